This is an optimization exercise on Yosys and OpenROAD, whose aim is small area, a short achievable clock period and few clock cycles per item, not a production implementation.
Where RTL was checked, it was by simulation tests only, not by an equivalence proof against the original.
Runs are listed by start time; runs that overlapped did not see each other's results, and the first one shown may already differ from the original design.
Not every run is shown, and edits may drop behaviour that the tests do not exercise.
Function not checked in runs 1 and 12: the RTL went through the layout flow alone.

$ cat design/flow/design.v
module aes_sbox
(
    input  logic [7:0] in_byte,
    output logic [7:0] out_byte
);
    logic U0, U1, U2, U3, U4, U5, U6, U7;
    logic T1, T2, T3, T4, T5, T6, T7, T8, T9, T10, T11, T12, T13, T14;
    logic T15, T16, T17, T18, T19, T20, T21, T22, T23, T24, T25, T26, T27;
    logic M1, M2, M3, M4, M5, M6, M7, M8, M9, M10, M11, M12, M13, M14, M15, M16;
    logic M17, M18, M19, M20, M21, M22, M23, M24, M25, M26, M27, M28, M29, M30;
    logic M31, M32, M33, M34, M35, M36, M37, M38, M39, M40, M41, M42, M43, M44, M45;
    logic M46, M47, M48, M49, M50, M51, M52, M53, M54, M55, M56, M57, M58, M59;
    logic M60, M61, M62, M63;
    logic L0, L1, L2, L3, L4, L5, L6, L7, L8, L9, L10, L11, L12, L13, L14, L15;
    logic L16, L17, L18, L19, L20, L21, L22, L23, L24, L25, L26, L27, L28, L29;
    assign {U0, U1, U2, U3, U4, U5, U6, U7} = in_byte;
    assign T1  = U0 ^ U3;
    assign T2  = U0 ^ U5;
    assign T3  = U0 ^ U6;
    assign T4  = U3 ^ U5;
    assign T5  = U4 ^ U6;
    assign T6  = T1 ^ T5;
    assign T7  = U1 ^ U2;
    assign T8  = U7 ^ T6;
    assign T9  = U7 ^ T7;
    assign T10 = T6 ^ T7;
    assign T11 = U1 ^ U5;
    assign T12 = U2 ^ U5;
    assign T13 = T3 ^ T4;
    assign T14 = T6 ^ T11;
    assign T15 = T5 ^ T11;
    assign T16 = T5 ^ T12;
    assign T17 = T9 ^ T16;
    assign T18 = U3 ^ U7;
    assign T19 = T7 ^ T18;
    assign T20 = T1 ^ T19;
    assign T21 = U6 ^ U7;
    assign T22 = T7 ^ T21;
    assign T23 = T2 ^ T22;
    assign T24 = T2 ^ T10;
    assign T25 = T20 ^ T17;
    assign T26 = T3 ^ T16;
    assign T27 = T1 ^ T12;
    assign M1  = T13 & T6;
    assign M2  = T23 & T8;
    assign M3  = T14 ^ M1;
    assign M4  = T19 & U7;
    assign M5  = M4 ^ M1;
    assign M6  = T3 & T16;
    assign M7  = T22 & T9;
    assign M8  = T26 ^ M6;
    assign M9  = T20 & T17;
    assign M10 = M9 ^ M6;
    assign M11 = T1 & T15;
    assign M12 = T4 & T27;
    assign M13 = M12 ^ M11;
    assign M14 = T2 & T10;
    assign M15 = M14 ^ M11;
    assign M16 = M3 ^ M2;
    assign M17 = M5 ^ T24;
    assign M18 = M8 ^ M7;
    assign M19 = M10 ^ M15;
    assign M20 = M16 ^ M13;
    assign M21 = M17 ^ M15;
    assign M22 = M18 ^ M13;
    assign M23 = M19 ^ T25;
    assign M24 = M22 ^ M23;
    assign M25 = M22 & M20;
    assign M26 = M21 ^ M25;
    assign M27 = M20 ^ M21;
    assign M28 = M23 ^ M25;
    assign M29 = M28 & M27;
    assign M30 = M26 & M24;
    assign M31 = M20 & M23;
    assign M32 = M27 & M31;
    assign M33 = M27 ^ M25;
    assign M34 = M21 & M22;
    assign M35 = M24 & M34;
    assign M36 = M24 ^ M25;
    assign M37 = M21 ^ M29;
    assign M38 = M32 ^ M33;
    assign M39 = M23 ^ M30;
    assign M40 = M35 ^ M36;
    assign M41 = M38 ^ M40;
    assign M42 = M37 ^ M39;
    assign M43 = M37 ^ M38;
    assign M44 = M39 ^ M40;
    assign M45 = M42 ^ M41;
    assign M46 = M44 & T6;
    assign M47 = M40 & T8;
    assign M48 = M39 & U7;
    assign M49 = M43 & T16;
    assign M50 = M38 & T9;
    assign M51 = M37 & T17;
    assign M52 = M42 & T15;
    assign M53 = M45 & T27;
    assign M54 = M41 & T10;
    assign M55 = M44 & T13;
    assign M56 = M40 & T23;
    assign M57 = M39 & T19;
    assign M58 = M43 & T3;
    assign M59 = M38 & T22;
    assign M60 = M37 & T20;
    assign M61 = M42 & T1;
    assign M62 = M45 & T4;
    assign M63 = M41 & T2;
    assign L0  = M61 ^ M62;
    assign L1  = M50 ^ M56;
    assign L2  = M46 ^ M48;
    assign L3  = M47 ^ M55;
    assign L4  = M54 ^ M58;
    assign L5  = M49 ^ M61;
    assign L6  = M62 ^ L5;
    assign L7  = M46 ^ L3;
    assign L8  = M51 ^ M59;
    assign L9  = M52 ^ M53;
    assign L10 = M53 ^ L4;
    assign L11 = M60 ^ L2;
    assign L12 = M48 ^ M51;
    assign L13 = M50 ^ L0;
    assign L14 = M52 ^ M61;
    assign L15 = M55 ^ L1;
    assign L16 = M56 ^ L0;
    assign L17 = M57 ^ L1;
    assign L18 = M58 ^ L8;
    assign L19 = M63 ^ L4;
    assign L20 = L0 ^ L1;
    assign L21 = L1 ^ L7;
    assign L22 = L3 ^ L12;
    assign L23 = L18 ^ L2;
    assign L24 = L15 ^ L9;
    assign L25 = L6 ^ L10;
    assign L26 = L7 ^ L9;
    assign L27 = L8 ^ L10;
    assign L28 = L11 ^ L14;
    assign L29 = L11 ^ L17;
    assign out_byte[7] = L6 ^ L24;
    assign out_byte[6] = ~(L16 ^ L26);
    assign out_byte[5] = ~(L19 ^ L28);
    assign out_byte[4] = L6 ^ L21;
    assign out_byte[3] = L20 ^ L22;
    assign out_byte[2] = L25 ^ L29;
    assign out_byte[1] = ~(L13 ^ L27);
    assign out_byte[0] = ~(L6 ^ L23);
endmodule
module aes_mix_columns
(
    input  logic [127:0] in_block,
    input  logic         enable,
    output logic [127:0] delta
);
    function automatic logic [7:0] gf_xtime(input logic [7:0] a);
        gf_xtime = {a[6:0], 1'b0} ^ (a[7] ? 8'h1b : 8'h00);
    endfunction
    always_comb
    begin
        for (int c = 0; c < 4; c++)
        begin
            logic [7:0] a0, a1, a2, a3;
            logic [7:0] s01, s12, s23, s30, t;
            a0  = in_block[127 - 32*c      -: 8];
            a1  = in_block[127 - 32*c - 8  -: 8];
            a2  = in_block[127 - 32*c - 16 -: 8];
            a3  = in_block[127 - 32*c - 24 -: 8];
            s01 = a0 ^ a1;
            s12 = a1 ^ a2;
            s23 = a2 ^ a3;
            s30 = a3 ^ a0;
            t   = s01 ^ s23;
            delta[127 - 32*c      -: 8] = (t ^ gf_xtime(s01)) & {8{enable}};
            delta[127 - 32*c - 8  -: 8] = (t ^ gf_xtime(s12)) & {8{enable}};
            delta[127 - 32*c - 16 -: 8] = (t ^ gf_xtime(s23)) & {8{enable}};
            delta[127 - 32*c - 24 -: 8] = (t ^ gf_xtime(s30)) & {8{enable}};
        end
    end
endmodule
module aes_round_datapath
(
    input  logic         clk,
    input  logic         op_load,
    input  logic         op_mix,
    input  logic [127:0] plain_text,
    input  logic [127:0] round_key,
    output logic [127:0] state
);
    logic [127:0] sub_block;
    logic [127:0] shifted;
    logic [127:0] delta;
    for (genvar i = 0; i < 16; i++)
    begin : g_sbox
        aes_sbox sbox_i (
            .in_byte  (state[127 - 8*i -: 8]),
            .out_byte (sub_block[127 - 8*i -: 8])
        );
    end
    always_comb
    begin
        for (int c = 0; c < 4; c++)
        begin
            for (int r = 0; r < 4; r++)
            begin
                shifted[127 - 8*(4*c + r) -: 8] = sub_block[127 - 8*(4*((c + r) % 4) + r) -: 8];
            end
        end
    end
    aes_mix_columns mix_columns_i (
        .in_block  (shifted),
        .enable    (op_mix),
        .delta     (delta)
    );
    always_ff @(posedge clk)
    begin
        state <= (op_load ? plain_text : shifted) ^ delta ^ round_key;
    end
endmodule
module aes_round_ctrl
(
    input  logic       clk,
    input  logic       reset_n,
    input  logic       start,
    output logic       op_load,
    output logic       op_mix,
    output logic [3:0] round_num,
    output logic       valid
);
    logic [3:0] count;
    always_ff @(posedge clk or negedge reset_n)
    begin
        if (!reset_n)
        begin
            count <= 4'd0;
        end
        else if (count == 4'd0)
        begin
            count <= start ? 4'd1 : 4'd0;
        end
        else if (count == 4'd11)
        begin
            count <= 4'd0;
        end
        else
        begin
            count <= count + 4'd1;
        end
    end
    assign op_load   = (count == 4'd0);
    assign op_mix    = (count != 4'd0) && (count != 4'd10);
    assign round_num = count;
    assign valid     = (count == 4'd11);
endmodule
module aes_cipher_core
(
    input  logic         clk,
    input  logic         reset_n,
    input  logic         start,
    input  logic [127:0] plain_text,
    input  logic [127:0] round_key,
    output logic [3:0]   round_num,
    output logic         valid,
    output logic [127:0] cipher_text
);
    logic op_load;
    logic op_mix;
    aes_round_ctrl round_ctrl_i (
        .clk       (clk),
        .reset_n   (reset_n),
        .start     (start),
        .op_load   (op_load),
        .op_mix    (op_mix),
        .round_num (round_num),
        .valid     (valid)
    );
    aes_round_datapath round_datapath_i (
        .clk        (clk),
        .op_load    (op_load),
        .op_mix     (op_mix),
        .plain_text (plain_text),
        .round_key  (round_key),
        .state      (cipher_text)
    );
endmodule
$ cat design/flow/run.sh
#!/bin/bash
# synth_recipe.tcl (not shown) runs the flow's synth.tcl, then flattens the netlist and writes it again
# the make line also repeats each setting of config.mk as NAME=value (left out here)
make -C /OpenROAD-flow-scripts/flow DESIGN_CONFIG=/design/flow/config.mk WORK_HOME=/design/flow/orfs CLKGATE_MAP_FILE= SYNTH_SCRIPT=/design/flow/synth_recipe.tcl finish
$ cat design/flow/config.mk
export PLATFORM = sky130hd
export DESIGN_NAME = aes_cipher_core
export DESIGN_NICKNAME = aes_cipher_core
export VERILOG_FILES = /design/flow/design.v
export SDC_FILE = /design/flow/constraint.sdc
export NUM_CORES = 4
export LEC_CHECK = 0
export CAP_MARGIN = 20
export CORE_MARGIN = 2
export CORE_UTILIZATION = 40
export SLEW_MARGIN = 20
$ cat design/flow/constraint.sdc
create_clock -name core_clock -period 24.0 [get_ports {clk}]
set_input_delay 4.8000 -clock core_clock [delete_from_list [all_inputs] [get_ports {clk}]]
set_output_delay 4.8000 -clock core_clock [all_outputs]
set_load 0.01 [all_outputs]
==> results of run 1 <==
## metrics by stage
| stage | setup slack, ps | hold slack (ps) | std cells |
|---|---|---|---|
| after floorplan | 18180 | 564 | 5329 |
| after global placement | 16540 | 559 | 6830 |
| after detailed placement | 16420 | 566 | 6830 |
| after CTS | 16380 | 582 | 6861 |
| after global routing | 15780 | 593 | 6861 |
| final | 16190 | 570 | 6863 |
## registers in the layout, indices dropped and copies added (netlist names)
name / count
round_ctrl_i.count: 4
round_datapath_i.state: 128
## cell families (layout without fill, tap and decap cells)
family | after synthesis | after routing | synth area share
buffers and inverters | 416 | 568 | 0.0467
and+or+nand+nor | 1498 | 1498 | 0.167
other | 0 | 2 | 0
muxes | 142 | 142 | 0.0350
AOI/OAI and AO/OA | 1379 | 1379 | 0.219
DFF | 132 | 132 | 0.0643
adders and majority gates | 56 | 56 | 0.0157
xor gates and xnor gates | 1706 | 1706 | 0.452
## cell type report
type	instances	area, µm²	share of cell area
multi-input combinational	4781	36900	0.789
timing repair buffer	488	4640	0.0994
sequential	132	2660	0.0570
tap	1380	1730	0.0370
clock buffer	17	425	0.00911
clock inverter	14	190	0.00407
inverter	49	184	0.00394
antenna	2	5.00	0.000107
## worst reg2reg max path, stage by stage, from the launching register on
cell and delay, ps:
dfxtp_1 1060, xnor2_2 280, xnor2_1 590, xor2_1 480, ha_1 340, xnor2_1 150, xnor2_1 330, xnor3_1 880
nor2_1 340, o211ai_1 400, o311ai_1 190, a211oi_2 510, xor2_2 330, xnor3_1 500, xor2_1 420, xor3_1 450
xnor2_1 200, nor2_1 80, xnor2_1 170
## layout by cell type, fill, tap and decap left out, drive strengths merged, types with 31 or more instances in the layout
cell type      instances
and2                  41
nand3                120
a22oi                 34
xnor3                127
nor2                 484
nor2b                 36
mux2i                130
a21oi                365
buf                   97
nor3                 167
dfxtp                128
inv                   58
clkdlybuf4s50        391
o22ai                 86
or3                   42
xnor2               1082
o211ai                55
a221oi                31
nand2                442
a211oi                62
ha                    35
o21ai                326
o31ai                 35
a31oi                 65
xor2                 468
## final timing paths
kind / start / to / slack [ps] / depth (start not counted)
max: round_datapath_i.state[42] / round_datapath_i.state[116] / 16190 / 18
min: round_ctrl_i.count[0] / round_ctrl_i.count[0] / 570 / 1
max reg2reg: round_datapath_i.state[42] / round_datapath_i.state[116] / 16190 / 18
min reg2reg: round_ctrl_i.count[0] / round_ctrl_i.count[0] / 570 / 1
max in group asynchronous: reset_n / round_ctrl_i.count[1] / 19330 / 1
min in group asynchronous: reset_n / round_ctrl_i.count[0] / 4490 / 1
## routing by layer
layer	share of wire	up-vias	track usage	wire (µm)
met4	0.027	4	0.0783	4290
met3	0.085	208	0.0534	13700
met5	0.00014	-	0	23
li1	-	19155	-	-
met2	0.44	1943	0.454	71200
met1	0.45	19736	0.408	71600
==> key figures, run 1 <==
Logic synthesis
  • Yosys synthesis warning count: 3
  • Leading post-synthesis cells by instance count: 950 x xnor2_1, 471 x nor2_1, 442 x nand2_1
  • Biggest area contributors in the synthesized netlist: xnor2_1 20%, xor2_1 9.0%, xnor3_1 6.4%
  • Area of the mapped netlist: 41400 µm²
  • Most instantiated library cell after synthesis: xnor2_1
  • Post-synthesis cell type with the largest combined area: xnor2_1
  • Mapped Cells: 5329
  • Post-synth EDFFs: 0
  • Most used DFF post-synth: dfxtp_1
  • Number of storage elements in the synthesis netlist: 132
  • Number of nets produced by synthesis: 5623
  • Syn_area_per_cell: 7.77 µm²
  • Post-synth cell types: 123
  • Share of synthesized registers carrying an async set or reset: 0.0303
  • Proportion of netlist area held by the largest area contributor: 0.201
  • Sequential area share after synthesis: 0.0643

Floorplanning
  • Total die area: 106000 µm²
  • Starting density of the core: 0.402
  • Chip width: 326 µm
  • Number of top-level pins: 392
  • Number of placement rows: 118
  • Die Y: 326 µm
  • Floorplan core area: 103000 µm²

Clock network
  • Buffers from clock root to sink, at most: 2
  • Clock slew at the register clock pins of the worst setup and hold paths: 80 ps
  • Total number of H-tree levels: 4
  • Clock Latency Late Sink: 520 ps
  • TritonCTS clock tree: done
  • Count of instances resized after the clock tree is built: 0
  • Buffers inserted during post-CTS setup optimization: 0
  • Clock Tree Root: clkbuf_16
  • Inserted Clock Buffers: 17
  • Total of hold buffers inserted after clock tree synthesis: 0
  • Clk sinks: 132

Setup path
  • Critical-path cell list: xnor2_2, xnor2_1, xor2_1, ha_1, xnor2_1, xnor2_1, xnor3_1, nor2_1, o211ai_1, o311ai_1, a211oi_2, xor2_2, xnor3_1, xor2_1, xor3_1, xnor2_1, nor2_1, xnor2_1
  • Slowest Stage Delay on Critical Path: 1060 ps
  • Arrival time worst endpoint: 8200 ps
  • Biggest fanout along the worst timing path: 22
  • Most frequent CP cell: xnor2_1
  • Worst path bufs/invs: 0
  • CP Data Required Time: 24380 ps
  • Critical setup path kind: register to register
  • Kind of start point of the critical path: register
  • Category of the worst setup path capture point: register
  • Top cell family by delay on the critical path: XOR/XNOR gates
  • Crit path max-delay cell type: dfxtp_1

Outcome
  • Result of the run: finished clean

Detailed routing
  • Total via count after detailed routing: 41046
  • Routed via count divided by cell count: 5.98
  • Routed wire per std cell: 23.4 µm
  • Aggregate routed wire length: 161 mm
  • First DRT Iteration DRCs: 5454
  • ANT nets after route: 0
  • Final routed DRC violation total: 0
  • Number of optimization iterations in the first detailed-route pass: 8

STA
  • Share of the clock period used by the worst path after layout: 0.326
  • Post-layout minimum cycle time: 7810 ps
  • Setup repair after global routing missed its margin: false
  • Final Max Tran Viols: 0
  • Setup TNS: 0 ps
  • Timing-limited maximum frequency: 128 MHz
  • Final hold violation count: 0
  • Transition at the pin with the smallest max-transition slack: 1140 ps
  • Final setup vio count: 0
  • Worst slew margin: 0.239
  • Largest clock skew in the final design: 18.9 ps

Run
  • Count of max-cap constraint violations: 0

Final layout
  • Layout fillers: 10431
  • Final cell area excluding filler cells: 46700 µm²
  • Share of final-layout standard cells stronger than drive strength 1: 0.0774
  • Area added between synthesis and finish: 12.8%
  • Fraction of the core area covered by cells at the end of the flow: 0.453
  • Final layout net count: 5763

Place
  • RD Place Congestion: 0.996
  • Port buffer count: 391
  • Placed instance area: 46100 µm²
  • Final HPWL DP: 126 mm

Global route
  • Number of antenna violations at the first check in global routing: 4
  • Pin count of the biggest net entering global routing: 58
  • First-pass GRT wire length: 242 mm
  • Vias in the first global route: 37900
  • Global-route usage over all layers: 0.290
  • Sum of overflow across all layers after global routing: 0

Hold path
  • Tightest Hold Check Type: register to register
Power of run 1 is not shown: default switching activity piles up to over one toggle a cycle in this logic, so the estimate is an artifact.
==> inputs of run 2 (changes only) <==
--- a/design/flow/design.v
+++ b/design/flow/design.v
@@ -224,29 +224,35 @@
     output logic       valid
 );
     logic [3:0] count;
+    logic       done;
     always_ff @(posedge clk or negedge reset_n)
     begin
         if (!reset_n)
         begin
             count <= 4'd0;
-        end
-        else if (count == 4'd0)
-        begin
-            count <= start ? 4'd1 : 4'd0;
-        end
-        else if (count == 4'd11)
-        begin
-            count <= 4'd0;
+            done  <= 1'b0;
         end
         else
         begin
-            count <= count + 4'd1;
+            done <= (count == 4'd10);
+            if (count == 4'd0)
+            begin
+                count <= (start && !done) ? 4'd1 : 4'd0;
+            end
+            else if (count == 4'd10)
+            begin
+                count <= 4'd0;
+            end
+            else
+            begin
+                count <= count + 4'd1;
+            end
         end
     end
     assign op_load   = (count == 4'd0);
     assign op_mix    = (count != 4'd0) && (count != 4'd10);
     assign round_num = count;
-    assign valid     = (count == 4'd11);
+    assign valid     = done;
 endmodule
 module aes_cipher_core
 (
==> design/flow/flow/run.sh (new file) <==
#!/bin/bash
# Own layout flow: the standard flow (standard.sh), with two changes to how
# the layout is made:
#  * the final ABC mapping in synthesis uses an area-oriented script instead of
#    ORFS's (which maps this XOR-heavy design to nearly twice the area); every
#    step before it, and so every register and its name, is the standard one;
#  * the port buffers that global placement inserts are buf_1 cells.
# Each tool's output is written to a log of its own in the work folder.
set -euo pipefail
W=$PWD
ABC_SCRIPT=$(cat "$W/flow/abc.script")

cat > "$W/own_synth.tcl" <<EOT
proc abc {args} {
  set i [lsearch -exact \$args -script]
  if {\$i >= 0} { lset args [expr {\$i + 1}] {$ABC_SCRIPT} }
  yosys abc {*}\$args
}
source $W/synth_recipe.tcl
EOT

EXTRA=()
if [[ -f "$W/flow/make.args" ]]; then
  while IFS= read -r line; do
    [[ -n "$line" ]] && EXTRA+=("$line")
  done < "$W/flow/make.args"
fi

bash "$W/standard.sh" "SYNTH_SCRIPT=$W/own_synth.tcl" \
  "BUFFER_PORTS_ARGS=-buffer_cell sky130_fd_sc_hd__buf_1" \
  "${EXTRA[@]}" finish > "$W/flow_make.log" 2>&1
==> design/flow/flow/abc.script (new file) <==
+strash;&get,-n;&dch,-f;&nf,-R,1000;&put;
==> design/flow/flow/make.args (new file) <==
SETUP_SLACK_MARGIN=18
==> design/flow/standard.sh (new file) <==
#!/bin/bash
# synth_recipe.tcl (not shown) runs the flow's synth.tcl, then flattens the netlist and writes it again
# the make line also repeats each setting of config.mk as NAME=value (left out here)
make -C /OpenROAD-flow-scripts/flow DESIGN_CONFIG=/design/flow/config.mk WORK_HOME=/design/flow/orfs CLKGATE_MAP_FILE= SYNTH_SCRIPT=/design/flow/synth_recipe.tcl "${@:-finish}"
--- a/design/flow/config.mk
+++ b/design/flow/config.mk
@@ -6,6 +6,6 @@
 export NUM_CORES = 4
 export LEC_CHECK = 0
 export CAP_MARGIN = 20
-export CORE_MARGIN = 2
-export CORE_UTILIZATION = 40
+export CORE_AREA = 2 2 246.26 246.8
+export DIE_AREA = 0 0 248.26 248.8
 export SLEW_MARGIN = 20
removed: design/flow/run.sh
==> key figures, run 2 <==
Floorplanning
  • Number of top-level pins: 392
  • Floorplan core area: 59000 µm²
  • Die Y: 249 µm
  • Starting density of the core: 0.406
  • Number of placement rows: 89
  • Chip width: 248 µm
  • Total die area: 61800 µm²

Clock network
  • Clock slew at the register clock pins of the worst setup and hold paths: 60 ps
  • Inserted Clock Buffers: 17
  • Clock Tree Root: clkbuf_16
  • Buffers from clock root to sink, at most: 2
  • Clk sinks: 133
  • Total of hold buffers inserted after clock tree synthesis: 0
  • Clock Latency Late Sink: 510 ps
  • TritonCTS clock tree: done
  • Total number of H-tree levels: 4

Setup path
  • FF-to-FF End: round_datapath_i.state[80]
  • Slowest Stage Delay on Critical Path: 530 ps
  • Worst reg2reg path startpoint: round_datapath_i.state[94]
  • Kind of start point of the critical path: register
  • Worst path bufs/invs: 1
  • Critical setup path kind: register to output pin
  • R2r worst-path depth: 22
  • Worst setup slack for register-to-register paths: 18220 ps
  • CP Data Required Time: 19200 ps
  • Crit path max-delay cell type: dfxtp_1
  • Category of the worst setup path capture point: output pin
  • Critical-path cell list: buf_1
  • Arrival time worst endpoint: 1230 ps
  • Top cell family by delay on the critical path: flip-flops
  • Biggest fanout along the worst timing path: 4

Logic synthesis
  • Area of the mapped netlist: 24000 µm²
  • Mapped Cells: 3033
  • Yosys synthesis warning count: 3
  • Post-synth EDFFs: 0
  • Syn_area_per_cell: 7.90 µm²
  • Most used DFF post-synth: dfxtp_1
  • Share of synthesized registers carrying an async set or reset: 0.0376
  • Number of nets produced by synthesis: 3327
  • Post-synth cell types: 30
  • Proportion of netlist area held by the largest area contributor: 0.457
  • Most instantiated library cell after synthesis: xnor2_1
  • Biggest area contributors in the synthesized netlist: xnor2_1 46%, xor2_1 19%, dfxtp_1 11%
  • Sequential area share after synthesis: 0.112
  • Number of storage elements in the synthesis netlist: 133
  • Post-synthesis cell type with the largest combined area: xnor2_1
  • Leading post-synthesis cells by instance count: 1250 x xnor2_1, 531 x xor2_1, 369 x nor2_1

Final layout
  • Share of final-layout standard cells stronger than drive strength 1: 0.152
  • Commonest non-fill, non-tap cell in the layout: xnor2_1
  • Area added between synthesis and finish: 26.5%
  • Number of flip-flops in the largest register: 128
  • Final layout net count: 3786
  • Largest registers in the final layout: round_datapath_i.state: 128 flops, round_ctrl_i.count: 4 flops, round_ctrl_i.done: 1 flops
  • Commonest non-fill, non-tap cells in the layout: 1038 x xnor2_1, 439 x xor2_1, 369 x nor2_1, 351 x buf_1, 268 x nand2_1
  • Layout fillers: 5726
  • Most flop-heavy register: round_datapath_i.state
  • Final cell count without fillers: 4282

Hold path
  • Number of stages on the worst hold path: 3
  • Endpoint, Worst Hold: round_ctrl_i.count[0]
  • Tightest Hold Check Type: register to register
  • Critical hold path startpoint: round_ctrl_i.done

Run
  • Count of max-cap constraint violations: 0

Detailed routing
  • Routed via count divided by cell count: 4.84
  • Aggregate routed wire length: 77.2 mm
  • Total via count after detailed routing: 20742
  • Number of optimization iterations in the first detailed-route pass: 5
  • ANT nets after route: 0
  • Routed wire per std cell: 18.0 µm
  • Final routed DRC violation total: 0
  • First DRT Iteration DRCs: 1071

Place
  • Final HPWL DP: 63.0 mm
  • Placed insts: 4202
  • Dpl ws: 17360 ps
  • Port buffer count: 391
  • RD Place Congestion: 0.941

STA
  • Setup repair after global routing missed its margin: true
  • Largest clock skew in the final design: 11.2 ps
  • Final Max Tran Viols: 0
  • Transition at the pin with the smallest max-transition slack: 1030 ps
  • Final hold violation count: 0
  • Timing-limited maximum frequency: 166 MHz
  • Share of the clock period used by the worst path after layout: 0.251
  • Final setup vio count: 0
  • Setup TNS: 0 ps
  • Post-layout worst setup margin: 17970 ps
  • Worst slew margin: 0.311
  • Post-layout minimum cycle time: 6030 ps

Global route
  • Number of antenna violations at the first check in global routing: 3
  • First-pass GRT wire length: 114 mm
  • Global-route usage over all layers: 0.240
  • Sum of overflow across all layers after global routing: 0
  • Pin count of the biggest net entering global routing: 90
  • Vias in the first global route: 20358

Outcome
  • Result of the run: finished clean
run 2: cell types whose count changed after synthesis, moves of 112 or more:
cell	previous run	this run
clkbuf_1	153	0
a21oi_1	362	94
nand3_1	120	3
nand2_1	442	270
o21ai_0	308	50
xnor2_1	950	1250
xnor2_2	112	0
buf_2	137	0
xnor3_1	117	1
nor3_1	164	2
run 2: area by class of cell:
cell class / count / area, µm² / area share
Clock inverter: 11 / 144 / 0.00474
Clock buffer: 21 / 492 / 0.0162
Timing Repair Buffer: 440 / 1900 / 0.0625
Antenna cell: 4 / 10.0 / 0.000330
Inverter: 40 / 155 / 0.00512
Tap cell: 773 / 967 / 0.0319
Sequential cell: 133 / 2830 / 0.0933
Multi-Input combinational cell: 2860 / 23800 / 0.786
run 2: layer usage:
metal | share of wire | vias to the layer above | wire (µm) | track usage
li1 | - | 10420 | - | -
met1 | 0.44 | 9705 | 34100 | 0.310
met2 | 0.47 | 513 | 36600 | 0.396
met3 | 0.050 | 102 | 3890 | 0.0391
met4 | 0.034 | 2 | 2620 | 0.0922
met5 | 0.00017 | - | 13 | 0
run 2: worst max-delay path by stage:
stage               depth (start not counted)                     endpoint  slack (ps)                        start
floorplan                                   6    round_datapath_i.state[0]       15750        round_ctrl_i.count[0]
global placement                           21  round_datapath_i.state[103]       17380   round_datapath_i.state[87]
detailed placement                         21    round_datapath_i.state[7]       17360  round_datapath_i.state[113]
CTS                                        20   round_datapath_i.state[35]       17980   round_datapath_i.state[69]
global route                               22   round_datapath_i.state[98]       17920    round_datapath_i.state[1]
finish                                      1              cipher_text[84]       17970   round_datapath_i.state[84]
run 2: cell families after synthesis:
| group | count (synthesis) | synth area share |
|---|---|---|
| xor gates and xnor gates | 1782 | 0.652 |
| buffers and inverters | 40 | 0.00626 |
| DFF | 133 | 0.112 |
| adders and majority gates | 35 | 0.0183 |
| muxes | 57 | 0.0238 |
| AOI/OAI and AO/OA | 234 | 0.0585 |
| and+or+nand+nor | 752 | 0.129 |
run 2: through the flow:
step | area, µm² | hold WS (ps) | util
floorplan | 24000 | 564 | -
finish | 30300 | 562 | 0.514
global route | 30300 | 607 | 0.514
global placement | 26500 | 561 | 0.449
CTS | 28300 | 571 | 0.479
detailed placement | 26500 | 565 | 0.449
run 2: timing repair:
item | in CTS | in global routing
setup endpoints to repair | 213 | 128
pin swaps | 0 | 36
gates cloned | 0 | 0
gates resized for setup | 273 | 223
setup buffers | 0 | 44
Testbench counts for the RTL of run 2, summed over its fixed seeds: cycles 2,304, blocks 192.
Power of run 2 is left out for the same reason.
==> inputs of run 3 (changes only) <==
==> design/flow/flow/make.args (replaced) <==
SETUP_SLACK_MARGIN=17.5
==> key figures, run 3 <==
Setup path
  • Crit path max-delay cell type: dfxtp_1
  • Slowest Stage Delay on Critical Path: 590 ps
  • Worst reg2reg path startpoint: round_datapath_i.state[79]
  • Worst setup slack for register-to-register paths: 17820 ps
  • Worst path bufs/invs: 1
  • Kind of start point of the critical path: register
  • Top cell family by delay on the critical path: flip-flops
  • Biggest fanout along the worst timing path: 5
  • Critical setup path kind: register to output pin
  • Arrival time worst endpoint: 1410 ps
  • R2r worst-path depth: 21
  • CP Data Required Time: 19200 ps
  • FF-to-FF End: round_datapath_i.state[6]
  • Critical-path cell list: buf_1
  • Category of the worst setup path capture point: output pin

Final layout
  • Commonest non-fill, non-tap cells in the layout: 1148 x xnor2_1, 490 x xor2_1, 391 x buf_1, 369 x nor2_1, 268 x nand2_1
  • Final layout net count: 3742
  • Final cell area excluding filler cells: 28200 µm²
  • Area added between synthesis and finish: 17.8%
  • Share of final-layout standard cells stronger than drive strength 1: 0.0540
  • Commonest non-fill, non-tap cell in the layout: xnor2_1
  • Largest registers in the final layout: round_datapath_i.state: 128 flops, round_ctrl_i.count: 4 flops, round_ctrl_i.done: 1 flops
  • Number of flip-flops in the largest register: 128
  • Most flop-heavy register: round_datapath_i.state

Global route
  • Global-route usage over all layers: 0.237
  • Pin count of the biggest net entering global routing: 90
  • First-pass GRT wire length: 112 mm
  • Number of antenna violations at the first check in global routing: 2
  • Sum of overflow across all layers after global routing: 0
  • Global-route track usage on met3: 0.0403
  • Met2 Track Usage GR: 0.394
  • Grt met1 use: 0.309
  • Most heavily used metal layer in global routing: met2
  • Vias in the first global route: 20035

Logic synthesis
  • Post-synthesis cell type with the largest combined area: xnor2_1
  • Leading post-synthesis cells by instance count: 1250 x xnor2_1, 531 x xor2_1, 369 x nor2_1
  • Number of storage elements in the synthesis netlist: 133
  • Number of nets produced by synthesis: 3327
  • Sequential area share after synthesis: 0.112
  • Most instantiated library cell after synthesis: xnor2_1
  • Most used DFF post-synth: dfxtp_1
  • Proportion of netlist area held by the largest area contributor: 0.457
  • Biggest area contributors in the synthesized netlist: xnor2_1 46%, xor2_1 19%, dfxtp_1 11%
  • Yosys synthesis warning count: 3
  • Mapped Cells: 3033
  • Post-synth cell types: 30
  • Post-synth EDFFs: 0
  • Share of synthesized registers carrying an async set or reset: 0.0376
  • Area of the mapped netlist: 24000 µm²
  • Syn_area_per_cell: 7.90 µm²

Detailed routing
  • Routed via count divided by cell count: 4.85
  • Final routed DRC violation total: 0
  • ANT nets after route: 0
  • First DRT Iteration DRCs: 1201
  • Total via count after detailed routing: 20565
  • Aggregate routed wire length: 75.2 mm
  • Routed wire per std cell: 17.8 µm
  • Number of optimization iterations in the first detailed-route pass: 5

Outcome
  • Result of the run: finished clean

Floorplanning
  • Number of top-level pins: 392
  • Floorplan core area: 59000 µm²
  • Die Y: 249 µm
  • Chip width: 248 µm
  • Starting density of the core: 0.406
  • Total die area: 61800 µm²
  • Number of placement rows: 89

Place
  • Port buffer count: 391
  • Final HPWL DP: 63.0 mm
  • Placed instance area: 26500 µm²
  • RD Place Congestion: 0.941

STA
  • Post-layout minimum cycle time: 6210 ps
  • Final setup vio count: 0
  • Setup repair after global routing missed its margin: true
  • Final hold violation count: 0
  • Timing-limited maximum frequency: 161 MHz
  • Share of the clock period used by the worst path after layout: 0.259
  • Final Max Tran Viols: 0
  • Largest clock skew in the final design: 9.15 ps
  • Worst slew margin: 0.312
  • Setup TNS: 0 ps
  • Transition at the pin with the smallest max-transition slack: 1030 ps

Hold path
  • Tightest Hold Check Type: register to register
  • Number of stages on the worst hold path: 3
  • Critical hold path startpoint: round_ctrl_i.done
  • Endpoint, Worst Hold: round_ctrl_i.count[0]

Clock network
  • Inserted Clock Buffers: 17
  • Clock slew at the register clock pins of the worst setup and hold paths: 70 ps
  • TritonCTS clock tree: done
  • Buffers from clock root to sink, at most: 2
  • Clk sinks: 133
  • Buffers inserted during post-CTS setup optimization: 0
  • Clock Latency Late Sink: 500 ps
  • Clock Tree Root: clkbuf_16
  • Total of hold buffers inserted after clock tree synthesis: 0
  • Total number of H-tree levels: 4

Run
  • Count of max-cap constraint violations: 0
==> run 3: changes by cell type in the layout (fill, tap and decap cells not counted), moves of 36 or more <==
cell     delta
buf_2      -36
xor2_2     -44
dfxtp_2    -69
dfxtp_1    +83
xnor2_1   +110
buf_1      +40
xor2_1     +51
xnor2_2    -91
buf_4      -48
==> run 3: metrics by stage <==
stage	instances	hold WS, ps	util	setup slack (ps)
2_1_floorplan	3033	564	-	15750
3_3_place_gp	4202	561	0.449	17380
3_5_place_dp	4202	565	0.449	17360
4_1_cts	4234	574	0.462	17470
5_1_grt	4235	609	0.478	17420
6_report	4237	563	0.478	17790
==> run 3: cell families (layout without fill, tap and decap cells) <==
group,count (synthesis),count (layout),synth area share
buffers and inverters,40,468,0.00626
adder cells (fa/ha/maj),35,35,0.0183
multiplexers,57,57,0.0238
other,0,3,0
AO/OA/AOI/OAI,234,234,0.0585
XOR/XNOR,1782,1782,0.652
flip-flops,133,133,0.112
AND/OR/NAND/NOR,752,752,0.129
==> run 3: cell type report <==
cell class              count  area [µm²]
clock inverters            11         144
fillers                  5967       30800
clock buffers              21         492
repair buffers            396        1510
well taps                 773         967
inverters                  40         155
diodes                      3        7.51
flip-flops and latches    133        2690
multi-input cells        2860       22300
==> run 3: metal layers <==
metal	vias up	share of wire
li1	10385	-
met1	9562	0.45
met2	526	0.47
met3	92	0.054
met4	0	0.027
met5	-	0
==> run 3: worst max-delay path by stage <==
stage / startpoint / end / slack [ps] / cells past startpoint
3_5_place_dp: round_datapath_i.state[113] / round_datapath_i.state[7] / 17360 / 21
2_1_floorplan: round_ctrl_i.count[0] / round_datapath_i.state[0] / 15750 / 6
6_report: round_datapath_i.state[42] / cipher_text[42] / 17790 / 1
5_1_grt: round_datapath_i.state[49] / round_datapath_i.state[84] / 17420 / 21
4_1_cts: round_datapath_i.state[113] / round_datapath_i.state[7] / 17470 / 21
3_3_place_gp: round_datapath_i.state[87] / round_datapath_i.state[103] / 17380 / 21
==> run 3: repair_timing <==
action / in CTS / in global routing
resized for setup: 17 / 131
setup endpoints to repair: 32 / 121
pin swaps: 0 / 0
Power of run 3 is left out for the same reason.
==> inputs of run 4 (changes only) <==
==> design/flow/flow/make.args (replaced) <==
SETUP_SLACK_MARGIN=18.5
==> key figures, run 4 <==
STA
  • Final setup vio count: 0
  • Final Max Tran Viols: 0
  • Largest clock skew in the final design: 11.0 ps
  • Setup repair after global routing missed its margin: true
  • Worst slew margin: 0.283
  • Transition at the pin with the smallest max-transition slack: 1080 ps
  • Share of the clock period used by the worst path after layout: 0.245
  • Final hold violation count: 0
  • Timing-limited maximum frequency: 170 MHz
  • Post-layout minimum cycle time: 5880 ps
  • Setup TNS: 0 ps

Floorplanning
  • Number of placement rows: 89
  • Total die area: 61800 µm²
  • Floorplan core area: 59000 µm²
  • Die Y: 249 µm
  • Number of top-level pins: 392
  • Chip width: 248 µm
  • Starting density of the core: 0.406

Setup path
  • Category of the worst setup path capture point: output pin
  • Worst path bufs/invs: 1
  • Biggest fanout along the worst timing path: 6
  • CP Data Required Time: 19200 ps
  • R2r worst-path depth: 23
  • Arrival time worst endpoint: 1080 ps
  • Crit path max-delay cell type: dfxtp_4
  • Top cell family by delay on the critical path: flip-flops
  • Kind of start point of the critical path: register
  • Logic depth of the worst setup path including buffers: 1
  • Critical setup path kind: register to output pin
  • Slowest Stage Delay on Critical Path: 420 ps
  • Critical-path cell list: buf_6

Logic synthesis
  • Post-synth EDFFs: 0
  • Yosys synthesis warning count: 3
  • Proportion of netlist area held by the largest area contributor: 0.457
  • Number of storage elements in the synthesis netlist: 133
  • Syn_area_per_cell: 7.90 µm²
  • Number of nets produced by synthesis: 3327
  • Most used DFF post-synth: dfxtp_1
  • Most instantiated library cell after synthesis: xnor2_1
  • Post-synth cell types: 30
  • Area of the mapped netlist: 24000 µm²
  • Biggest area contributors in the synthesized netlist: xnor2_1 46%, xor2_1 19%, dfxtp_1 11%
  • Post-synthesis cell type with the largest combined area: xnor2_1
  • Mapped Cells: 3033
  • Share of synthesized registers carrying an async set or reset: 0.0376
  • Sequential area share after synthesis: 0.112
  • Leading post-synthesis cells by instance count: 1250 x xnor2_1, 531 x xor2_1, 369 x nor2_1

Detailed routing
  • First DRT Iteration DRCs: 1357
  • Routed via count divided by cell count: 4.98
  • Total via count after detailed routing: 23208
  • Final routed DRC violation total: 0
  • Met1 WL: 36.5 mm
  • ANT nets after route: 0
  • Amount of wire on met2 after detailed routing: 44.4 mm
  • WL met3: 4.88 mm
  • Top routing layer in use: met4
  • Number of optimization iterations in the first detailed-route pass: 5
  • Routed wire per std cell: 19.3 µm
  • Aggregate routed wire length: 89.8 mm

Place
  • Final HPWL DP: 63.0 mm
  • RD Place Congestion: 0.941
  • Port buffer count: 391

Final layout
  • Final layout net count: 4166
  • Most flop-heavy register: round_datapath_i.state
  • Commonest non-fill, non-tap cell in the layout: xnor2_1
  • Share of final-layout standard cells stronger than drive strength 1: 0.349
  • Layout fillers: 4564
  • Number of flip-flops in the largest register: 128
  • Largest registers in the final layout: round_datapath_i.state: 128 flops, round_ctrl_i.count: 4 flops, round_ctrl_i.done: 1 flops
  • Commonest non-fill, non-tap cells in the layout: 871 x xnor2_1, 406 x buf_4, 361 x nor2_1, 353 x xor2_1, 304 x xnor2_2
  • Area added between synthesis and finish: 58.2%

Clock network
  • Clock slew at the register clock pins of the worst setup and hold paths: 70 ps
  • Buffers from clock root to sink, at most: 2
  • Total of hold buffers inserted after clock tree synthesis: 0
  • Total number of H-tree levels: 4
  • TritonCTS clock tree: done
  • Clk sinks: 133
  • Inserted Clock Buffers: 17
  • Clock Tree Root: clkbuf_16
  • Clock Latency Late Sink: 520 ps

Run
  • Count of max-cap constraint violations: 0

Global route
  • Pin count of the biggest net entering global routing: 90
  • Vias in the first global route: 21523
  • Sum of overflow across all layers after global routing: 0
  • Number of antenna violations at the first check in global routing: 2
  • First-pass GRT wire length: 119 mm
  • Global-route usage over all layers: 0.252

Outcome
  • Result of the run: finished clean

Hold path
  • Number of stages on the worst hold path: 3
  • Tightest Hold Check Type: register to register
-- run 4: cell counts after synthesis --
No cell type changed its count.
-- run 4: area by class of cell --
type | instances | area, µm² | area share
clock buffers | 21 | 492 | 0.0130
flip-flops and latches | 133 | 3150 | 0.0831
inverters | 40 | 155 | 0.00409
multi-input cells | 2860 | 27100 | 0.715
clock inverters | 11 | 144 | 0.00379
repair buffers | 820 | 5910 | 0.156
well taps | 773 | 967 | 0.0255
diodes | 3 | 7.51 | 0.000198
-- run 4: stage by stage --
| step | utilization | cells | hold WS, ps | setup slack, ps | cell area (µm²) |
|---|---|---|---|---|---|
| finish | 0.643 | 4661 | 558 | 18120 | 37900 |
| global route | 0.643 | 4660 | 626 | 17910 | 37900 |
| CTS | 0.531 | 4379 | 574 | 18070 | 31300 |
| detailed placement | 0.449 | 4202 | 565 | 17360 | 26500 |
| global placement | 0.449 | 4202 | 561 | 17380 | 26500 |
| floorplan | - | 3033 | 564 | 15750 | 24000 |
-- run 4: layer usage --
metal	track usage	vias up
met3	0.0437	192
met1	0.317	11111
met4	0.104	0
li1	-	11148
met2	0.422	757
met5	0	-
-- run 4: timing repair --
| item | in CTS | in global routing |
|---|---|---|
| endpoints found under the setup margin | 261 | 261 |
| resized for setup | 764 | 577 |
| pin swaps | 6 | 219 |
| setup buffers | 145 | 279 |
-- run 4: final timing paths --
| kind | slack, ps | startpoint | endpoint |
|---|---|---|---|
| worst max-delay path | 18120 | round_datapath_i.state[41] | cipher_text[41] |
| worst min-delay path | 560 | round_ctrl_i.done | round_ctrl_i.count[0] |
| worst max register to register | 18170 | round_datapath_i.state[33] | round_datapath_i.state[1] |
| worst min register to register | 560 | round_ctrl_i.done | round_ctrl_i.count[0] |
| max in group asynchronous | 19620 | reset_n | round_ctrl_i.count[1] |
| min in group asynchronous | 4140 | reset_n | round_ctrl_i.done |
-- run 4: cell families (layout without fill, tap and decap cells) --
family | count (synthesis) | after routing | share of synthesized area
adder cells (fa/ha/maj) | 35 | 35 | 0.0183
multiplexers | 57 | 57 | 0.0238
flip-flops | 133 | 133 | 0.112
other | 0 | 3 | 0
AO/OA/AOI/OAI | 234 | 234 | 0.0585
XOR/XNOR | 1782 | 1782 | 0.652
buffers and inverters | 40 | 892 | 0.00626
AND/OR/NAND/NOR | 752 | 752 | 0.129
Power of run 4 is left out for the same reason.
==> inputs of run 5 (changes only) <==
==> design/flow/flow/make.args (replaced) <==
SETUP_SLACK_MARGIN=17.5
--- a/design/flow/config.mk
+++ b/design/flow/config.mk
@@ -6,6 +6,6 @@
 export NUM_CORES = 4
 export LEC_CHECK = 0
 export CAP_MARGIN = 20
-export CORE_AREA = 2 2 246.26 246.8
-export DIE_AREA = 0 0 248.26 248.8
+export CORE_AREA = 2 2 219.12 219.6
+export DIE_AREA = 0 0 221.12 221.6
 export SLEW_MARGIN = 20
==> key figures, run 5 <==
Detailed routing
  • Final routed DRC violation total: 0
  • First DRT Iteration DRCs: 1257
  • Aggregate routed wire length: 74.3 mm
  • Number of optimization iterations in the first detailed-route pass: 5
  • ANT nets after route: 0
  • Routed via count divided by cell count: 5.12
  • Total via count after detailed routing: 20854
  • Routed wire per std cell: 18.2 µm

STA
  • Post-layout minimum cycle time: 6220 ps
  • Transition at the pin with the smallest max-transition slack: 986 ps
  • Share of the clock period used by the worst path after layout: 0.259
  • Post-layout worst setup margin: 17780 ps
  • Setup TNS: 0 ps
  • Final hold violation count: 0
  • Worst slew margin: 0.342
  • Final Max Tran Viols: 0
  • Timing-limited maximum frequency: 161 MHz
  • Setup repair after global routing missed its margin: true
  • Largest clock skew in the final design: 18.2 ps
  • Final setup vio count: 0

Place
  • Port buffer count: 391
  • Placed insts: 4035
  • RD Place Congestion: 0.969
  • Final HPWL DP: 61.8 mm
  • Dpl ws: 16980 ps

Logic synthesis
  • Area of the mapped netlist: 24000 µm²
  • Xor and xnor fraction of the mapped netlist area: 0.652
  • Number of storage elements in the synthesis netlist: 133
  • Leading post-synthesis cells by instance count: 1250 x xnor2_1, 531 x xor2_1, 369 x nor2_1
  • Post-synth EDFFs: 0
  • Most used DFF post-synth: dfxtp_1
  • Share of synthesized registers carrying an async set or reset: 0.0376
  • Number of nets produced by synthesis: 3327
  • Adder-cell area share of the yosys netlist: 0.0183
  • Mapped Cells: 3033
  • Post-synth cell types: 30
  • Compound-cell area share of the yosys netlist: 0.0585
  • Share of cell area taken by muxes after synthesis: 0.0238
  • Proportion of netlist area held by the largest area contributor: 0.457
  • Dominant combinational cell family by area after synthesis: XOR/XNOR gates
  • Sequential area share after synthesis: 0.112
  • Most instantiated library cell after synthesis: xnor2_1
  • Yosys synthesis warning count: 3
  • Syn_area_per_cell: 7.90 µm²
  • Post-synthesis cell type with the largest combined area: xnor2_1
  • Area fraction in and, or, nand and nor cells after synthesis: 0.129
  • Biggest area contributors in the synthesized netlist: xnor2_1 46%, xor2_1 19%, dfxtp_1 11%

Final layout
  • Fraction of the core area covered by cells at the end of the flow: 0.601
  • Number of flip-flops in the largest register: 128
  • Commonest non-fill, non-tap cell in the layout: xnor2_1
  • Final cell count without fillers: 4070
  • Share of final-layout standard cells stronger than drive strength 1: 0.0520
  • Area added between synthesis and finish: 16.7%
  • Commonest non-fill, non-tap cells in the layout: 1158 x xnor2_1, 491 x xor2_1, 391 x buf_1, 369 x nor2_1, 268 x nand2_1
  • Most flop-heavy register: round_datapath_i.state
  • Layout fillers: 4346
  • Largest registers in the final layout: round_datapath_i.state: 128 flops, round_ctrl_i.count: 4 flops, round_ctrl_i.done: 1 flops
  • Final layout net count: 3743

Floorplanning
  • Number of placement rows: 79
  • Number of top-level pins: 392
  • Starting density of the core: 0.515
  • Floorplan core area: 46600 µm²
  • Total die area: 49000 µm²
  • Die Y: 222 µm
  • Chip width: 221 µm

Global route
  • Global-route usage over all layers: 0.296
  • Number of antenna violations at the first check in global routing: 2
  • Pin count of the biggest net entering global routing: 97
  • Sum of overflow across all layers after global routing: 0
  • Vias in the first global route: 21167
  • First-pass GRT wire length: 115 mm

Clock network
  • Buffers from clock root to sink, at most: 2
  • Clock Latency Late Sink: 510 ps
  • TritonCTS clock tree: done
  • Inserted Clock Buffers: 17
  • Total number of H-tree levels: 4
  • Clk sinks: 133
  • Clock slew at the register clock pins of the worst setup and hold paths: 70 ps
  • Clock Tree Root: clkbuf_16

Setup path
  • Kind of start point of the critical path: register
  • CP Data Required Time: 19200 ps
  • FF-to-FF End: round_datapath_i.state[55]
  • Start point of the critical path: round_datapath_i.state[104]
  • R2r worst-path depth: 21
  • Category of the worst setup path capture point: output pin
  • Top cell family by delay on the critical path: flip-flops
  • Critical-path cell list: buf_1
  • Arrival time worst endpoint: 1420 ps
  • Worst reg2reg path startpoint: round_datapath_i.state[57]
  • Worst setup slack for register-to-register paths: 17800 ps
  • Worst path bufs/invs: 1
  • Critical setup path kind: register to output pin
  • Biggest fanout along the worst timing path: 6
  • Crit path max-delay cell type: dfxtp_1
  • Slowest Stage Delay on Critical Path: 630 ps

Hold path
  • Number of stages on the worst hold path: 3
  • Critical hold path startpoint: round_ctrl_i.done
  • Endpoint, Worst Hold: round_ctrl_i.count[0]
  • Tightest Hold Check Type: register to register

Run
  • Count of max-cap constraint violations: 0

Outcome
  • Result of the run: finished clean
## run 5: cell count changes in the layout (fill, tap and decap cells not counted), sizes merged
cell      change
clkinv        +5
bufinv        +2
clkinvlp      -3
clkbuf        -6
inv           -3
buf         -418
diode         -2
## run 5: layout make-up
| class | instances | area [µm²] | share of cell area |
|---|---|---|---|
| inverter | 40 | 155 | 0.00555 |
| multi-input combinational | 2860 | 22200 | 0.793 |
| sequential | 133 | 2690 | 0.0962 |
| clock inverter | 12 | 200 | 0.00716 |
| timing repair buffer | 397 | 1510 | 0.0541 |
| tap | 607 | 759 | 0.0272 |
| antenna | 1 | 2.50 | 0.0000895 |
| clock buffer | 20 | 457 | 0.0163 |
## run 5: worst max-delay path by stage
stage,slack [ps],end,cells after the start
3_3_place_gp,16990,round_datapath_i.state[2],20
6_report,17780,cipher_text[104],1
4_1_cts,17500,round_datapath_i.state[71],21
5_1_grt,17380,round_datapath_i.state[37],20
2_1_floorplan,15750,round_datapath_i.state[0],6
3_5_place_dp,16980,round_datapath_i.state[2],21
## run 5: per-stage QoR
step | hold slack (ps) | area [µm²]
final | 560 | 28000
after CTS | 557 | 27100
after global routing | 605 | 28000
after detailed placement | 543 | 26300
after global placement | 532 | 26300
after floorplan | 564 | 24000
## run 5: kinds of logic (layout without fill, tap and decap cells)
| logic type | count (synthesis) | after routing |
|---|---|---|
| XOR/XNOR | 1782 | 1782 |
| AND/OR/NAND/NOR | 752 | 752 |
| AO/OA/AOI/OAI | 234 | 234 |
| flip-flops | 133 | 133 |
| multiplexers | 57 | 57 |
| buffers and inverters | 40 | 469 |
| adder cells (fa/ha/maj) | 35 | 35 |
| other | 0 | 1 |
## run 5: metal layers
layer,wire length [µm],share of wire,vias up,GRT usage
li1,-,-,10369,-
met3,3830,0.052,113,0.0492
met2,34700,0.47,564,0.494
met1,33300,0.45,9808,0.383
met4,2430,0.033,0,0.108
met5,0,0,-,0
## run 5: what timing repair did
action | 4_1_cts | 5_1_grt
gates resized for setup | 28 | 113
setup buffers | 0 | 2
hold buffers | 0 | 0
endpoints found under the setup margin | 46 | 116
pin swaps | 0 | 4
Power of run 5 is left out for the same reason.
==> inputs of run 6 (changes only) <==
==> design/flow/flow/make.args (replaced) <==
SETUP_SLACK_MARGIN=17
--- a/design/flow/config.mk
+++ b/design/flow/config.mk
@@ -6,6 +6,6 @@
 export NUM_CORES = 4
 export LEC_CHECK = 0
 export CAP_MARGIN = 20
-export CORE_AREA = 2 2 219.12 219.6
-export DIE_AREA = 0 0 221.12 221.6
+export CORE_AREA = 2 2 246.26 246.8
+export DIE_AREA = 0 0 248.26 248.8
 export SLEW_MARGIN = 20
==> key figures, run 6 <==
Detailed routing
  • First DRT Iteration DRCs: 1196
  • ANT nets after route: 0
  • Met1 WL: 33.7 mm
  • Number of optimization iterations in the first detailed-route pass: 5
  • Aggregate routed wire length: 74.5 mm
  • Routed via count divided by cell count: 4.83
  • Amount of wire on met2 after detailed routing: 34.9 mm
  • WL met3: 4.06 mm
  • Routed wire per std cell: 17.6 µm
  • Final routed DRC violation total: 0
  • Top routing layer in use: met4
  • Total via count after detailed routing: 20442

Final layout
  • Area added between synthesis and finish: 14.0%
  • Share of final-layout standard cells stronger than drive strength 1: 0.0205
  • Final cell area excluding filler cells: 27300 µm²
  • Number of flip-flops in the largest register: 128
  • Commonest non-fill, non-tap cells in the layout: 1232 x xnor2_1, 522 x xor2_1, 391 x buf_1, 369 x nor2_1, 268 x nand2_1
  • Commonest non-fill, non-tap cell in the layout: xnor2_1
  • Most flop-heavy register: round_datapath_i.state
  • Largest registers in the final layout: round_datapath_i.state: 128 flops, round_ctrl_i.count: 4 flops, round_ctrl_i.done: 1 flops
  • Final layout net count: 3742

Logic synthesis
  • Syn_area_per_cell: 7.90 µm²
  • Most instantiated library cell after synthesis: xnor2_1
  • Biggest area contributors in the synthesized netlist: xnor2_1 46%, xor2_1 19%, dfxtp_1 11%
  • Compound-cell area share of the yosys netlist: 0.0585
  • Leading post-synthesis cells by instance count: 1250 x xnor2_1, 531 x xor2_1, 369 x nor2_1
  • Share of synthesized registers carrying an async set or reset: 0.0376
  • Sequential area share after synthesis: 0.112
  • Area of the mapped netlist: 24000 µm²
  • Area fraction in and, or, nand and nor cells after synthesis: 0.129
  • Adder-cell area share of the yosys netlist: 0.0183
  • Post-synthesis cell type with the largest combined area: xnor2_1
  • Share of cell area taken by muxes after synthesis: 0.0238
  • Post-synth EDFFs: 0
  • Number of storage elements in the synthesis netlist: 133
  • Dominant combinational cell family by area after synthesis: XOR/XNOR gates
  • Number of nets produced by synthesis: 3327
  • Yosys synthesis warning count: 3
  • Proportion of netlist area held by the largest area contributor: 0.457
  • Mapped Cells: 3033
  • Xor and xnor fraction of the mapped netlist area: 0.652
  • Most used DFF post-synth: dfxtp_1
  • Post-synth cell types: 30

Floorplanning
  • Number of top-level pins: 392
  • Total die area: 61800 µm²
  • Die Y: 249 µm
  • Number of placement rows: 89
  • Floorplan core area: 59000 µm²
  • Chip width: 248 µm
  • Starting density of the core: 0.406

Setup path
  • Critical setup path kind: register to register
  • Worst path bufs/invs: 0
  • Top cell family by delay on the critical path: XOR/XNOR gates
  • Most frequent CP cell: xnor2_1
  • Crit path max-delay cell type: xnor2_1
  • Category of the worst setup path capture point: register
  • Critical-path cell list: xor2_1, xnor2_1, xnor2_1, ha_1, xnor2_1, xnor2_1, xnor2_1, nor2b_1, nor2_1, xnor2_1, xor2_1, xor2_1, nor2_1, xnor2_1, xnor2_1, xnor2_1, xnor2_1, xor2_1, nor2_1, a211oi_1, xnor2_1
  • Biggest fanout along the worst timing path: 6
  • Kind of start point of the critical path: register
  • Slowest Stage Delay on Critical Path: 660 ps
  • Arrival time worst endpoint: 7000 ps
  • CP Data Required Time: 24360 ps

STA
  • Setup repair after global routing missed its margin: true
  • Worst slew margin: 0.309
  • Final setup vio count: 0
  • Post-layout minimum cycle time: 6640 ps
  • Share of the clock period used by the worst path after layout: 0.277
  • Setup TNS: 0 ps
  • Largest clock skew in the final design: 8.21 ps
  • Final hold violation count: 0
  • Transition at the pin with the smallest max-transition slack: 1040 ps
  • Timing-limited maximum frequency: 151 MHz
  • Final Max Tran Viols: 0

Global route
  • Global-route usage over all layers: 0.236
  • Number of antenna violations at the first check in global routing: 2
  • Sum of overflow across all layers after global routing: 0
  • First-pass GRT wire length: 112 mm
  • Vias in the first global route: 20004
  • Pin count of the biggest net entering global routing: 90

Clock network
  • Total of hold buffers inserted after clock tree synthesis: 0
  • TritonCTS clock tree: done
  • Buffers inserted during post-CTS setup optimization: 0
  • Buffers from clock root to sink, at most: 2
  • Inserted Clock Buffers: 17
  • Clock slew at the register clock pins of the worst setup and hold paths: 70 ps
  • Clk sinks: 133
  • Clock Tree Root: clkbuf_16
  • Total number of H-tree levels: 4
  • Clock Latency Late Sink: 500 ps

Outcome
  • Result of the run: finished clean

Place
  • Final HPWL DP: 63.0 mm
  • RD Place Congestion: 0.941
  • Placed instance area: 26500 µm²
  • Port buffer count: 391

Run
  • Count of max-cap constraint violations: 0

Hold path
  • Tightest Hold Check Type: register to register
-- run 6: cells by family (layout without fill, tap and decap cells) --
family / after synthesis / in the layout
simple gates: 752 / 752
mux: 57 / 57
flops: 133 / 133
fa+ha+maj: 35 / 35
xor+xnor: 1782 / 1782
compound gates: 234 / 234
other cells: 0 / 2
buf+inv: 40 / 468
-- run 6: timing repair --
action,in CTS,in global routing
endpoints found under the setup margin,0,50
hold endpoints to repair,0,0
resized for setup,0,28
-- run 6: path summary, 6_finish.rpt --
path,from,end,slack [ps],cells past startpoint
max,round_datapath_i.state[94],round_datapath_i.state[71],17360,21
max in group asynchronous,reset_n,round_ctrl_i.count[0],19630,1
max reg2reg,round_datapath_i.state[94],round_datapath_i.state[71],17360,21
min,round_ctrl_i.done,round_ctrl_i.count[0],560,3
min in group asynchronous,reset_n,round_ctrl_i.count[1],4150,1
min reg2reg,round_ctrl_i.done,round_ctrl_i.count[0],560,3
-- run 6: layer usage --
metal | up-vias | global-route usage
met3 | 81 | 0.0402
met5 | - | 0
met4 | 0 | 0.0721
met2 | 507 | 0.393
met1 | 9462 | 0.309
li1 | 10392 | -
-- run 6: layout make-up --
type,instances,area (µm²)
repair buffers,396,1510
diodes,2,5.00
well taps,773,967
clock inverters,11,144
fillers,6049,31700
clock buffers,21,492
inverters,40,155
flip-flops and latches,133,2690
multi-input cells,2860,21400
-- run 6: stage by stage --
stage	hold slack (ps)	cells	util	setup slack [ps]
CTS	574	4234	0.460	17320
detailed placement	565	4202	0.449	17360
global placement	561	4202	0.449	17380
finish	563	4236	0.463	17360
floorplan	564	3033	-	15750
global route	609	4235	0.463	16910
-- run 6: worst register-to-register path: cells and delay by family, from the launching register on --
| family | cells | cell delay (ps) |
|---|---|---|
| xor gates and xnor gates | 15 | 4840 |
| DFF | 1 | 470 |
| adders and majority gates | 1 | 350 |
| and+or+nand+nor | 4 | 560 |
| AOI/OAI and AO/OA | 1 | 270 |
Power of run 6 is left out for the same reason.
==> inputs of run 7 (changes only) <==
==> design/flow/flow/abc.script (replaced) <==
+strash;dc2;&get,-n;&dch,-f;&nf,-R,1000;&put;
==> design/flow/flow/make.args (replaced) <==
SETUP_SLACK_MARGIN=17.75
==> key figures, run 7 <==
Final layout
  • Final layout net count: 3822
  • Layout fillers: 5890
  • Commonest non-fill, non-tap cell in the layout: xnor2_1
  • Area taken by multi-input logic gates: 22900 µm²
  • Largest registers in the final layout: round_datapath_i.state: 128 flops, round_ctrl_i.count: 4 flops, round_ctrl_i.done: 1 flops
  • Most flop-heavy register: round_datapath_i.state
  • Share of final-layout standard cells stronger than drive strength 1: 0.0771
  • Number of flip-flops in the largest register: 128
  • Final cell count without fillers: 4314
  • Register area: 2700 µm²
  • Final cell area excluding filler cells: 29000 µm²
  • Commonest non-fill, non-tap cells in the layout: 1032 x xnor2_1, 489 x xor2_1, 424 x nor2_1, 391 x buf_1, 235 x nand2_1
  • Area added between synthesis and finish: 20.3%

Global route
  • Global-route usage over all layers: 0.244
  • Grt met1 use: 0.324
  • First-pass GRT wire length: 115 mm
  • Pin count of the biggest net entering global routing: 111
  • Met2 Track Usage GR: 0.398
  • Vias in the first global route: 20378
  • Number of antenna violations at the first check in global routing: 1
  • Sum of overflow across all layers after global routing: 0
  • Most heavily used metal layer in global routing: met2
  • Global-route track usage on met3: 0.0399

Detailed routing
  • Total via count after detailed routing: 21176
  • First DRT Iteration DRCs: 1214
  • Aggregate routed wire length: 78.3 mm
  • Final routed DRC violation total: 0
  • Routed via count divided by cell count: 4.91
  • Routed wire per std cell: 18.1 µm
  • Number of optimization iterations in the first detailed-route pass: 5
  • ANT nets after route: 0

Floorplanning
  • Die Y: 249 µm
  • Total die area: 61800 µm²
  • Number of placement rows: 89
  • Floorplan core area: 59000 µm²
  • Number of top-level pins: 392
  • Starting density of the core: 0.408
  • Chip width: 248 µm

Logic synthesis
  • Proportion of netlist area held by the largest area contributor: 0.432
  • Area of the mapped netlist: 24100 µm²
  • Post-synthesis cell type with the largest combined area: xnor2_1
  • Most instantiated library cell after synthesis: xnor2_1
  • Sequential area share after synthesis: 0.112
  • Yosys synthesis warning count: 3
  • Post-synth cell types: 37
  • Leading post-synthesis cells by instance count: 1188 x xnor2_1, 539 x xor2_1, 424 x nor2_1
  • Number of nets produced by synthesis: 3388
  • Share of synthesized registers carrying an async set or reset: 0.0376
  • Most used DFF post-synth: dfxtp_1
  • Number of storage elements in the synthesis netlist: 133
  • Syn_area_per_cell: 7.78 µm²
  • Post-synth EDFFs: 0
  • Mapped Cells: 3094
  • Biggest area contributors in the synthesized netlist: xnor2_1 43%, xor2_1 20%, dfxtp_1 11%

Clock network
  • Total of hold buffers inserted after clock tree synthesis: 0
  • TritonCTS clock tree: done
  • Clock Latency Late Sink: 490 ps
  • Clock slew at the register clock pins of the worst setup and hold paths: 70 ps
  • Buffers from clock root to sink, at most: 2
  • Inserted Clock Buffers: 17
  • Clock Tree Root: clkbuf_16
  • Clk sinks: 133
  • Total number of H-tree levels: 4

Setup path
  • CP Data Required Time: 19200 ps
  • Arrival time worst endpoint: 1400 ps
  • Top cell family by delay on the critical path: flip-flops
  • Critical-path cell list: buf_1
  • Crit path max-delay cell type: dfxtp_1
  • Biggest fanout along the worst timing path: 5
  • Worst path bufs/invs: 1
  • Critical setup path kind: register to output pin
  • Slowest Stage Delay on Critical Path: 680 ps
  • Category of the worst setup path capture point: output pin
  • Kind of start point of the critical path: register

STA
  • Final Max Tran Viols: 0
  • Largest clock skew in the final design: 14.0 ps
  • Tightest hold margin: 450 ps
  • Worst slew margin: 0.337
  • Setup TNS: 0 ps
  • Post-layout minimum cycle time: 6200 ps
  • Final hold violation count: 0
  • Setup repair after global routing missed its margin: true
  • Transition at the pin with the smallest max-transition slack: 995 ps
  • Share of the clock period used by the worst path after layout: 0.258
  • Timing-limited maximum frequency: 161 MHz
  • Final setup vio count: 0

Place
  • Placed instance area: 26600 µm²
  • Placed insts: 4262
  • Final HPWL DP: 65.3 mm
  • RD Place Congestion: 0.976
  • Port buffer count: 391

Hold path
  • Tightest Hold Check Type: register to register

Outcome
  • Result of the run: finished clean

Run
  • Count of max-cap constraint violations: 0
==> run 7: final timing paths <==
path | start | endpoint | slack, ps | cells after the start
worst min register to register | round_ctrl_i.done | round_ctrl_i.count[0] | 450 | 1
min in group asynchronous | reset_n | round_ctrl_i.count[3] | 4160 | 1
worst min-delay path | round_ctrl_i.done | round_ctrl_i.count[0] | 450 | 1
worst max-delay path | round_datapath_i.state[72] | cipher_text[72] | 17800 | 1
worst max register to register | round_datapath_i.state[58] | round_datapath_i.state[36] | 18020 | 23
max in group asynchronous | reset_n | round_ctrl_i.count[0] | 19630 | 1
==> run 7: logic make-up after synthesis <==
logic type,synth area share
compound gates,0.0688
xor+xnor,0.628
fa+ha+maj,0.0182
buf+inv,0.00670
flops,0.112
mux,0.0225
simple gates,0.144
==> run 7: cell type report <==
type                       count  share of cell area
antenna                        1           0.0000864
clock buffer                  18              0.0152
clock inverter                13             0.00548
inverter                      43             0.00557
multi-input combinational   2918               0.790
sequential                   133              0.0932
tap                          773              0.0334
timing repair buffer         415              0.0569
==> run 7: through the flow <==
| stage | utilization | worst slack [ps] |
|---|---|---|
| final | 0.491 | 17800 |
| after global routing | 0.491 | 17630 |
| after CTS | 0.467 | 17710 |
| after detailed placement | 0.450 | 17340 |
| after global placement | 0.450 | 17310 |
| after floorplan | - | 18320 |
==> run 7: what timing repair did <==
action	in CTS	in global routing
pin swaps	0	20
resized for setup	51	174
setup endpoints to repair	88	128
setup buffers	0	20
==> run 7: per-layer routing <==
metal  vias to the layer above  part of all wire  routed length [µm]
met4                         0             0.027                2130
met2                       562              0.46               36300
met3                        94             0.053                4160
met1                      9837              0.46               35600
li1                      10683                 -                   -
met5                         -                 0                   0
Power of run 7 is left out for the same reason.
==> inputs of run 8 (changes only) <==
==> design/flow/flow/make.args (replaced) <==
SETUP_SLACK_MARGIN=17.5
--- a/design/flow/config.mk
+++ b/design/flow/config.mk
@@ -7,5 +7,6 @@
 export LEC_CHECK = 0
 export CAP_MARGIN = 20
 export CORE_AREA = 2 2 246.26 246.8
+export CTS_BUF_LIST = sky130_fd_sc_hd__clkbuf_8
 export DIE_AREA = 0 0 248.26 248.8
 export SLEW_MARGIN = 20
==> key figures, run 8 <==
Place
  • Final HPWL DP: 65.3 mm
  • RD Place Congestion: 0.976
  • Port buffer count: 391

STA
  • Timing-limited maximum frequency: 158 MHz
  • Final setup vio count: 0
  • Transition at the pin with the smallest max-transition slack: 943 ps
  • Share of the clock period used by the worst path after layout: 0.263
  • Final Max Tran Viols: 0
  • Setup TNS: 0 ps
  • Setup repair after global routing missed its margin: false
  • Worst slew margin: 0.371
  • Final hold violation count: 0
  • Post-layout minimum cycle time: 6320 ps
  • Largest clock skew in the final design: 18.7 ps

Logic synthesis
  • Post-synth cell types: 37
  • Leading post-synthesis cells by instance count: 1188 x xnor2_1, 539 x xor2_1, 424 x nor2_1
  • Sequential area share after synthesis: 0.112
  • Share of synthesized registers carrying an async set or reset: 0.0376
  • Number of storage elements in the synthesis netlist: 133
  • Post-synth EDFFs: 0
  • Most instantiated library cell after synthesis: xnor2_1
  • Proportion of netlist area held by the largest area contributor: 0.432
  • Mapped Cells: 3094
  • Biggest area contributors in the synthesized netlist: xnor2_1 43%, xor2_1 20%, dfxtp_1 11%
  • Syn_area_per_cell: 7.78 µm²
  • Area of the mapped netlist: 24100 µm²
  • Post-synthesis cell type with the largest combined area: xnor2_1
  • Number of nets produced by synthesis: 3388
  • Yosys synthesis warning count: 3
  • Most used DFF post-synth: dfxtp_1

Setup path
  • Logic depth of the worst setup path including buffers: 1
  • Critical setup path kind: register to output pin
  • Worst path bufs/invs: 1
  • CP Data Required Time: 19200 ps
  • Kind of start point of the critical path: register
  • Biggest fanout along the worst timing path: 4
  • Worst reg2reg path startpoint: round_datapath_i.state[60]
  • Slowest Stage Delay on Critical Path: 590 ps
  • Top cell family by delay on the critical path: flip-flops
  • Crit path max-delay cell type: dfxtp_1
  • R2r worst-path depth: 21
  • Critical-path cell list: buf_1
  • Worst setup slack for register-to-register paths: 17840 ps
  • FF-to-FF End: round_datapath_i.state[51]
  • Category of the worst setup path capture point: output pin
  • Arrival time worst endpoint: 1520 ps

Floorplanning
  • Number of top-level pins: 392
  • Number of placement rows: 89
  • Die Y: 249 µm
  • Total die area: 61800 µm²
  • Floorplan core area: 59000 µm²
  • Starting density of the core: 0.408
  • Chip width: 248 µm

Clock network
  • Clk sinks: 133
  • Inserted Clock Buffers: 17
  • Clock Tree Root: clkbuf_8
  • Buffers inserted during post-CTS setup optimization: 0
  • Total of hold buffers inserted after clock tree synthesis: 0
  • Clock slew at the register clock pins of the worst setup and hold paths: 90 ps
  • Clock Latency Late Sink: 570 ps
  • TritonCTS clock tree: done
  • Buffers from clock root to sink, at most: 2
  • Total number of H-tree levels: 4

Detailed routing
  • ANT nets after route: 0
  • Aggregate routed wire length: 77.2 mm
  • Routed wire per std cell: 18.0 µm
  • Total via count after detailed routing: 20857
  • Final routed DRC violation total: 0
  • Number of optimization iterations in the first detailed-route pass: 5
  • First DRT Iteration DRCs: 1193
  • Routed via count divided by cell count: 4.86

Final layout
  • Area added between synthesis and finish: 15.8%
  • Commonest non-fill, non-tap cells in the layout: 1100 x xnor2_1, 507 x xor2_1, 424 x nor2_1, 391 x buf_1, 235 x nand2_1
  • Number of flip-flops in the largest register: 128
  • Register area: 2690 µm²
  • Final layout net count: 3802
  • Area taken by multi-input logic gates: 22200 µm²
  • Largest registers in the final layout: round_datapath_i.state: 128 flops, round_ctrl_i.count: 4 flops, round_ctrl_i.done: 1 flops
  • Share of final-layout standard cells stronger than drive strength 1: 0.0452
  • Number of diodes added for antenna fixing: 0
  • Most flop-heavy register: round_datapath_i.state
  • Layout fillers: 6014
  • Commonest non-fill, non-tap cell in the layout: xnor2_1

Hold path
  • Tightest Hold Check Type: register to register
  • Endpoint, Worst Hold: round_ctrl_i.count[0]
  • Number of stages on the worst hold path: 1
  • Critical hold path startpoint: round_ctrl_i.done

Run
  • Count of max-cap constraint violations: 0

Global route
  • First-pass GRT wire length: 115 mm
  • Sum of overflow across all layers after global routing: 0
  • Number of antenna violations at the first check in global routing: 1
  • Pin count of the biggest net entering global routing: 111
  • Global-route usage over all layers: 0.243
  • Vias in the first global route: 20282

Outcome
  • Result of the run: finished clean
## run 8: logic make-up after synthesis
group / synth area share
AOI/OAI and AO/OA: 0.0688
xor gates and xnor gates: 0.628
adders and majority gates: 0.0182
buffers and inverters: 0.00670
DFF: 0.112
muxes: 0.0225
and+or+nand+nor: 0.144
## run 8: how the worst max path moves through the flow
stage | start | endpoint | slack, ps
after floorplan | round_ctrl_i.count[0] | round_datapath_i.state[0] | 18320
after global placement | round_datapath_i.state[63] | round_datapath_i.state[49] | 17310
after detailed placement | round_datapath_i.state[63] | round_datapath_i.state[39] | 17340
after CTS | round_datapath_i.state[63] | round_datapath_i.state[42] | 17450
after global routing | round_datapath_i.state[39] | round_datapath_i.state[2] | 17450
final | round_datapath_i.state[108] | cipher_text[108] | 17680
## run 8: area by class of cell
| cell class | instances | area share |
|---|---|---|
| Clock buffer | 18 | 0.00888 |
| Clock inverter | 13 | 0.00570 |
| Inverter | 43 | 0.00579 |
| Multi-Input combinational cell | 2918 | 0.795 |
| Sequential cell | 133 | 0.0964 |
| Tap cell | 773 | 0.0347 |
| Timing Repair Buffer | 395 | 0.0537 |
## run 8: per-layer routing
layer  vias to the layer above  GRT usage  share of wire
li1                      10642          -              -
met1                      9590      0.324           0.46
met3                        92     0.0426          0.056
met2                       533      0.398           0.46
met5                         -          0              0
met4                         0     0.0706          0.027
## run 8: timing repair
item | CTS | global route
cloned | 0 | 0
setup endpoints to repair | 26 | 123
pin swaps | 0 | 0
resized for setup | 16 | 107
## run 8: through the flow
step	util	instance area [µm²]	hold WS, ps	setup WS (ps)	std cells
floorplan	-	24100	493	18320	3094
global placement	0.450	26600	438	17310	4262
detailed placement	0.450	26600	455	17340	4262
CTS	0.459	27100	459	17450	4293
global route	0.472	27900	497	17450	4293
finish	0.472	27900	453	17680	4293
Power of run 8 is left out for the same reason.
==> inputs of run 9 (changes only) <==
--- a/design/flow/config.mk
+++ b/design/flow/config.mk
@@ -7,6 +7,6 @@
 export LEC_CHECK = 0
 export CAP_MARGIN = 20
 export CORE_AREA = 2 2 246.26 246.8
-export CTS_BUF_LIST = sky130_fd_sc_hd__clkbuf_8
 export DIE_AREA = 0 0 248.26 248.8
+export PLACE_DENSITY = 0.75
 export SLEW_MARGIN = 20
==> key figures, run 9 <==
Logic synthesis
  • Leading post-synthesis cells by instance count: 1188 x xnor2_1, 539 x xor2_1, 424 x nor2_1
  • Area of the mapped netlist: 24100 µm²
  • Mapped Cells: 3094
  • Most used DFF post-synth: dfxtp_1
  • Post-synthesis cell type with the largest combined area: xnor2_1
  • Syn_area_per_cell: 7.78 µm²
  • Number of storage elements in the synthesis netlist: 133
  • Share of synthesized registers carrying an async set or reset: 0.0376
  • Number of nets produced by synthesis: 3388
  • Biggest area contributors in the synthesized netlist: xnor2_1 43%, xor2_1 20%, dfxtp_1 11%
  • Sequential area share after synthesis: 0.112
  • Proportion of netlist area held by the largest area contributor: 0.432
  • Post-synth cell types: 37
  • Most instantiated library cell after synthesis: xnor2_1
  • Post-synth EDFFs: 0
  • Yosys synthesis warning count: 3

STA
  • Share of the clock period used by the worst path after layout: 0.261
  • Timing-limited maximum frequency: 160 MHz
  • Final Max Tran Viols: 0
  • Largest clock skew in the final design: 19.8 ps
  • Final setup vio count: 0
  • Post-layout minimum cycle time: 6250 ps
  • Setup TNS: 0 ps
  • Transition at the pin with the smallest max-transition slack: 984 ps
  • Setup repair after global routing missed its margin: true
  • Final hold violation count: 0
  • Tightest hold margin: 467 ps
  • Worst slew margin: 0.344

Final layout
  • Fraction of the core area covered by cells at the end of the flow: 0.475
  • Commonest non-fill, non-tap cell in the layout: xnor2_1
  • Area added between synthesis and finish: 16.4%
  • Final layout net count: 3805
  • Share of final-layout standard cells stronger than drive strength 1: 0.0434
  • Final cell count without fillers: 4297
  • Commonest non-fill, non-tap cells in the layout: 1100 x xnor2_1, 514 x xor2_1, 424 x nor2_1, 391 x buf_1, 235 x nand2_1
  • Most flop-heavy register: round_datapath_i.state
  • Largest registers in the final layout: round_datapath_i.state: 128 flops, round_ctrl_i.count: 4 flops, round_ctrl_i.done: 1 flops
  • Number of flip-flops in the largest register: 128
  • Number of diodes added for antenna fixing: 0

Place
  • Placed insts: 4262
  • Final HPWL DP: 64.5 mm
  • RD Place Congestion: 0.995
  • Port buffer count: 391

Clock network
  • Inserted Clock Buffers: 17
  • Buffers from clock root to sink, at most: 2
  • Total number of H-tree levels: 4
  • Total of hold buffers inserted after clock tree synthesis: 0
  • TritonCTS clock tree: done
  • Clock Tree Root: clkbuf_16
  • Clock slew at the register clock pins of the worst setup and hold paths: 60 ps
  • Clock Latency Late Sink: 500 ps
  • Clk sinks: 133

Global route
  • Grt met1 use: 0.314
  • Vias in the first global route: 20953
  • Most heavily used metal layer in global routing: met2
  • Pin count of the biggest net entering global routing: 89
  • Met2 Track Usage GR: 0.400
  • Global-route usage over all layers: 0.244
  • Number of antenna violations at the first check in global routing: 1
  • Sum of overflow across all layers after global routing: 0
  • First-pass GRT wire length: 116 mm
  • Global-route track usage on met3: 0.0512

Setup path
  • Biggest fanout along the worst timing path: 5
  • Crit path max-delay cell type: dfxtp_1
  • Slowest Stage Delay on Critical Path: 650 ps
  • Arrival time worst endpoint: 1450 ps
  • CP Data Required Time: 19200 ps
  • Category of the worst setup path capture point: output pin
  • Critical-path cell list: buf_1
  • Top cell family by delay on the critical path: flip-flops
  • Critical setup path kind: register to output pin
  • Kind of start point of the critical path: register
  • Worst path bufs/invs: 1

Detailed routing
  • First DRT Iteration DRCs: 1270
  • Final routed DRC violation total: 0
  • Routed via count divided by cell count: 4.98
  • Total via count after detailed routing: 21394
  • ANT nets after route: 0
  • Number of optimization iterations in the first detailed-route pass: 5
  • Aggregate routed wire length: 77.5 mm
  • Routed wire per std cell: 18.0 µm

Floorplanning
  • Die Y: 249 µm
  • Total die area: 61800 µm²
  • Starting density of the core: 0.408
  • Number of placement rows: 89
  • Floorplan core area: 59000 µm²
  • Number of top-level pins: 392
  • Chip width: 248 µm

Hold path
  • Tightest Hold Check Type: register to register

Outcome
  • Result of the run: finished clean

Run
  • Count of max-cap constraint violations: 0
## run 9: final cells by class
type | count | area [µm²]
clock buffer | 19 | 433
fill | 5786 | 31000
sequential | 133 | 2690
multi-input combinational | 2918 | 22100
tap | 773 | 967
inverter | 43 | 161
timing repair buffer | 398 | 1520
clock inverter | 13 | 156
## run 9: cell families (layout without fill, tap and decap cells)
family,count (synthesis),in the layout,synth area share
adders and majority gates,35,35,0.0182
xor gates and xnor gates,1727,1727,0.628
muxes,54,54,0.0225
DFF,133,133,0.112
AOI/OAI and AO/OA,279,279,0.0688
and+or+nand+nor,823,823,0.144
buffers and inverters,43,473,0.00670
## run 9: worst paths after layout
kind,cells past startpoint,slack (ps),start,to
max,1,17750,round_datapath_i.state[111],cipher_text[111]
max in group asynchronous,1,19640,reset_n,round_ctrl_i.count[3]
min in group asynchronous,1,4150,reset_n,round_ctrl_i.count[2]
max reg2reg,21,17840,round_datapath_i.state[7],round_datapath_i.state[122]
min reg2reg,1,470,round_ctrl_i.done,round_ctrl_i.count[0]
min,1,470,round_ctrl_i.done,round_ctrl_i.count[0]
## run 9: metal layers
metal	part of all wire	vias up
li1	-	10650
met1	0.43	9885
met2	0.46	737
met3	0.075	122
met4	0.032	0
met5	0	-
## run 9: through the flow
| step | setup WS (ps) | instance area [µm²] |
|---|---|---|
| 2_1_floorplan | 18320 | 24100 |
| 3_3_place_gp | 17270 | 26600 |
| 3_5_place_dp | 17360 | 26600 |
| 4_1_cts | 17400 | 27300 |
| 5_1_grt | 17390 | 28000 |
| 6_report | 17750 | 28000 |
## run 9: repair_timing
action | in CTS | in global routing
gates resized for setup | 12 | 102
pin swaps | 0 | 1
endpoints found under the setup margin | 16 | 122
setup buffers | 0 | 3
Power of run 9 is left out for the same reason.
==> inputs of run 10 (changes only) <==
==> design/flow/flow/make.args (replaced) <==
SETUP_SLACK_MARGIN=17.25
--- a/design/flow/config.mk
+++ b/design/flow/config.mk
@@ -8,5 +8,4 @@
 export CAP_MARGIN = 20
 export CORE_AREA = 2 2 246.26 246.8
 export DIE_AREA = 0 0 248.26 248.8
-export PLACE_DENSITY = 0.75
 export SLEW_MARGIN = 20
==> key figures, run 10 <==
STA
  • Share of the clock period used by the worst path after layout: 0.265
  • Final Max Tran Viols: 0
  • Worst slew margin: 0.358
  • Post-layout minimum cycle time: 6360 ps
  • Final hold violation count: 0
  • Setup TNS: 0 ps
  • Setup repair after global routing missed its margin: true
  • Timing-limited maximum frequency: 157 MHz
  • Largest clock skew in the final design: 14.8 ps
  • Transition at the pin with the smallest max-transition slack: 963 ps
  • Final setup vio count: 0

Logic synthesis
  • Number of nets produced by synthesis: 3388
  • Number of storage elements in the synthesis netlist: 133
  • Post-synthesis cell type with the largest combined area: xnor2_1
  • Proportion of netlist area held by the largest area contributor: 0.432
  • Most used DFF post-synth: dfxtp_1
  • Yosys synthesis warning count: 3
  • Post-synth EDFFs: 0
  • Most instantiated library cell after synthesis: xnor2_1
  • Leading post-synthesis cells by instance count: 1188 x xnor2_1, 539 x xor2_1, 424 x nor2_1
  • Sequential area share after synthesis: 0.112
  • Post-synth cell types: 37
  • Mapped Cells: 3094
  • Syn_area_per_cell: 7.78 µm²
  • Biggest area contributors in the synthesized netlist: xnor2_1 43%, xor2_1 20%, dfxtp_1 11%
  • Area of the mapped netlist: 24100 µm²
  • Share of synthesized registers carrying an async set or reset: 0.0376

Global route
  • Pin count of the biggest net entering global routing: 111
  • First-pass GRT wire length: 115 mm
  • Vias in the first global route: 20268
  • Number of antenna violations at the first check in global routing: 1
  • Sum of overflow across all layers after global routing: 0
  • Global-route usage over all layers: 0.243

Final layout
  • Share of final-layout standard cells stronger than drive strength 1: 0.0284
  • Number of flip-flops in the largest register: 128
  • Most flop-heavy register: round_datapath_i.state
  • Commonest non-fill, non-tap cell in the layout: xnor2_1
  • Final layout net count: 3802
  • Commonest non-fill, non-tap cells in the layout: 1139 x xnor2_1, 526 x xor2_1, 424 x nor2_1, 391 x buf_1, 235 x nand2_1
  • Number of diodes added for antenna fixing: 0
  • Largest registers in the final layout: round_datapath_i.state: 128 flops, round_ctrl_i.count: 4 flops, round_ctrl_i.done: 1 flops
  • Area added between synthesis and finish: 14.8%

Floorplanning
  • Number of placement rows: 89
  • Chip width: 248 µm
  • Die Y: 249 µm
  • Total die area: 61800 µm²
  • Starting density of the core: 0.408
  • Floorplan core area: 59000 µm²
  • Number of top-level pins: 392

Clock network
  • Buffers inserted during post-CTS setup optimization: 0
  • Total of hold buffers inserted after clock tree synthesis: 0
  • TritonCTS clock tree: done
  • Clk sinks: 133
  • Clock Latency Late Sink: 490 ps
  • Clock slew at the register clock pins of the worst setup and hold paths: 60 ps
  • Total number of H-tree levels: 4
  • Inserted Clock Buffers: 17
  • Buffers from clock root to sink, at most: 2
  • Clock Tree Root: clkbuf_16

Run
  • Count of max-cap constraint violations: 0

Setup path
  • Category of the worst setup path capture point: register
  • Arrival time worst endpoint: 6680 ps
  • Biggest fanout along the worst timing path: 7
  • Critical setup path kind: register to register
  • Kind of start point of the critical path: register
  • CP Data Required Time: 24320 ps

Place
  • Final HPWL DP: 65.3 mm
  • RD Place Congestion: 0.976
  • Port buffer count: 391

Hold path
  • Tightest Hold Check Type: register to register

Outcome
  • Result of the run: finished clean

Detailed routing
  • First DRT Iteration DRCs: 1130
  • Routed wire per std cell: 18.0 µm
  • Routed via count divided by cell count: 4.87
  • Final routed DRC violation total: 0
  • Aggregate routed wire length: 77.1 mm
  • Number of optimization iterations in the first detailed-route pass: 5
  • ANT nets after route: 0
  • Total via count after detailed routing: 20928
==> run 10: cell counts after synthesis <==
Identical to the previous run, type by type.
==> run 10: routing by layer <==
metal,part of all wire,track usage
met4,0.026,0.0719
met3,0.053,0.0405
met2,0.46,0.397
met1,0.46,0.324
met5,0,0
==> run 10: worst paths after layout <==
check	start	to	slack [ps]	depth (start not counted)
worst max-delay path	round_datapath_i.state[63]	round_datapath_i.state[49]	17640	22
worst min-delay path	round_ctrl_i.done	round_ctrl_i.count[0]	450	1
worst max register to register	round_datapath_i.state[63]	round_datapath_i.state[49]	17640	22
worst min register to register	round_ctrl_i.done	round_ctrl_i.count[0]	450	1
max in group asynchronous	reset_n	round_ctrl_i.count[0]	19620	1
min in group asynchronous	reset_n	round_ctrl_i.count[3]	4160	1
==> run 10: area by class of cell <==
cell class | count | area (µm²)
well taps | 773 | 967
repair buffers | 395 | 1500
inverters | 43 | 161
multi-input cells | 2918 | 21700
fillers | 6031 | 31400
clock buffers | 18 | 439
flip-flops and latches | 133 | 2690
clock inverters | 13 | 159
==> run 10: stage by stage <==
step / hold WS (ps) / cell area (µm²) / setup slack [ps] / util / cells
floorplan: 493 / 24100 / 18320 / - / 3094
global placement: 438 / 26600 / 17310 / 0.450 / 4262
detailed placement: 455 / 26600 / 17340 / 0.450 / 4262
CTS: 456 / 27200 / 17270 / 0.460 / 4293
global route: 494 / 27600 / 17200 / 0.468 / 4293
finish: 450 / 27600 / 17640 / 0.468 / 4293
==> run 10: worst max-delay path: stages, from the launching register on <==
cell and delay (ps):
dfxtp_1 480, xor2_1 380, xor2_1 440, xor2_1 310, clkinv_1 110, ha_1 200, xnor2_1 290, xnor2_1 160
xnor2_2 290, nor2_1 120, mux2_1 300, a21oi_1 290, xnor2_1 260, xnor2_1 140, nor2b_1 170, xnor2_2 320
xnor2_1 170, xnor2_2 350, xor2_1 370, xor2_2 340, nor2_1 90, a211oi_1 280, xnor2_1 320
==> run 10: kinds of logic after synthesis <==
kind of cell | Yosys count | share of synthesized area
xor gates and xnor gates | 1727 | 0.628
and+or+nand+nor | 823 | 0.144
AOI/OAI and AO/OA | 279 | 0.0688
DFF | 133 | 0.112
muxes | 54 | 0.0225
buffers and inverters | 43 | 0.00670
adders and majority gates | 35 | 0.0182
==> run 10: timing repair <==
item | 4_1_cts | 5_1_grt
endpoints found under the setup margin | 0 | 96
gates resized for setup | 0 | 62
hold endpoints to repair | 0 | 0
Power of run 10 is left out for the same reason.
==> inputs of run 11 (changes only) <==
==> design/flow/flow/make.args (replaced) <==
SETUP_SLACK_MARGIN=17.5
==> key figures, run 11 <==
Detailed routing
  • Aggregate routed wire length: 77.3 mm
  • Number of optimization iterations in the first detailed-route pass: 5
  • Routed wire per std cell: 18.0 µm
  • ANT nets after route: 0
  • First DRT Iteration DRCs: 1176
  • Total via count after detailed routing: 20895
  • Final routed DRC violation total: 0
  • Routed via count divided by cell count: 4.87

Setup path
  • Category of the worst setup path capture point: output pin
  • R2r worst-path depth: 22
  • Kind of start point of the critical path: register
  • Worst path bufs/invs: 1
  • Critical-path cell list: buf_1
  • Top cell family by delay on the critical path: flip-flops
  • Logic depth of the worst setup path including buffers: 1
  • Slowest Stage Delay on Critical Path: 570 ps
  • Arrival time worst endpoint: 1410 ps
  • Crit path max-delay cell type: dfxtp_1
  • Biggest fanout along the worst timing path: 4
  • CP Data Required Time: 19200 ps
  • Critical setup path kind: register to output pin

Final layout
  • Number of diodes added for antenna fixing: 0
  • Share of final-layout standard cells stronger than drive strength 1: 0.0449
  • Register area: 2690 µm²
  • Number of flip-flops in the largest register: 128
  • Commonest non-fill, non-tap cells in the layout: 1100 x xnor2_1, 507 x xor2_1, 424 x nor2_1, 391 x buf_1, 235 x nand2_1
  • Most flop-heavy register: round_datapath_i.state
  • Layout fillers: 5982
  • Commonest non-fill, non-tap cell in the layout: xnor2_1
  • Final cell count without fillers: 4293
  • Largest registers in the final layout: round_datapath_i.state: 128 flops, round_ctrl_i.count: 4 flops, round_ctrl_i.done: 1 flops
  • Final layout net count: 3802
  • Area taken by multi-input logic gates: 22200 µm²
  • Area added between synthesis and finish: 16.6%

Logic synthesis
  • Leading post-synthesis cells by instance count: 1188 x xnor2_1, 539 x xor2_1, 424 x nor2_1
  • Biggest area contributors in the synthesized netlist: xnor2_1 43%, xor2_1 20%, dfxtp_1 11%
  • Yosys synthesis warning count: 3
  • Number of storage elements in the synthesis netlist: 133
  • Proportion of netlist area held by the largest area contributor: 0.432
  • Post-synth cell types: 37
  • Area of the mapped netlist: 24100 µm²
  • Mapped Cells: 3094
  • Number of nets produced by synthesis: 3388
  • Most instantiated library cell after synthesis: xnor2_1
  • Syn_area_per_cell: 7.78 µm²
  • Most used DFF post-synth: dfxtp_1
  • Post-synthesis cell type with the largest combined area: xnor2_1
  • Post-synth EDFFs: 0
  • Sequential area share after synthesis: 0.112
  • Share of synthesized registers carrying an async set or reset: 0.0376

Floorplanning
  • Number of top-level pins: 392
  • Floorplan core area: 59000 µm²
  • Chip width: 248 µm
  • Die Y: 249 µm
  • Total die area: 61800 µm²
  • Number of placement rows: 89
  • Starting density of the core: 0.408

STA
  • Setup repair after global routing missed its margin: false
  • Transition at the pin with the smallest max-transition slack: 949 ps
  • Timing-limited maximum frequency: 161 MHz
  • Final hold violation count: 0
  • Final Max Tran Viols: 0
  • Worst slew margin: 0.367
  • Final setup vio count: 0
  • Setup TNS: 0 ps
  • Post-layout minimum cycle time: 6210 ps
  • Share of the clock period used by the worst path after layout: 0.259
  • Largest clock skew in the final design: 15.5 ps

Global route
  • Pin count of the biggest net entering global routing: 111
  • Global-route usage over all layers: 0.243
  • Sum of overflow across all layers after global routing: 0
  • First-pass GRT wire length: 115 mm
  • Vias in the first global route: 20317
  • Number of antenna violations at the first check in global routing: 1

Place
  • Final HPWL DP: 65.3 mm
  • Placed insts: 4262
  • RD Place Congestion: 0.976
  • Port buffer count: 391

Hold path
  • Tightest Hold Check Type: register to register
  • Number of stages on the worst hold path: 1

Run
  • Count of max-cap constraint violations: 0

Clock network
  • TritonCTS clock tree: done
  • Buffers from clock root to sink, at most: 2
  • Clock Tree Root: clkbuf_16
  • Total number of H-tree levels: 4
  • Total of hold buffers inserted after clock tree synthesis: 0
  • Clock Latency Late Sink: 490 ps
  • Inserted Clock Buffers: 17
  • Clock slew at the register clock pins of the worst setup and hold paths: 60 ps
  • Clk sinks: 133

Outcome
  • Result of the run: finished clean
[run 11: stage by stage]
step / util / hold slack, ps / setup WS [ps] / cell area (µm²)
final: 0.476 / 450 / 17790 / 28100
after global routing: 0.476 / 494 / 17440 / 28100
after CTS: 0.462 / 456 / 17450 / 27300
after detailed placement: 0.450 / 455 / 17340 / 26600
after global placement: 0.450 / 438 / 17310 / 26600
after floorplan: - / 493 / 18320 / 24100
[run 11: kinds of logic after synthesis]
logic type,after synthesis,share of synthesized area
XOR/XNOR,1727,0.628
AND/OR/NAND/NOR,823,0.144
AO/OA/AOI/OAI,279,0.0688
flip-flops,133,0.112
multiplexers,54,0.0225
buffers and inverters,43,0.00670
adder cells (fa/ha/maj),35,0.0182
[run 11: path summary, 6_finish.rpt]
path / from / slack (ps) / end
max reg2reg: round_datapath_i.state[63] / 17900 / round_datapath_i.state[49]
max in group asynchronous: reset_n / 19630 / round_ctrl_i.count[0]
min: round_ctrl_i.done / 450 / round_ctrl_i.count[0]
min in group asynchronous: reset_n / 4160 / round_ctrl_i.count[3]
min reg2reg: round_ctrl_i.done / 450 / round_ctrl_i.count[0]
max: round_datapath_i.state[108] / 17790 / cipher_text[108]
[run 11: routing by layer]
layer  vias to the layer above  wire [µm]  track usage
met5                         -          0            0
met4                         0       2070       0.0752
met3                        91       4330       0.0405
met2                       551      35400        0.397
met1                      9608      35500        0.323
li1                      10645          -            -
[run 11: cell type report]
type / instances / share of cell area
inverter: 43 / 0.00575
clock inverter: 13 / 0.00566
tap: 773 / 0.0345
multi-input combinational: 2918 / 0.789
sequential: 133 / 0.0957
clock buffer: 18 / 0.0156
timing repair buffer: 395 / 0.0533
[run 11: what timing repair did]
item / 4_1_cts / 5_1_grt
cloned: 0 / 0
resized for setup: 14 / 108
setup buffers: 0 / 0
setup endpoints to repair: 24 / 124
Power of run 11 is left out for the same reason.
==> inputs of run 12 (changes only) <==
--- a/design/flow/design.v
+++ b/design/flow/design.v
@@ -7,8 +7,8 @@
     logic T1, T2, T3, T4, T5, T6, T7, T8, T9, T10, T11, T12, T13, T14;
     logic T15, T16, T17, T18, T19, T20, T21, T22, T23, T24, T25, T26, T27;
     logic M1, M2, M3, M4, M5, M6, M7, M8, M9, M10, M11, M12, M13, M14, M15, M16;
-    logic M17, M18, M19, M20, M21, M22, M23, M24, M25, M26, M27, M28, M29, M30;
-    logic M31, M32, M33, M34, M35, M36, M37, M38, M39, M40, M41, M42, M43, M44, M45;
+    logic M17, M18, M19, M20, M21, M22, M23;
+    logic M37, M38, M39, M40, M41, M42, M43, M44, M45;
     logic M46, M47, M48, M49, M50, M51, M52, M53, M54, M55, M56, M57, M58, M59;
     logic M60, M61, M62, M63;
     logic L0, L1, L2, L3, L4, L5, L6, L7, L8, L9, L10, L11, L12, L13, L14, L15;
@@ -64,23 +64,28 @@
     assign M21 = M17 ^ M15;
     assign M22 = M18 ^ M13;
     assign M23 = M19 ^ T25;
-    assign M24 = M22 ^ M23;
-    assign M25 = M22 & M20;
-    assign M26 = M21 ^ M25;
-    assign M27 = M20 ^ M21;
-    assign M28 = M23 ^ M25;
-    assign M29 = M28 & M27;
-    assign M30 = M26 & M24;
-    assign M31 = M20 & M23;
-    assign M32 = M27 & M31;
-    assign M33 = M27 ^ M25;
-    assign M34 = M21 & M22;
-    assign M35 = M24 & M34;
-    assign M36 = M24 ^ M25;
-    assign M37 = M21 ^ M29;
-    assign M38 = M32 ^ M33;
-    assign M39 = M23 ^ M30;
-    assign M40 = M35 ^ M36;
+    always_comb
+    begin
+        case ({M20, M21, M22, M23})
+            4'd0: {M37, M38, M39, M40} = 4'b0000;
+            4'd1: {M37, M38, M39, M40} = 4'b0011;
+            4'd2: {M37, M38, M39, M40} = 4'b0001;
+            4'd3: {M37, M38, M39, M40} = 4'b0010;
+            4'd4: {M37, M38, M39, M40} = 4'b1100;
+            4'd5: {M37, M38, M39, M40} = 4'b0101;
+            4'd6: {M37, M38, M39, M40} = 4'b1110;
+            4'd7: {M37, M38, M39, M40} = 4'b0110;
+            4'd8: {M37, M38, M39, M40} = 4'b0100;
+            4'd9: {M37, M38, M39, M40} = 4'b1011;
+            4'd10: {M37, M38, M39, M40} = 4'b1010;
+            4'd11: {M37, M38, M39, M40} = 4'b0111;
+            4'd12: {M37, M38, M39, M40} = 4'b1000;
+            4'd13: {M37, M38, M39, M40} = 4'b1001;
+            4'd14: {M37, M38, M39, M40} = 4'b1101;
+            4'd15: {M37, M38, M39, M40} = 4'b1111;
+            default: {M37, M38, M39, M40} = 4'b0000;
+        endcase
+    end
     assign M41 = M38 ^ M40;
     assign M42 = M37 ^ M39;
     assign M43 = M37 ^ M38;
==> key figures, run 12 <==
Floorplanning
  • Number of placement rows: 89
  • Total die area: 61800 µm²
  • Die Y: 249 µm
  • Floorplan core area: 59000 µm²
  • Starting density of the core: 0.435
  • Chip width: 248 µm
  • Number of top-level pins: 392

Logic synthesis
  • Post-synthesis cell type with the largest combined area: xnor2_1
  • Post-synth EDFFs: 0
  • Proportion of netlist area held by the largest area contributor: 0.411
  • Number of nets produced by synthesis: 3579
  • Syn_area_per_cell: 7.94 µm²
  • Area of the mapped netlist: 25700 µm²
  • Most instantiated library cell after synthesis: xnor2_1
  • Yosys synthesis warning count: 4
  • Biggest area contributors in the synthesized netlist: xnor2_1 41%, xor2_1 19%, dfxtp_1 10%
  • Sequential area share after synthesis: 0.105
  • Post-synth cell types: 33
  • Mapped Cells: 3233
  • Number of storage elements in the synthesis netlist: 133
  • Most used DFF post-synth: dfxtp_1
  • Share of synthesized registers carrying an async set or reset: 0.0376
  • Leading post-synthesis cells by instance count: 1205 x xnor2_1, 552 x xor2_1, 443 x nor2_1

Setup path
  • Critical setup path kind: register to register
  • CP Data Required Time: 24410 ps
  • Worst setup slack for register-to-register paths: 17800 ps
  • Worst reg2reg path startpoint: round_datapath_i.state[2]
  • Biggest fanout along the worst timing path: 5
  • Arrival time worst endpoint: 6610 ps
  • R2r worst-path depth: 24
  • Category of the worst setup path capture point: register
  • FF-to-FF End: round_datapath_i.state[99]
  • Kind of start point of the critical path: register
  • Start point of the critical path: round_datapath_i.state[2]

Clock network
  • Clock slew at the register clock pins of the worst setup and hold paths: 70 ps
  • Total of hold buffers inserted after clock tree synthesis: 0
  • Clock Tree Root: clkbuf_16
  • Clk sinks: 133
  • TritonCTS clock tree: done
  • Clock Latency Late Sink: 490 ps
  • Buffers from clock root to sink, at most: 2
  • Total number of H-tree levels: 4
  • Inserted Clock Buffers: 17

STA
  • Share of the clock period used by the worst path after layout: 0.258
  • Post-layout minimum cycle time: 6200 ps
  • Setup TNS: 0 ps
  • Transition at the pin with the smallest max-transition slack: 904 ps
  • Final setup vio count: 0
  • Largest clock skew in the final design: 19.3 ps
  • Final Max Tran Viols: 0
  • Timing-limited maximum frequency: 161 MHz
  • Worst slew margin: 0.397
  • Final hold violation count: 0
  • Post-layout worst setup margin: 17800 ps
  • Setup repair after global routing missed its margin: true
  • Tightest hold margin: 463 ps

Final layout
  • Number of diodes added for antenna fixing: 0
  • Number of flip-flops in the largest register: 128
  • Area added between synthesis and finish: 16.7%
  • Commonest non-fill, non-tap cell in the layout: xnor2_1
  • Most flop-heavy register: round_datapath_i.state
  • Share of final-layout standard cells stronger than drive strength 1: 0.0913
  • Commonest non-fill, non-tap cells in the layout: 1026 x xnor2_1, 491 x xor2_1, 443 x nor2_1, 391 x buf_1, 185 x nand2_1
  • Largest registers in the final layout: round_datapath_i.state: 128 flops, round_ctrl_i.count: 4 flops, round_ctrl_i.done: 1 flops
  • Final layout net count: 3894
  • Fraction of the core area covered by cells at the end of the flow: 0.507

Hold path
  • Critical hold path startpoint: round_ctrl_i.done
  • Endpoint, Worst Hold: round_ctrl_i.count[0]
  • Number of stages on the worst hold path: 1
  • Tightest Hold Check Type: register to register

Place
  • Port buffer count: 391
  • Dpl ws: 16810 ps
  • RD Place Congestion: 0.958
  • Final HPWL DP: 64.6 mm

Global route
  • Global-route usage over all layers: 0.245
  • Pin count of the biggest net entering global routing: 101
  • Sum of overflow across all layers after global routing: 0
  • Number of antenna violations at the first check in global routing: 2
  • First-pass GRT wire length: 117 mm
  • Vias in the first global route: 20520

Detailed routing
  • Final routed DRC violation total: 0
  • Routed via count divided by cell count: 4.85
  • Number of optimization iterations in the first detailed-route pass: 5
  • Total via count after detailed routing: 21028
  • ANT nets after route: 0
  • Aggregate routed wire length: 78.5 mm
  • First DRT Iteration DRCs: 1011
  • Routed wire per std cell: 18.1 µm

Run
  • Count of max-cap constraint violations: 0

Outcome
  • Result of the run: finished clean
run 12: worst max path at each step:
stage | end | cells past startpoint
finish | round_datapath_i.state[99] | 24
detailed placement | round_datapath_i.state[82] | 23
global placement | round_datapath_i.state[71] | 22
CTS | round_datapath_i.state[51] | 24
floorplan | round_datapath_i.state[0] | 6
global route | round_datapath_i.state[48] | 22
run 12: area by class of cell:
type / instances / area (µm²)
clock buffer: 21 / 460
clock inverter: 11 / 101
inverter: 55 / 211
multi-input combinational: 2917 / 23800
fill: 5843 / 29100
timing repair buffer: 424 / 1720
sequential: 133 / 2700
tap: 773 / 967
run 12: cell families (layout without fill, tap and decap cells):
group | Yosys count | after routing | synth area share
AO/OA/AOI/OAI | 233 | 233 | 0.0538
multiplexers | 66 | 66 | 0.0262
flip-flops | 133 | 133 | 0.105
buffers and inverters | 183 | 511 | 0.0455
adder cells (fa/ha/maj) | 87 | 87 | 0.0424
XOR/XNOR | 1758 | 1758 | 0.601
AND/OR/NAND/NOR | 773 | 773 | 0.127
run 12: per-layer routing:
layer / routed length, µm / global-route usage
met1: 35400 / 0.326
met2: 36900 / 0.400
met3: 4120 / 0.0407
met4: 2090 / 0.0776
met5: 0 / 0
run 12: stage by stage:
stage               cells  area (µm²)
finish               4334       29900
global placement     4276       27200
global route         4334       29900
floorplan            3233       25700
detailed placement   4276       27200
CTS                  4308       28300
run 12: timing repair:
| action | CTS | global route |
|---|---|---|
| gates cloned | 0 | 0 |
| pin swaps | 0 | 16 |
| endpoints found under the setup margin | 84 | 128 |
| gates resized for setup | 74 | 190 |
| setup buffers | 0 | 26 |
run 12: worst max-delay path, cell delays in order, from the launching register on:
cell	delay (ps)
dfxtp_1	580
xor2_1	340
xnor2_2	170
xnor2_1	270
ha_1	290
xor2_1	170
xnor2_1	240
xnor2_2	150
ha_1	300
nand2b_1	170
clkinv_1	80
a21oi_1	330
xor2_1	300
xnor2_1	180
nor2_1	90
xor2_2	150
buf_4	170
buf_4	150
xnor2_2	400
xor2_1	350
xnor2_2	220
xor2_1	270
nor2_1	70
a211oi_1	460
xnor2_1	170
Power of run 12 is left out for the same reason.
==> inputs of run 13 (changes only) <==
--- a/design/flow/design.v
+++ b/design/flow/design.v
@@ -7,8 +7,8 @@
     logic T1, T2, T3, T4, T5, T6, T7, T8, T9, T10, T11, T12, T13, T14;
     logic T15, T16, T17, T18, T19, T20, T21, T22, T23, T24, T25, T26, T27;
     logic M1, M2, M3, M4, M5, M6, M7, M8, M9, M10, M11, M12, M13, M14, M15, M16;
-    logic M17, M18, M19, M20, M21, M22, M23;
-    logic M37, M38, M39, M40, M41, M42, M43, M44, M45;
+    logic M17, M18, M19, M20, M21, M22, M23, M24, M25, M26, M27, M28, M29, M30;
+    logic M31, M32, M33, M34, M35, M36, M37, M38, M39, M40, M41, M42, M43, M44, M45;
     logic M46, M47, M48, M49, M50, M51, M52, M53, M54, M55, M56, M57, M58, M59;
     logic M60, M61, M62, M63;
     logic L0, L1, L2, L3, L4, L5, L6, L7, L8, L9, L10, L11, L12, L13, L14, L15;
@@ -64,28 +64,23 @@
     assign M21 = M17 ^ M15;
     assign M22 = M18 ^ M13;
     assign M23 = M19 ^ T25;
-    always_comb
-    begin
-        case ({M20, M21, M22, M23})
-            4'd0: {M37, M38, M39, M40} = 4'b0000;
-            4'd1: {M37, M38, M39, M40} = 4'b0011;
-            4'd2: {M37, M38, M39, M40} = 4'b0001;
-            4'd3: {M37, M38, M39, M40} = 4'b0010;
-            4'd4: {M37, M38, M39, M40} = 4'b1100;
-            4'd5: {M37, M38, M39, M40} = 4'b0101;
-            4'd6: {M37, M38, M39, M40} = 4'b1110;
-            4'd7: {M37, M38, M39, M40} = 4'b0110;
-            4'd8: {M37, M38, M39, M40} = 4'b0100;
-            4'd9: {M37, M38, M39, M40} = 4'b1011;
-            4'd10: {M37, M38, M39, M40} = 4'b1010;
-            4'd11: {M37, M38, M39, M40} = 4'b0111;
-            4'd12: {M37, M38, M39, M40} = 4'b1000;
-            4'd13: {M37, M38, M39, M40} = 4'b1001;
-            4'd14: {M37, M38, M39, M40} = 4'b1101;
-            4'd15: {M37, M38, M39, M40} = 4'b1111;
-            default: {M37, M38, M39, M40} = 4'b0000;
-        endcase
-    end
+    assign M24 = M22 ^ M23;
+    assign M25 = M22 & M20;
+    assign M26 = M21 ^ M25;
+    assign M27 = M20 ^ M21;
+    assign M28 = M23 ^ M25;
+    assign M29 = M28 & M27;
+    assign M30 = M26 & M24;
+    assign M31 = M20 & M23;
+    assign M32 = M27 & M31;
+    assign M33 = M27 ^ M25;
+    assign M34 = M21 & M22;
+    assign M35 = M24 & M34;
+    assign M36 = M24 ^ M25;
+    assign M37 = M21 ^ M29;
+    assign M38 = M32 ^ M33;
+    assign M39 = M23 ^ M30;
+    assign M40 = M35 ^ M36;
     assign M41 = M38 ^ M40;
     assign M42 = M37 ^ M39;
     assign M43 = M37 ^ M38;
--- a/design/flow/config.mk
+++ b/design/flow/config.mk
@@ -7,5 +7,7 @@
 export LEC_CHECK = 0
 export CAP_MARGIN = 20
 export CORE_AREA = 2 2 246.26 246.8
+export CTS_CLUSTER_DIAMETER = 120
+export CTS_CLUSTER_SIZE = 40
 export DIE_AREA = 0 0 248.26 248.8
 export SLEW_MARGIN = 20
==> key figures, run 13 <==
Outcome
  • Result of the run: finished clean

STA
  • Setup repair after global routing missed its margin: false
  • Worst slew margin: 0.367
  • Setup TNS: 0 ps
  • Timing-limited maximum frequency: 161 MHz
  • Transition at the pin with the smallest max-transition slack: 949 ps
  • Share of the clock period used by the worst path after layout: 0.259
  • Post-layout minimum cycle time: 6210 ps
  • Final hold violation count: 0
  • Final setup vio count: 0
  • Final Max Tran Viols: 0
  • Largest clock skew in the final design: 15.5 ps

Clock network
  • Total number of H-tree levels: 4
  • Clock Latency Late Sink: 490 ps
  • Total of hold buffers inserted after clock tree synthesis: 0
  • Clk sinks: 133
  • TritonCTS clock tree: done
  • Inserted Clock Buffers: 17
  • Clock Tree Root: clkbuf_16
  • Buffers inserted during post-CTS setup optimization: 0
  • Clock slew at the register clock pins of the worst setup and hold paths: 60 ps
  • Buffers from clock root to sink, at most: 2

Run
  • Count of max-cap constraint violations: 0

Setup path
  • FF-to-FF End: round_datapath_i.state[49]
  • Arrival time worst endpoint: 1410 ps
  • Worst reg2reg path startpoint: round_datapath_i.state[63]
  • Critical-path cell list: buf_1
  • Kind of start point of the critical path: register
  • Worst setup slack for register-to-register paths: 17900 ps
  • Critical setup path kind: register to output pin
  • Top cell family by delay on the critical path: flip-flops
  • Biggest fanout along the worst timing path: 4
  • Worst path bufs/invs: 1
  • R2r worst-path depth: 22
  • Category of the worst setup path capture point: output pin
  • Crit path max-delay cell type: dfxtp_1
  • CP Data Required Time: 19200 ps
  • Slowest Stage Delay on Critical Path: 570 ps

Global route
  • Pin count of the biggest net entering global routing: 111
  • First-pass GRT wire length: 115 mm
  • Vias in the first global route: 20317
  • Global-route usage over all layers: 0.243
  • Number of antenna violations at the first check in global routing: 1
  • Sum of overflow across all layers after global routing: 0

Logic synthesis
  • Number of storage elements in the synthesis netlist: 133
  • Share of synthesized registers carrying an async set or reset: 0.0376
  • Area of the mapped netlist: 24100 µm²
  • Post-synth cell types: 37
  • Biggest area contributors in the synthesized netlist: xnor2_1 43%, xor2_1 20%, dfxtp_1 11%
  • Proportion of netlist area held by the largest area contributor: 0.432
  • Post-synth EDFFs: 0
  • Syn_area_per_cell: 7.78 µm²
  • Sequential area share after synthesis: 0.112
  • Most used DFF post-synth: dfxtp_1
  • Leading post-synthesis cells by instance count: 1188 x xnor2_1, 539 x xor2_1, 424 x nor2_1
  • Most instantiated library cell after synthesis: xnor2_1
  • Mapped Cells: 3094
  • Yosys synthesis warning count: 3
  • Number of nets produced by synthesis: 3388
  • Post-synthesis cell type with the largest combined area: xnor2_1

Detailed routing
  • Routed via count divided by cell count: 4.87
  • Number of optimization iterations in the first detailed-route pass: 5
  • Aggregate routed wire length: 77.3 mm
  • First DRT Iteration DRCs: 1176
  • Total via count after detailed routing: 20895
  • WL met3: 4.33 mm
  • Amount of wire on met2 after detailed routing: 35.4 mm
  • Routed wire per std cell: 18.0 µm
  • Met1 WL: 35.5 mm
  • ANT nets after route: 0
  • Top routing layer in use: met4
  • Final routed DRC violation total: 0

Hold path
  • Critical hold path startpoint: round_ctrl_i.done
  • Number of stages on the worst hold path: 1
  • Endpoint, Worst Hold: round_ctrl_i.count[0]
  • Tightest Hold Check Type: register to register

Place
  • Placed insts: 4262
  • Port buffer count: 391
  • RD Place Congestion: 0.976
  • Final HPWL DP: 65.3 mm

Final layout
  • Fraction of the core area covered by cells at the end of the flow: 0.476
  • Number of diodes added for antenna fixing: 0
  • Commonest non-fill, non-tap cells in the layout: 1100 x xnor2_1, 507 x xor2_1, 424 x nor2_1, 391 x buf_1, 235 x nand2_1
  • Area added between synthesis and finish: 16.6%
  • Most flop-heavy register: round_datapath_i.state
  • Largest registers in the final layout: round_datapath_i.state: 128 flops, round_ctrl_i.count: 4 flops, round_ctrl_i.done: 1 flops
  • Share of final-layout standard cells stronger than drive strength 1: 0.0449
  • Commonest non-fill, non-tap cell in the layout: xnor2_1
  • Final cell count without fillers: 4293
  • Final layout net count: 3802
  • Number of flip-flops in the largest register: 128

Floorplanning
  • Total die area: 61800 µm²
  • Chip width: 248 µm
  • Starting density of the core: 0.408
  • Number of top-level pins: 392
  • Floorplan core area: 59000 µm²
  • Number of placement rows: 89
  • Die Y: 249 µm
## run 13: changes by cell type in the layout (fill, tap and decap cells not counted), moves of 13 or more
cell     delta
xnor2_2    -86
xnor2_1    +74
ha_1       -51
nand2_1    +50
buf_4      -29
xor2_2     -28
a21oi_1    +23
nor2_1     -19
xor2_1     +16
or2_0      -13
## run 13: stage by stage
step / worst slack [ps] / area, µm² / hold WS, ps
6_report: 17790 / 28100 / 450
5_1_grt: 17440 / 28100 / 494
4_1_cts: 17450 / 27300 / 456
3_5_place_dp: 17340 / 26600 / 455
3_3_place_gp: 17310 / 26600 / 438
2_1_floorplan: 18320 / 24100 / 493
## run 13: layout make-up
cell class                      instances  area (µm²)
Clock buffer                           18         439
Clock inverter                         13         159
Fill cell                            5982       30900
Inverter                               43         161
Multi-Input combinational cell       2918       22200
Sequential cell                       133        2690
Tap cell                              773         967
Timing Repair Buffer                  395        1500
## run 13: logic make-up (layout without fill, tap and decap cells)
kind of cell	count (synthesis)	count (layout)	share of synthesized area
AO/OA/AOI/OAI	279	279	0.0688
XOR/XNOR	1727	1727	0.628
adder cells (fa/ha/maj)	35	35	0.0182
buffers and inverters	43	469	0.00670
flip-flops	133	133	0.112
multiplexers	54	54	0.0225
AND/OR/NAND/NOR	823	823	0.144
## run 13: metal layers
metal | vias to the layer above | GRT usage
met5 | - | 0
met4 | 0 | 0.0752
met3 | 91 | 0.0405
met2 | 551 | 0.397
met1 | 9608 | 0.323
li1 | 10645 | -
## run 13: repair_timing
| action | 4_1_cts | 5_1_grt |
|---|---|---|
| gates cloned | 0 | 0 |
| resized for setup | 14 | 108 |
| endpoints found under the setup margin | 24 | 124 |
## run 13: worst max path at each step
stage | start | to | slack, ps | cells past startpoint
CTS | round_datapath_i.state[63] | round_datapath_i.state[42] | 17450 | 22
detailed placement | round_datapath_i.state[63] | round_datapath_i.state[39] | 17340 | 22
floorplan | round_ctrl_i.count[0] | round_datapath_i.state[0] | 18320 | 6
global placement | round_datapath_i.state[63] | round_datapath_i.state[49] | 17310 | 22
global route | round_datapath_i.state[39] | round_datapath_i.state[2] | 17440 | 21
finish | round_datapath_i.state[108] | cipher_text[108] | 17790 | 1
Testbench counts for the RTL of run 13, summed over its fixed seeds: cycles 2,304, blocks 192.
Power of run 13 is left out for the same reason.
==> inputs of run 14 (changes only) <==
==> design/flow/run.sh (new file) <==
#!/bin/bash
# synth_recipe.tcl (not shown) runs the flow's synth.tcl, then flattens the netlist and writes it again
# the make line also repeats each setting of config.mk as NAME=value (left out here)
make -C /OpenROAD-flow-scripts/flow DESIGN_CONFIG=/design/flow/config.mk WORK_HOME=/design/flow/orfs CLKGATE_MAP_FILE= SYNTH_SCRIPT=/design/flow/synth_recipe.tcl finish
==> design/flow/config.mk (replaced) <==
export PLATFORM = sky130hd
export DESIGN_NAME = aes_cipher_core
export DESIGN_NICKNAME = aes_cipher_core
export VERILOG_FILES = /design/flow/design.v
export SDC_FILE = /design/flow/constraint.sdc
export NUM_CORES = 4
export LEC_CHECK = 0
export CAP_MARGIN = 20
export CORE_MARGIN = 2
export CORE_UTILIZATION = 40
export SLEW_MARGIN = 20
removed: design/flow/flow/run.sh
removed: design/flow/flow/abc.script
removed: design/flow/flow/make.args
removed: design/flow/standard.sh
==> key figures, run 14 <==
Logic synthesis
  • Number of nets produced by synthesis: 5619
  • Post-synthesis cell type with the largest combined area: xnor2_1
  • Leading post-synthesis cells by instance count: 1038 x xnor2_1, 484 x nor2_1, 432 x nand2_1
  • Mapped Cells: 5325
  • Post-synth EDFFs: 0
  • Area of the mapped netlist: 40600 µm²
  • Sequential area share after synthesis: 0.0662
  • Post-synth cell types: 119
  • Most instantiated library cell after synthesis: xnor2_1
  • Share of synthesized registers carrying an async set or reset: 0.0376
  • Number of storage elements in the synthesis netlist: 133
  • Proportion of netlist area held by the largest area contributor: 0.224
  • Yosys synthesis warning count: 3
  • Most used DFF post-synth: dfxtp_1
  • Syn_area_per_cell: 7.63 µm²
  • Biggest area contributors in the synthesized netlist: xnor2_1 22%, xor2_1 9.0%, dfxtp_1 6.3%

STA
  • Share of the clock period used by the worst path after layout: 0.341
  • Post-layout worst setup margin: 15810 ps
  • Final Max Tran Viols: 0
  • Final setup vio count: 0
  • Post-layout minimum cycle time: 8190 ps
  • Final hold violation count: 0
  • Worst slew margin: 0.274
  • Timing-limited maximum frequency: 122 MHz
  • Transition at the pin with the smallest max-transition slack: 1080 ps
  • Setup repair after global routing missed its margin: false
  • Setup TNS: 0 ps
  • Largest clock skew in the final design: 16.9 ps

Detailed routing
  • First DRT Iteration DRCs: 4460
  • ANT nets after route: 0
  • Routed via count divided by cell count: 5.83
  • Final routed DRC violation total: 0
  • Number of optimization iterations in the first detailed-route pass: 6
  • Routed wire per std cell: 21.3 µm
  • Total via count after detailed routing: 39891
  • Aggregate routed wire length: 146 mm

Final layout
  • Commonest non-fill, non-tap cell in the layout: xnor2_1
  • Register area: 2690 µm²
  • Fraction of the core area covered by cells at the end of the flow: 0.458
  • Final layout net count: 5770
  • Commonest non-fill, non-tap cells in the layout: 1031 x xnor2_1, 483 x nor2_1, 431 x nand2_1, 417 x xor2_1, 391 x clkdlybuf4s50_1
  • Layout fillers: 10081
  • Number of flip-flops in the largest register: 128
  • Area taken by multi-input logic gates: 36200 µm²
  • Area added between synthesis and finish: 13.4%
  • Share of final-layout standard cells stronger than drive strength 1: 0.0718
  • Final cell area excluding filler cells: 46000 µm²
  • Most flop-heavy register: round_datapath_i.state
  • Largest registers in the final layout: round_datapath_i.state: 128 flops, round_ctrl_i.count: 4 flops, round_ctrl_i.done: 1 flops

Clock network
  • Clock Tree Root: clkbuf_16
  • Total of hold buffers inserted after clock tree synthesis: 0
  • Inserted Clock Buffers: 17
  • TritonCTS clock tree: done
  • Buffers inserted during post-CTS setup optimization: 0
  • Count of instances resized after the clock tree is built: 0
  • Clk sinks: 133
  • Buffers from clock root to sink, at most: 2
  • Total number of H-tree levels: 4
  • Clock slew at the register clock pins of the worst setup and hold paths: 70 ps
  • Clock Latency Late Sink: 520 ps

Setup path
  • Top cell family by delay on the critical path: XOR/XNOR gates
  • Biggest fanout along the worst timing path: 16
  • Kind of start point of the critical path: register
  • Worst path bufs/invs: 1
  • Crit path max-delay cell type: dfxtp_1
  • Arrival time worst endpoint: 8560 ps
  • CP Data Required Time: 24370 ps
  • Category of the worst setup path capture point: register
  • Worst setup slack for register-to-register paths: 15810 ps
  • Critical setup path kind: register to register
  • Critical-path cell list: nor2b_1, nor2_1, xnor2_1, xnor2_1, inv_1, ha_1, xnor3_1, xnor3_1, nand2_1, a2bb2oi_1, nor4b_1, nor4_1, xnor3_1, xnor2_1, xnor3_2, xnor2_1, nor2_1, xnor2_1
  • Most frequent CP cell: xnor2_1
  • Slowest Stage Delay on Critical Path: 1000 ps

Global route
  • Sum of overflow across all layers after global routing: 0
  • Global-route usage over all layers: 0.271
  • First-pass GRT wire length: 224 mm
  • Number of antenna violations at the first check in global routing: 1
  • Pin count of the biggest net entering global routing: 63
  • Vias in the first global route: 37234

Place
  • Placed instance area: 45400 µm²
  • Final HPWL DP: 114 mm
  • Port buffer count: 391
  • Dpl ws: 16100 ps
  • RD Place Congestion: 0.965

Floorplanning
  • Die Y: 323 µm
  • Number of placement rows: 116
  • Total die area: 104000 µm²
  • Chip width: 323 µm
  • Starting density of the core: 0.404
  • Floorplan core area: 100000 µm²
  • Number of top-level pins: 392

Outcome
  • Result of the run: finished clean

Run
  • Count of max-cap constraint violations: 0

Hold path
  • Tightest Hold Check Type: register to register
-- run 14: per-stage QoR --
| stage | cells | hold WS [ps] |
|---|---|---|
| final | 6847 | 562 |
| after global routing | 6846 | 587 |
| after CTS | 6845 | 566 |
| after detailed placement | 6813 | 556 |
| after global placement | 6813 | 532 |
| after floorplan | 5325 | 569 |
-- run 14: kinds of logic (layout without fill, tap and decap cells) --
group,count (synthesis),count (layout),synth area share
xor+xnor,1711,1711,0.440
simple gates,1476,1476,0.167
compound gates,1365,1365,0.223
buf+inv,414,578,0.0446
mux,171,171,0.0432
flops,133,133,0.0662
fa+ha+maj,55,55,0.0157
other cells,0,1,0
-- run 14: layer usage --
layer  vias up  routed length, µm  GRT usage
met5         -                  0          0
met4         0               4070     0.0784
met3       197              10100     0.0386
met2      1676              67600      0.447
met1     18938              64200      0.365
li1      19080                  -          -
-- run 14: area by class of cell --
cell class / count / share of cell area
diodes: 1 / 0.0000543
multi-input cells: 4778 / 0.786
flip-flops and latches: 133 / 0.0584
well taps: 1357 / 0.0369
inverters: 57 / 0.00465
clock inverters: 12 / 0.00312
repair buffers: 489 / 0.101
clock buffers: 20 / 0.00995
-- run 14: worst register-to-register path, cell delays in order (launching register included) --
cell and delay (ps):
dfxtp_1 1000, nor2b_1 160, nor2_1 790, xnor2_1 480, xnor2_1 430, inv_1 120, ha_1 310, xnor3_1 650
xnor3_1 770, nand2_1 210, a2bb2oi_1 230, nor4b_1 210, nor4_1 900, xnor3_1 540, xnor2_1 210, xnor3_2 350
xnor2_1 190, nor2_1 70, xnor2_1 430
-- run 14: path summary, 6_finish.rpt --
| kind | from | end | depth (start not counted) |
|---|---|---|---|
| max | round_datapath_i.state[87] | round_datapath_i.state[98] | 18 |
| max reg2reg | round_datapath_i.state[87] | round_datapath_i.state[98] | 18 |
| min in group asynchronous | reset_n | round_ctrl_i.count[3] | 1 |
| max in group asynchronous | reset_n | round_ctrl_i.count[1] | 1 |
| min reg2reg | round_ctrl_i.done | round_ctrl_i.count[0] | 2 |
| min | round_ctrl_i.done | round_ctrl_i.count[0] | 2 |
Power of run 14 is left out for the same reason.
==> inputs of run 15 (changes only) <==
--- a/design/flow/design.v
+++ b/design/flow/design.v
@@ -11,8 +11,7 @@
     logic M31, M32, M33, M34, M35, M36, M37, M38, M39, M40, M41, M42, M43, M44, M45;
     logic M46, M47, M48, M49, M50, M51, M52, M53, M54, M55, M56, M57, M58, M59;
     logic M60, M61, M62, M63;
-    logic L0, L1, L2, L3, L4, L5, L6, L7, L8, L9, L10, L11, L12, L13, L14, L15;
-    logic L16, L17, L18, L19, L20, L21, L22, L23, L24, L25, L26, L27, L28, L29;
+    logic N18, N19, N20, N21, N22, N23, N24, N25, N26, N27, N28, N29, N30, N31, N32, N33, N34, N35, N36, N37, N38, N39, N40, N41, N42, N43, N44, N45, N46, N47, N48, N49, N50, N51;
     assign {U0, U1, U2, U3, U4, U5, U6, U7} = in_byte;
     assign T1  = U0 ^ U3;
     assign T2  = U0 ^ U5;
@@ -104,44 +103,48 @@
     assign M61 = M42 & T1;
     assign M62 = M45 & T4;
     assign M63 = M41 & T2;
-    assign L0  = M61 ^ M62;
-    assign L1  = M50 ^ M56;
-    assign L2  = M46 ^ M48;
-    assign L3  = M47 ^ M55;
-    assign L4  = M54 ^ M58;
-    assign L5  = M49 ^ M61;
-    assign L6  = M62 ^ L5;
-    assign L7  = M46 ^ L3;
-    assign L8  = M51 ^ M59;
-    assign L9  = M52 ^ M53;
-    assign L10 = M53 ^ L4;
-    assign L11 = M60 ^ L2;
-    assign L12 = M48 ^ M51;
-    assign L13 = M50 ^ L0;
-    assign L14 = M52 ^ M61;
-    assign L15 = M55 ^ L1;
-    assign L16 = M56 ^ L0;
-    assign L17 = M57 ^ L1;
-    assign L18 = M58 ^ L8;
-    assign L19 = M63 ^ L4;
-    assign L20 = L0 ^ L1;
-    assign L21 = L1 ^ L7;
-    assign L22 = L3 ^ L12;
-    assign L23 = L18 ^ L2;
-    assign L24 = L15 ^ L9;
-    assign L25 = L6 ^ L10;
-    assign L26 = L7 ^ L9;
-    assign L27 = L8 ^ L10;
-    assign L28 = L11 ^ L14;
-    assign L29 = L11 ^ L17;
-    assign out_byte[7] = L6 ^ L24;
-    assign out_byte[6] = ~(L16 ^ L26);
-    assign out_byte[5] = ~(L19 ^ L28);
-    assign out_byte[4] = L6 ^ L21;
-    assign out_byte[3] = L20 ^ L22;
-    assign out_byte[2] = L25 ^ L29;
-    assign out_byte[1] = ~(L13 ^ L27);
-    assign out_byte[0] = ~(L6 ^ L23);
+    assign N18 = M61 ^ M62;
+    assign N19 = M50 ^ N18;
+    assign N20 = M55 ^ M56;
+    assign N21 = M46 ^ M49;
+    assign N22 = M47 ^ N20;
+    assign N23 = M48 ^ M58;
+    assign N24 = M53 ^ N19;
+    assign N25 = N19 ^ N22;
+    assign N26 = M54 ^ M60;
+    assign N27 = N21 ^ N23;
+    assign N28 = M46 ^ M52;
+    assign N29 = M51 ^ M59;
+    assign N30 = M63 ^ N26;
+    assign N31 = M54 ^ M58;
+    assign N32 = N18 ^ N22;
+    assign N33 = N27 ^ N29;
+    assign N34 = M49 ^ M52;
+    assign N35 = M61 ^ N23;
+    assign N36 = M48 ^ M51;
+    assign N37 = M56 ^ M57;
+    assign N38 = N29 ^ N31;
+    assign N39 = N28 ^ N35;
+    assign N40 = N18 ^ N33;
+    assign N41 = N21 ^ N25;
+    assign N42 = N20 ^ N34;
+    assign N43 = N24 ^ N38;
+    assign N44 = N30 ^ N39;
+    assign N45 = N26 ^ N37;
+    assign N46 = M53 ^ N28;
+    assign N47 = N32 ^ N46;
+    assign N48 = N24 ^ N42;
+    assign N49 = N25 ^ N36;
+    assign N50 = N27 ^ N45;
+    assign N51 = N24 ^ N50;
+    assign out_byte[0] = ~N40;
+    assign out_byte[1] = ~N43;
+    assign out_byte[2] = N51;
+    assign out_byte[3] = N49;
+    assign out_byte[4] = N41;
+    assign out_byte[5] = ~N44;
+    assign out_byte[6] = ~N47;
+    assign out_byte[7] = N48;
 endmodule
 module aes_mix_columns
 (
==> design/flow/flow/run.sh (new file) <==
#!/bin/bash
# Own layout flow: the standard flow (standard.sh), with two changes to how
# the layout is made:
#  * the final ABC mapping in synthesis uses an area-oriented script instead of
#    ORFS's (which maps this XOR-heavy design to nearly twice the area); every
#    step before it, and so every register and its name, is the standard one;
#  * the port buffers that global placement inserts are buf_1 cells.
# Each tool's output is written to a log of its own in the work folder.
set -euo pipefail
W=$PWD
ABC_SCRIPT=$(cat "$W/flow/abc.script")

cat > "$W/own_synth.tcl" <<EOT
proc abc {args} {
  set i [lsearch -exact \$args -script]
  if {\$i >= 0} { lset args [expr {\$i + 1}] {$ABC_SCRIPT} }
  yosys abc {*}\$args
}
source $W/synth_recipe.tcl
EOT

EXTRA=()
if [[ -f "$W/flow/make.args" ]]; then
  while IFS= read -r line; do
    [[ -n "$line" ]] && EXTRA+=("$line")
  done < "$W/flow/make.args"
fi

bash "$W/standard.sh" "SYNTH_SCRIPT=$W/own_synth.tcl" \
  "BUFFER_PORTS_ARGS=-buffer_cell sky130_fd_sc_hd__buf_1" \
  "${EXTRA[@]}" finish > "$W/flow_make.log" 2>&1
==> design/flow/flow/abc.script (new file) <==
+strash;dc2;&get,-n;&dch,-f;&nf,-R,1000;&put;
==> design/flow/flow/make.args (new file) <==
SETUP_SLACK_MARGIN=17.5
==> design/flow/standard.sh (new file) <==
#!/bin/bash
# synth_recipe.tcl (not shown) runs the flow's synth.tcl, then flattens the netlist and writes it again
# the make line also repeats each setting of config.mk as NAME=value (left out here)
make -C /OpenROAD-flow-scripts/flow DESIGN_CONFIG=/design/flow/config.mk WORK_HOME=/design/flow/orfs CLKGATE_MAP_FILE= SYNTH_SCRIPT=/design/flow/synth_recipe.tcl "${@:-finish}"
--- a/design/flow/config.mk
+++ b/design/flow/config.mk
@@ -6,6 +6,6 @@
 export NUM_CORES = 4
 export LEC_CHECK = 0
 export CAP_MARGIN = 20
-export CORE_MARGIN = 2
-export CORE_UTILIZATION = 40
+export CORE_AREA = 2 2 246.26 246.8
+export DIE_AREA = 0 0 248.26 248.8
 export SLEW_MARGIN = 20
removed: design/flow/run.sh
==> key figures, run 15 <==
Final layout
  • Largest registers in the final layout: round_datapath_i.state: 128 flops, round_ctrl_i.count: 4 flops, round_ctrl_i.done: 1 flops
  • Most flop-heavy register: round_datapath_i.state
  • Final cell count without fillers: 4223
  • Layout fillers: 5934
  • Fraction of the core area covered by cells at the end of the flow: 0.474
  • Commonest non-fill, non-tap cells in the layout: 1034 x xnor2_1, 484 x xor2_1, 411 x nor2_1, 391 x buf_1, 250 x nand2_1
  • Final layout net count: 3731
  • Commonest non-fill, non-tap cell in the layout: xnor2_1
  • Area added between synthesis and finish: 19.1%
  • Number of flip-flops in the largest register: 128
  • Share of final-layout standard cells stronger than drive strength 1: 0.0690
  • Number of diodes added for antenna fixing: 0

Logic synthesis
  • Post-synthesis cell type with the largest combined area: xnor2_1
  • Biggest area contributors in the synthesized netlist: xnor2_1 44%, xor2_1 20%, dfxtp_1 11%
  • Syn_area_per_cell: 7.77 µm²
  • Most instantiated library cell after synthesis: xnor2_1
  • Number of storage elements in the synthesis netlist: 133
  • Post-synth cell types: 35
  • Sequential area share after synthesis: 0.115
  • Share of synthesized registers carrying an async set or reset: 0.0376
  • Post-synth EDFFs: 0
  • Area of the mapped netlist: 23500 µm²
  • Number of nets produced by synthesis: 3316
  • Most used DFF post-synth: dfxtp_1
  • Leading post-synthesis cells by instance count: 1172 x xnor2_1, 528 x xor2_1, 411 x nor2_1
  • Mapped Cells: 3022
  • Yosys synthesis warning count: 3
  • Proportion of netlist area held by the largest area contributor: 0.437

Clock network
  • Clock slew at the register clock pins of the worst setup and hold paths: 70 ps
  • Clk sinks: 133
  • Total number of H-tree levels: 4
  • TritonCTS clock tree: done
  • Inserted Clock Buffers: 17
  • Buffers from clock root to sink, at most: 2
  • Clock Latency Late Sink: 500 ps
  • Total of hold buffers inserted after clock tree synthesis: 0
  • Clock Tree Root: clkbuf_16

STA
  • Setup repair after global routing missed its margin: true
  • Transition at the pin with the smallest max-transition slack: 1020 ps
  • Largest clock skew in the final design: 14.0 ps
  • Timing-limited maximum frequency: 161 MHz
  • Final Max Tran Viols: 0
  • Final hold violation count: 0
  • Final setup vio count: 0
  • Setup TNS: 0 ps
  • Post-layout minimum cycle time: 6200 ps
  • Share of the clock period used by the worst path after layout: 0.258
  • Worst slew margin: 0.318

Floorplanning
  • Chip width: 248 µm
  • Number of placement rows: 89
  • Number of top-level pins: 392
  • Floorplan core area: 59000 µm²
  • Die Y: 249 µm
  • Starting density of the core: 0.398
  • Total die area: 61800 µm²

Detailed routing
  • WL met3: 4.81 mm
  • Total via count after detailed routing: 20493
  • Number of optimization iterations in the first detailed-route pass: 5
  • Top routing layer in use: met5
  • ANT nets after route: 0
  • Routed wire per std cell: 17.8 µm
  • Aggregate routed wire length: 75.0 mm
  • Met1 WL: 32.3 mm
  • Routed via count divided by cell count: 4.85
  • First DRT Iteration DRCs: 1113
  • Amount of wire on met2 after detailed routing: 35.8 mm
  • Final routed DRC violation total: 0

Setup path
  • Critical setup path kind: register to output pin
  • Category of the worst setup path capture point: output pin
  • Critical-path cell list: buf_1
  • Worst path bufs/invs: 1
  • Arrival time worst endpoint: 1400 ps
  • Crit path max-delay cell type: dfxtp_1
  • Top cell family by delay on the critical path: flip-flops
  • Slowest Stage Delay on Critical Path: 560 ps
  • Biggest fanout along the worst timing path: 5
  • CP Data Required Time: 19200 ps
  • Kind of start point of the critical path: register

Place
  • RD Place Congestion: 0.959
  • Port buffer count: 391
  • Placed insts: 4190
  • Final HPWL DP: 62.2 mm

Outcome
  • Result of the run: finished clean

Run
  • Count of max-cap constraint violations: 0

Global route
  • Number of antenna violations at the first check in global routing: 2
  • Vias in the first global route: 20388
  • Global-route usage over all layers: 0.238
  • First-pass GRT wire length: 113 mm
  • Sum of overflow across all layers after global routing: 0
  • Pin count of the biggest net entering global routing: 90

Hold path
  • Tightest Hold Check Type: register to register
-- run 15: kinds of logic (layout without fill, tap and decap cells) --
family	after synthesis	count (layout)	share of synthesized area
AO/OA/AOI/OAI	251	251	0.0615
XOR/XNOR	1700	1700	0.634
adder cells (fa/ha/maj)	35	35	0.0187
buffers and inverters	60	488	0.00960
flip-flops	133	133	0.115
multiplexers	52	52	0.0222
AND/OR/NAND/NOR	791	791	0.139
-- run 15: through the flow --
step | setup slack [ps] | instance area [µm²] | hold slack (ps)
after floorplan | 18250 | 23500 | 493
after global placement | 17110 | 26000 | 444
after detailed placement | 17140 | 26000 | 441
after CTS | 17460 | 26800 | 457
after global routing | 17420 | 28000 | 490
final | 17800 | 28000 | 450
-- run 15: metal layers --
metal  up-vias  GRT usage
met5         -          0
met4         2     0.0743
met3       113     0.0528
met2       516      0.396
met1      9495      0.303
li1      10367          -
-- run 15: final timing paths --
kind | startpoint | to | slack (ps) | cells past startpoint
max | round_datapath_i.state[104] | cipher_text[104] | 17800 | 1
min | round_ctrl_i.done | round_ctrl_i.count[0] | 450 | 1
max reg2reg | round_datapath_i.state[36] | round_datapath_i.state[2] | 17820 | 22
min reg2reg | round_ctrl_i.done | round_ctrl_i.count[0] | 450 | 1
max in group asynchronous | reset_n | round_ctrl_i.count[2] | 19640 | 1
min in group asynchronous | reset_n | round_ctrl_i.done | 4140 | 1
-- run 15: repair_timing --
action / CTS / global route
cloned: 0 / 0
resized for setup: 39 / 172
pin swaps: 0 / 4
setup endpoints to repair: 64 / 124
setup buffers: 0 / 1
-- run 15: cell type report --
| type | instances | area (µm²) | share of cell area |
|---|---|---|---|
| timing repair buffer | 396 | 1510 | 0.0538 |
| sequential | 133 | 2700 | 0.0966 |
| multi-input combinational | 2829 | 22000 | 0.787 |
| clock inverter | 13 | 109 | 0.00389 |
| inverter | 60 | 225 | 0.00806 |
| clock buffer | 19 | 453 | 0.0162 |
| tap | 773 | 967 | 0.0346 |
Testbench counts for the RTL of run 15, summed over its fixed seeds: cycles 2,304, blocks 192.
Power of run 15 is left out for the same reason.

## static timing again, ports no longer ideal
In the flow no input, the clock included, has a driving cell. The finished layouts below were timed again as built, in two steps. Step 1 sets driving cells, clkbuf_16 on the clock port and buf_2 on the other inputs (assumed; they add their load-dependent delay and slew). Step 2 adds t to the input delays and takes it off the output delays; t is the mean of the earliest and latest rising clock arrival at the registers after step 1. Input paths then give back, and output paths get back, about the clock's delay inside the block. Slacks: ideal ports / drivers / drivers and shift; pairs: ideal ports / drivers.
run | t (ns) | slack for setup (ns) | slew at the worst register clock pin (ns)
run 1 | 0.575 | 16.186 / 16.186 / 16.186 | 0.08 / 0.08
run 2 | 0.564 | 17.973 / 17.912 / 18.180 | 0.07 / 0.07
run 3 | 0.560 | 17.788 / 17.726 / 17.816 | 0.07 / 0.07
run 4 | 0.577 | 18.123 / 18.061 / 18.080 | 0.07 / 0.07
run 5 | 0.554 | 17.781 / 17.724 / 17.803 | 0.07 / 0.07
run 6 | 0.557 | 17.359 / 17.359 / 17.359 | 0.07 / 0.07
run 7 | 0.546 | 17.803 / 17.742 / 18.019 | 0.07 / 0.07
run 8 | 0.611 | 17.680 / 17.626 / 17.838 | 0.10 / 0.10
run 9 | 0.548 | 17.746 / 17.690 / 17.843 | 0.07 / 0.07
run 10 | 0.544 | 17.641 / 17.641 / 17.641 | 0.07 / 0.07
run 11 | 0.546 | 17.794 / 17.733 / 17.900 | 0.07 / 0.07
run 12 | 0.538 | 17.803 / 17.791 / 17.803 | 0.07 / 0.07
run 13 | 0.546 | 17.794 / 17.733 / 17.900 | 0.07 / 0.07
run 14 | 0.580 | 15.814 / 15.814 / 15.814 | 0.08 / 0.08
run 15 | 0.552 | 17.797 / 17.738 / 17.817 | 0.07 / 0.07
After both steps every run listed still meets setup and hold. The setup slack of run 4, which loses most, moves by -0.062 ns with the drivers and by -0.043 ns with both steps.
